Context: an optimization exercise on an open-source flow, tuned for small area, a short achievable clock period and few clock cycles per item. The choices shown serve that exercise and are no tape-out recipe.
At most, simulation tests tie the RTL to the original design; equivalence was not proved.
Runs are listed by start time; runs that overlapped did not see each other's results, and the first one shown may already differ from the original design.
The series may have gaps, and a smaller design here may also do less where the tests do not look.
No functional check of the RTL was part of runs 2 and 3.
Power and IR drop assume default switching activity.

`design.v`:
```
module fp_add_sub_param #(
    parameter int EXP_W = 11,
    parameter int MAN_W = 52
) (
    input  logic                   Clock,
    input  logic                   Reset,
    input  logic                   A_store_bit,
    input  logic [EXP_W+MAN_W:0]   A,
    output logic                   A_acknowledgment,
    input  logic                   B_store_bit,
    input  logic [EXP_W+MAN_W:0]   B,
    input  logic                   Op,
    output logic                   B_acknowledgment,
    output logic [EXP_W+MAN_W:0]   SUM,
    output logic [3:0]             Flags,
    output logic                   SUM_store_bit,
    input  logic                   SUM_acknowledgment
);
    localparam int W  = 1 + EXP_W + MAN_W;
    localparam int SW = MAN_W + 4;
    localparam logic [EXP_W:0] EMAX = {1'b0, {EXP_W{1'b1}}};
    localparam logic [W-1:0] QNAN = {1'b0, {EXP_W{1'b1}}, 1'b1, {(MAN_W-1){1'b0}}};
    localparam logic [3:0] S_STORE_A = 4'd0, S_STORE_B = 4'd1, S_UNPACK = 4'd2,
                           S_SPECIAL = 4'd3, S_ALIGN   = 4'd4, S_ADD    = 4'd5,
                           S_NORM    = 4'd6, S_ROUND   = 4'd7, S_PACK   = 4'd8,
                           S_OUTPUT  = 4'd9;
    logic [3:0]       state_q, state_d;
    logic             a_ack_q, a_ack_d, b_ack_q, b_ack_d, vld_q, vld_d;
    logic [W-1:0]     a_q, a_d, b_q, b_d, res_q, res_d;
    logic             op_q, op_d;
    logic [3:0]       flags_q, flags_d;
    logic             sa_q, sa_d, sb_q, sb_d;
    logic [EXP_W-1:0] ea_q, ea_d, eb_q, eb_d;
    logic [MAN_W:0]   ma_q, ma_d, mb_q, mb_d;
    logic             sgn_q, sgn_d, zsgn_q, zsgn_d, sub_q, sub_d;
    logic [EXP_W:0]   exp_q, exp_d;
    logic [SW-1:0]    big_q, big_d, small_q, small_d, norm_q, norm_d;
    logic [SW:0]      acc_q, acc_d;
    logic [MAN_W:0]   man_q, man_d;
    logic             inx_q, inx_d;
    logic [EXP_W-1:0] a_exp, b_exp, e_big, e_small, e_diff;
    logic [MAN_W-1:0] a_frac, b_frac;
    logic             a_nan, b_nan, a_snan, b_snan, a_inf, b_inf;
    logic             a_big, s_big, inc, zsign;
    logic [MAN_W:0]   sig_big, sig_small;
    logic [SW-1:0]    small_ext;
    logic [31:0]      sh, lz, lim, nsh;
    logic [MAN_W+1:0] rnd;
    assign a_exp  = a_q[MAN_W +: EXP_W];
    assign b_exp  = b_q[MAN_W +: EXP_W];
    assign a_frac = a_q[MAN_W-1:0];
    assign b_frac = b_q[MAN_W-1:0];
    assign a_nan  = (a_exp == '1) && (a_frac != '0);
    assign b_nan  = (b_exp == '1) && (b_frac != '0);
    assign a_snan = a_nan && !a_frac[MAN_W-1];
    assign b_snan = b_nan && !b_frac[MAN_W-1];
    assign a_inf  = (a_exp == '1) && (a_frac == '0);
    assign b_inf  = (b_exp == '1) && (b_frac == '0);
    function automatic logic [31:0] clz(input logic [SW-1:0] v);
        clz = 32'(SW);
        for (int unsigned i = 0; i < SW; i++)
            if (v[i]) clz = 32'(SW - 1) - 32'(i);
    endfunction
    always_comb begin
        state_d = state_q;  a_ack_d = a_ack_q;  b_ack_d = b_ack_q;  vld_d = vld_q;
        a_d = a_q;  b_d = b_q;  op_d = op_q;  res_d = res_q;  flags_d = flags_q;
        sa_d = sa_q;  sb_d = sb_q;  ea_d = ea_q;  eb_d = eb_q;  ma_d = ma_q;  mb_d = mb_q;
        sgn_d = sgn_q;  zsgn_d = zsgn_q;  sub_d = sub_q;  exp_d = exp_q;
        big_d = big_q;  small_d = small_q;  acc_d = acc_q;  norm_d = norm_q;
        man_d = man_q;  inx_d = inx_q;
        a_big = 1'b0;  s_big = 1'b0;  e_big = '0;  e_small = '0;  e_diff = '0;
        sig_big = '0;  sig_small = '0;  small_ext = '0;  sh = '0;  lz = '0;
        lim = '0;  nsh = '0;  inc = 1'b0;  rnd = '0;  zsign = 1'b0;
        case (state_q)
            S_STORE_A: begin
                if (!a_ack_q) a_ack_d = 1'b1;
                else if (A_store_bit) begin
                    a_d = A;  a_ack_d = 1'b0;  state_d = S_STORE_B;
                end
            end
            S_STORE_B: begin
                if (!b_ack_q) b_ack_d = 1'b1;
                else if (B_store_bit) begin
                    b_d = B;  op_d = Op;  b_ack_d = 1'b0;  state_d = S_UNPACK;
                end
            end
            S_UNPACK: begin
                sa_d = a_q[W-1];
                sb_d = b_q[W-1] ^ op_q;
                ea_d = (a_exp == '0) ? EXP_W'(1) : a_exp;
                eb_d = (b_exp == '0) ? EXP_W'(1) : b_exp;
                ma_d = {a_exp != '0, a_frac};
                mb_d = {b_exp != '0, b_frac};
                state_d = S_SPECIAL;
            end
            S_SPECIAL: begin
                state_d = S_OUTPUT;
                vld_d   = 1'b1;
                if (a_nan || b_nan) begin
                    res_d = QNAN;  flags_d = {a_snan | b_snan, 3'b000};
                end else if (a_inf && b_inf && (sa_q != sb_q)) begin
                    res_d = QNAN;  flags_d = 4'b1000;
                end else if (a_inf || b_inf) begin
                    res_d = {a_inf ? sa_q : sb_q, {EXP_W{1'b1}}, {MAN_W{1'b0}}};
                    flags_d = 4'b0000;
                end else begin
                    state_d = S_ALIGN;  vld_d = 1'b0;
                end
            end
            S_ALIGN: begin
                a_big     = {ea_q, ma_q} >= {eb_q, mb_q};
                e_big     = a_big ? ea_q : eb_q;
                e_small   = a_big ? eb_q : ea_q;
                sig_big   = a_big ? ma_q : mb_q;
                sig_small = a_big ? mb_q : ma_q;
                s_big     = a_big ? sa_q : sb_q;
                e_diff    = e_big - e_small;
                sh        = 32'(e_diff);
                small_ext = {sig_small, 3'b000};
                if (sh >= 32'(MAN_W + 3))
                    small_d = {{(SW-1){1'b0}}, |sig_small};
                else
                    small_d = (small_ext >> sh) |
                              {{(SW-1){1'b0}}, |(small_ext & ~({SW{1'b1}} << sh))};
                big_d   = {sig_big, 3'b000};
                exp_d   = {1'b0, e_big};
                sgn_d   = s_big;
                sub_d   = sa_q ^ sb_q;
                zsgn_d  = sa_q & sb_q;
                state_d = S_ADD;
            end
            S_ADD: begin
                acc_d   = sub_q ? ({1'b0, big_q} - {1'b0, small_q})
                                : ({1'b0, big_q} + {1'b0, small_q});
                state_d = S_NORM;
            end
            S_NORM: begin
                if (acc_q[SW]) begin
                    norm_d = {acc_q[SW:2], acc_q[1] | acc_q[0]};
                    exp_d  = exp_q + 1'b1;
                end else begin
                    lz     = clz(acc_q[SW-1:0]);
                    lim    = 32'(exp_q) - 32'd1;
                    nsh    = (lz < lim) ? lz : lim;
                    norm_d = acc_q[SW-1:0] << nsh;
                    exp_d  = exp_q - (EXP_W+1)'(nsh);
                end
                state_d = S_ROUND;
            end
            S_ROUND: begin
                inc   = norm_q[2] & (norm_q[1] | norm_q[0] | norm_q[3]);
                rnd   = {1'b0, norm_q[SW-1:3]} + {{(MAN_W+1){1'b0}}, inc};
                inx_d = |norm_q[2:0];
                if (rnd[MAN_W+1]) begin
                    man_d = rnd[MAN_W+1:1];
                    exp_d = exp_q + 1'b1;
                end else begin
                    man_d = rnd[MAN_W:0];
                end
                state_d = S_PACK;
            end
            S_PACK: begin
                zsign = (man_q == '0) ? zsgn_q : sgn_q;
                if (exp_q >= EMAX) begin
                    res_d = {sgn_q, {EXP_W{1'b1}}, {MAN_W{1'b0}}};  flags_d = 4'b0101;
                end else if (!man_q[MAN_W]) begin
                    res_d = {zsign, {EXP_W{1'b0}}, man_q[MAN_W-1:0]};
                    flags_d = {2'b00, inx_q, inx_q};
                end else begin
                    res_d = {sgn_q, exp_q[EXP_W-1:0], man_q[MAN_W-1:0]};
                    flags_d = {3'b000, inx_q};
                end
                vld_d   = 1'b1;
                state_d = S_OUTPUT;
            end
            S_OUTPUT: begin
                if (SUM_acknowledgment) begin
                    vld_d = 1'b0;  state_d = S_STORE_A;
                end
            end
            default: state_d = S_STORE_A;
        endcase
    end
    always_ff @(posedge Clock or negedge Reset) begin
        if (!Reset) begin
            state_q <= S_STORE_A;  a_ack_q <= 1'b0;  b_ack_q <= 1'b0;  vld_q <= 1'b0;
            a_q <= '0;  b_q <= '0;  op_q <= 1'b0;  res_q <= '0;  flags_q <= '0;
            sa_q <= 1'b0;  sb_q <= 1'b0;  ea_q <= '0;  eb_q <= '0;  ma_q <= '0;  mb_q <= '0;
            sgn_q <= 1'b0;  zsgn_q <= 1'b0;  sub_q <= 1'b0;  exp_q <= '0;
            big_q <= '0;  small_q <= '0;  acc_q <= '0;  norm_q <= '0;
            man_q <= '0;  inx_q <= 1'b0;
        end else begin
            state_q <= state_d;  a_ack_q <= a_ack_d;  b_ack_q <= b_ack_d;  vld_q <= vld_d;
            a_q <= a_d;  b_q <= b_d;  op_q <= op_d;  res_q <= res_d;  flags_q <= flags_d;
            sa_q <= sa_d;  sb_q <= sb_d;  ea_q <= ea_d;  eb_q <= eb_d;  ma_q <= ma_d;  mb_q <= mb_d;
            sgn_q <= sgn_d;  zsgn_q <= zsgn_d;  sub_q <= sub_d;  exp_q <= exp_d;
            big_q <= big_d;  small_q <= small_d;  acc_q <= acc_d;  norm_q <= norm_d;
            man_q <= man_d;  inx_q <= inx_d;
        end
    end
    assign A_acknowledgment = a_ack_q;
    assign B_acknowledgment = b_ack_q;
    assign SUM              = res_q;
    assign Flags            = flags_q;
    assign SUM_store_bit    = vld_q;
endmodule
```
`run.sh`:
```
#!/bin/bash
# synth_recipe.tcl (not shown) runs the flow's synth.tcl, then flattens the netlist and writes it again
# the make line also repeats each setting of config.mk as NAME=value (left out here)
make -C /OpenROAD-flow-scripts/flow DESIGN_CONFIG=/design/flow/config.mk WORK_HOME=/design/flow/orfs CLKGATE_MAP_FILE= SYNTH_SCRIPT=/design/flow/synth_recipe.tcl finish
```
`config.mk`:
```
export PLATFORM = sky130hd
export DESIGN_NAME = fp_add_sub_param
export DESIGN_NICKNAME = fp_add_sub_param
export VERILOG_FILES = /design/flow/design.v
export SDC_FILE = /design/flow/constraint.sdc
export NUM_CORES = 4
export LEC_CHECK = 0
export CAP_MARGIN = 20
export CORE_MARGIN = 2
export CORE_UTILIZATION = 40
export SLEW_MARGIN = 20
```
`constraint.sdc`:
```
create_clock -name core_clock -period 10.0 [get_ports {Clock}]
set_input_delay 2.0000 -clock core_clock [delete_from_list [all_inputs] [get_ports {Clock}]]
set_output_delay 2.0000 -clock core_clock [all_outputs]
set_load 0.01 [all_outputs]
```
==> results.yml, run 1 <==
synth:
  async_reset_ff_share_pct: 100
  synthFlopType: "dfrtp_1"
  synth_cells: 4837
  seq_area_frac_synth_pct: 36.7
  yosysWarnings: 1
  synth-edff-count: 0
  ys_types: 92
  ys_seq_elements: 625
  syn_area_per_cell_um2: 8.80
  syn-cell-area_um2: 42600
worst_setup_path:
  worstPathRequired_ns: 10.59
  rrSetupSlack_ns: 2.89
  path_max_fanout: 10
  worstReg2RegEnd: "norm_q[41]"
  reg2reg_depth: 23
  critPathLaunch: "acc_q[7]"
  crit_arrival_ns: 7.69
  crit_path_end: "norm_q[41]"
  crit_path_end_kind: "register"
  critical_path_class: "register to register"
  start_kind: "register"
  r2r_start: "acc_q[7]"
sta:
  final.period_utilization_pct: 71.1
  hold_viol: 0
  timing.fmax_mhz: 141
  finalSetupViolations: 0
  final.setup.tns_ns: 0
  relSlewSlack_pct: 19.6
  period_minus_slack_ns: 7.11
  rsz0062_at_grt: "no"
  drv_slew: 0
  tightestPinTransition_ns: 1.20
  skew_ns: 0.0468
route:
  dr.pass1.iters: 18
  wl_per_cell_um: 23.8
  vias: 37900
  drcViolationCount: 0
  drt-vias-per-instance: 6.00
  ant_nets: 0
  drt-total-wl_um: 150000
  first_iter_violations: 3851
outcome:
  outcome: "finished clean"
floorplanning:
  die_x_um: 330
  coreArea_um2: 105000
  rows: 119
  start_util_pct: 40.4
  fp.dieH_um: 330
  num_io_pins: 205
  dieArea_um2: 109000
cts:
  cts_htree_levels: 3
  post_cts_buffers: 0
  cts_root_buf: "clkbuf_16"
  clk_latency_ns: 0.66
  clk_transition_reported_paths_ns: 0.06
  cts_tree: "done"
  numCtsBuffers: 77
  clockBufferDepth: 3
  hold_buffers: 0
  clkSinkCount: 625
  cts_resized: 0
hold_path:
  hp-class: "register to register"
cells_and_area:
  nets: 5185
  layout_common_cells: "dfrtp_1 (623), nand2_1 (565), nor2_1 (390)"
  synthToLayoutAreaGrowth_pct: 13.8
  final_common_cell: "dfrtp_1"
  diodes: 0
  drive_above_1_share_pct: 10.4
placement:
  gp_congestion: 1.00
  hpwl_um: 113000
  io_buffers: 204
flow_run:
  maxCapViolations: 0
global_route:
  grt_start_max_net_pins: 187
  track_usage_pct: 27.0
  antenna_found_initial: 3
  grt_pass1_wl_um: 228000
  grt.overflow.total: 0
  grt_pass1_vias: 36100
cell usage after synthesis (all sizes together), types with 71 or more instances:
library cell	number	area, µm²
nand2	568	2130
clkbuf	251	942
ha	190	2380
a21oi	333	1670
nor4	71	444
nor2	397	1500
nand3	115	576
nor3	80	400
dfrtp	625	15600
mux2	251	2830
mux2i	313	3130
xnor2	86	753
inv	214	803
o21ai	372	1870
sequential cells by signal (all words and copies together), names as in the netlist, 11 cells and up:
register,flops
norm_q,56
big_q,53
man_q,53
res_q,64
b_q,64
a_q,64
ma_q,53
small_q,56
acc_q,57
eb_q,11
exp_q,12
ea_q,11
mb_q,53
metal layers:
layer	GRT usage (%)	up-vias	part of all wire [%]
met5	0	-	0
met4	11.8	0	4.8
met3	3.30	342	5.9
met2	43.3	1460	46
met1	36.7	18500	43
li1	-	17600	-
critical path: stages, from the launching register on:
cell       delay (ns)
dfrtp_1          0.51
or4_1            0.59
o21ai_0          0.18
a31oi_1          0.10
o21ai_0          0.16
a21boi_0         0.20
o21ai_0          0.25
nand2_1          0.09
a31o_2           0.28
inv_1            0.06
ha_1             0.14
a21oi_1          0.06
o21ai_0          0.25
a31oi_1          0.08
nor2_1           0.21
o21a_1           0.42
mux2i_1          0.44
inv_2            0.21
nor2_1           0.85
nand2_1          0.44
nor2_1           0.89
a221oi_1         0.21
o2111ai_1        0.24
o21a_1           0.18
through the flow:
step | hold WS, ns | util, % | setup WS [ns] | cell area (µm²) | cells
floorplan | 0.445 | - | 3.73 | 42600 | 4839
global placement | 0.464 | 43.4 | 3.15 | 45700 | 6171
detailed placement | 0.463 | 43.4 | 3.12 | 45700 | 6171
CTS | 0.477 | 46.0 | 3.07 | 48500 | 6307
global route | 0.519 | 46.0 | 2.47 | 48500 | 6307
finish | 0.476 | 46.0 | 2.89 | 48500 | 6307
cell families (layout without fill, tap and decap cells):
| family | after synthesis | count (layout) | synth area share, % |
|---|---|---|---|
| AO/OA/AOI/OAI | 1321 | 1321 | 20.0 |
| other | 1 | 3 | 0.00881 |
| buffers and inverters | 531 | 608 | 4.73 |
| XOR/XNOR | 114 | 114 | 2.35 |
| adder cells (fa/ha/maj) | 192 | 192 | 5.68 |
| AND/OR/NAND/NOR | 1471 | 1471 | 15.6 |
| flip-flops | 625 | 625 | 36.7 |
| multiplexers | 582 | 582 | 15.0 |
how the worst min path moves through the flow:
stage | cells after the start | from | slack (ns) | endpoint
finish | 2 | zsgn_q | 0.48 | zsgn_q
global route | 1 | res_q[7] | 0.52 | res_q[7]
CTS | 2 | zsgn_q | 0.48 | zsgn_q
detailed placement | 2 | zsgn_q | 0.46 | zsgn_q
global placement | 2 | zsgn_q | 0.46 | zsgn_q
floorplan | 2 | zsgn_q | 0.45 | zsgn_q
area by class of cell:
class	instances	area, µm²
clock inverters	31	460
clock buffers	105	2250
flip-flops and latches	625	15600
multi-input cells	3683	25100
fillers	10300	57000
well taps	1391	1740
inverters	215	807
repair buffers	257	2490
Testbench counts, summed over its fixed seeds: cycles 24,521, items 2,048.
Power of run 1 is not shown: the default activity estimate is doubtful for this run.
==> run 2: changes to the inputs <==
==> design.v (replaced) <==
module fp_add_sub_param #(
    parameter int EXP_W = 11,
    parameter int MAN_W = 52
) (
    input  logic                   Clock,
    input  logic                   Reset,
    input  logic                   A_store_bit,
    input  logic [EXP_W+MAN_W:0]   A,
    output logic                   A_acknowledgment,
    input  logic                   B_store_bit,
    input  logic [EXP_W+MAN_W:0]   B,
    input  logic                   Op,
    output logic                   B_acknowledgment,
    output logic [EXP_W+MAN_W:0]   SUM,
    output logic [3:0]             Flags,
    output logic                   SUM_store_bit,
    input  logic                   SUM_acknowledgment
);
    localparam int W   = 1 + EXP_W + MAN_W;
    localparam int SW  = MAN_W + 4;              
    localparam int SHW = $clog2(SW);             
    localparam int NH  = MAN_W + 2;              
    localparam int LW  = 64;                     
    localparam int LB  = $clog2(LW);
    localparam logic [W-1:0] QNAN = {1'b0, {EXP_W{1'b1}}, 1'b1, {(MAN_W-1){1'b0}}};
    logic v1_q, v2_q, vo_q, en;
    assign en = ~vo_q | SUM_acknowledgment;
    assign A_acknowledgment = B_store_bit & en;
    assign B_acknowledgment = A_store_bit & en;
    assign SUM_store_bit    = vo_q;
    always_ff @(posedge Clock or negedge Reset) begin
        if (!Reset) begin
            v1_q <= 1'b0;
            v2_q <= 1'b0;
            vo_q <= 1'b0;
        end else if (en) begin
            v1_q <= A_store_bit & B_store_bit;
            v2_q <= v1_q;
            vo_q <= v2_q;
        end
    end
    logic [EXP_W-1:0] ea, eb, ea1, eb1, d, e_big;
    logic [EXP_W:0]   dab, dba;
    logic [MAN_W-1:0] fa, fb;
    logic [MAN_W:0]   ma, mb;
    logic             sa, sb, a_ez, b_ez, a_emax, b_emax, a_nan, b_nan, a_inf, b_inf;
    logic             e_ge, e_eq, rev, inv, sub, s_big, zsgn;
    logic             spec, spec_nan, spec_sgn, spec_inv;
    logic [SHW-1:0]   shamt;
    logic [MAN_W:0]   bigx, smlx;
    assign ea = A[MAN_W +: EXP_W];
    assign eb = B[MAN_W +: EXP_W];
    assign fa = A[MAN_W-1:0];
    assign fb = B[MAN_W-1:0];
    assign sa = A[W-1];
    assign sb = B[W-1] ^ Op;
    assign a_ez   = ~|ea;
    assign b_ez   = ~|eb;
    assign a_emax = &ea;
    assign b_emax = &eb;
    assign a_nan  = a_emax & (|fa);
    assign b_nan  = b_emax & (|fb);
    assign a_inf  = a_emax & ~(|fa);
    assign b_inf  = b_emax & ~(|fb);
    assign spec     = a_emax | b_emax;
    assign spec_nan = a_nan | b_nan | (a_inf & b_inf & (sa ^ sb));
    assign spec_inv = (a_nan & ~fa[MAN_W-1]) | (b_nan & ~fb[MAN_W-1]) |
                      (~a_nan & ~b_nan & a_inf & b_inf & (sa ^ sb));
    assign spec_sgn = a_inf ? sa : sb;
    assign ea1 = {ea[EXP_W-1:1], ea[0] | a_ez};
    assign eb1 = {eb[EXP_W-1:1], eb[0] | b_ez};
    assign ma  = {~a_ez, fa};
    assign mb  = {~b_ez, fb};
    assign dab = {1'b0, ea1} - {1'b0, eb1};
    assign dba = {1'b0, eb1} - {1'b0, ea1};
    assign sub   = sa ^ sb;
    assign zsgn  = sa & sb;
    assign e_ge  = ea >= eb;
    assign e_eq  = ea == eb;
    assign rev   = sub & e_eq & (fa < fb);
    assign inv   = sub & ~rev;
    assign d     = e_ge ? dab[EXP_W-1:0] : dba[EXP_W-1:0];
    assign shamt = (|d[EXP_W-1:SHW]) ? {SHW{1'b1}} : d[SHW-1:0];
    assign e_big = e_ge ? ea1 : eb1;
    assign s_big = (e_ge & ~rev) ? sa : sb;
    assign bigx  = (e_ge ? ma : mb) ^ {(MAN_W+1){rev}};
    assign smlx  = (e_ge ? mb : ma) ^ {(MAN_W+1){inv}};
    logic [MAN_W:0]   bigx_q, smlx_q;
    logic [SHW-1:0]   shamt_q;
    logic [EXP_W-1:0] eb1_q;
    logic             rev1_q, inv1_q, sub1_q, sgn1_q, zsgn1_q;
    logic             spec1_q, snan1_q, ssgn1_q, sinv1_q;
    always_ff @(posedge Clock) begin
        if (en) begin
            bigx_q  <= bigx;
            smlx_q  <= smlx;
            shamt_q <= shamt;
            eb1_q   <= e_big;
            rev1_q  <= rev;
            inv1_q  <= inv;
            sub1_q  <= sub;
            sgn1_q  <= s_big;
            zsgn1_q <= zsgn;
            spec1_q <= spec;
            snan1_q <= spec_nan;
            ssgn1_q <= spec_sgn;
            sinv1_q <= spec_inv;
        end
    end
    function automatic logic [NH-1:0] padd(input logic [NH-1:0] a, input logic [NH-1:0] b,
                                           input logic cin);
        logic [NH-1:0] g, p, gg, pp;
        g  = a & b;
        p  = a ^ b;
        gg = g;
        pp = p;
        for (int l = 0; (1 << l) < NH; l++)
            for (int i = NH - 1; i >= (1 << l); i--) begin
                gg[i] = gg[i] | (pp[i] & gg[i - (1 << l)]);
                pp[i] = pp[i] & pp[i - (1 << l)];
            end
        padd = p ^ ({gg[NH-2:0], 1'b0} | ({pp[NH-2:0], 1'b1} & {NH{cin}}));
    endfunction
    logic [SW:0]    xs;
    logic [MAN_W:0] sml_true;
    logic           stk, c3;
    logic [2:0]     y3, lo3;
    logic [SW:0]    sum;
    assign xs = $signed({inv1_q, smlx_q, {3{inv1_q}}}) >>> shamt_q;
    assign sml_true = smlx_q ^ {(MAN_W+1){inv1_q}};
    always_comb begin
        stk = 1'b0;
        for (int i = 0; i <= MAN_W; i++)
            if (32'(i) + 32'd3 < 32'(shamt_q)) stk = stk | sml_true[i];
    end
    assign y3  = {xs[2:1] ^ {2{inv1_q}}, (xs[0] ^ inv1_q) | stk};
    assign c3  = sub1_q & (y3 == 3'b000);
    assign lo3 = sub1_q ? (3'b000 - y3) : y3;
    assign sum = {padd({rev1_q, bigx_q}, xs[SW:3], c3), lo3};
    logic [LB-1:0]    spos;
    logic             sok;
    logic [EXP_W-1:0] ep1;
    assign sok  = eb1_q <= EXP_W'(SW);
    assign spos = LB'(SW) - eb1_q[LB-1:0];
    assign ep1  = eb1_q + 1'b1;
    logic [SW:0]      sum_q;
    logic [EXP_W-1:0] ep1_q;
    logic [LB-1:0]    spos_q;
    logic             sok_q;
    logic             sgn2_q, zsgn2_q, spec2_q, snan2_q, ssgn2_q, sinv2_q;
    always_ff @(posedge Clock) begin
        if (en) begin
            sum_q   <= sum;
            ep1_q   <= ep1;
            spos_q  <= spos;
            sok_q   <= sok;
            sgn2_q  <= sgn1_q;
            zsgn2_q <= zsgn1_q;
            spec2_q <= spec1_q;
            snan2_q <= snan1_q;
            ssgn2_q <= ssgn1_q;
            sinv2_q <= sinv1_q;
        end
    end
    logic [LW-1:0]    sent, lv;
    logic [LB-1:0]    s;
    logic [SW:0]      t;
    logic [SW-1:0]    norm;
    logic [MAN_W:0]   rm, rnd;
    logic [MAN_W:0]   ones;
    logic             inc, inx, rovf, zero, hid, e2046, e2045, ovf_e, ovf;
    logic [EXP_W:0]   efa, efb;
    logic [EXP_W-1:0] ef;
    logic             r_sgn;
    logic [EXP_W-1:0] r_exp;
    logic [MAN_W-1:0] r_frac;
    logic [3:0]       flg;
    logic [W-1:0]     res;
    assign sent = sok_q ? (LW'(1) << spos_q) : '0;
    assign lv   = {sum_q[SW], sum_q[SW-1:0] | sent[SW-1:0], {(LW-SW-1){1'b1}}};
    always_comb begin
        logic [LW-1:0]    z;
        logic [LB*LW-1:0] c;
        logic [LW-1:0]    nz;
        logic [LB*LW-1:0] nc;
        for (int i = 0; i < LW; i++) begin
            z[i] = ~lv[i];
            c[i*LB +: LB] = '0;
        end
        nz = '0;
        nc = '0;
        for (int l = 0; l < LB; l++) begin
            for (int j = 0; j < LW / 2; j++) begin
                if (j < (LW >> (l + 1))) begin
                    nz[j] = z[2*j] & z[2*j+1];
                    nc[j*LB +: LB] = z[2*j+1] ? (c[(2*j)*LB +: LB] | LB'(1 << l))
                                              : c[(2*j+1)*LB +: LB];
                end
            end
            z = nz;
            c = nc;
        end
        s = c[LB-1:0];
    end
    always_comb begin
        t = sum_q;
        for (int k = LB - 1; k >= 0; k--)
            if (s[k]) t = t << (1 << k);
    end
    assign norm = {t[SW:2], t[1] | t[0]};
    assign inc = norm[2] & (norm[1] | norm[0] | norm[3]);
    assign inx = |norm[2:0];
    assign rm  = norm[SW-1:3];
    always_comb begin
        ones = rm;
        for (int l = 0; (1 << l) < MAN_W + 1; l++)
            for (int i = MAN_W; i >= (1 << l); i--)
                ones[i] = ones[i] & ones[i - (1 << l)];
    end
    assign rnd  = rm ^ ({ones[MAN_W-1:0], 1'b1} & {(MAN_W+1){inc}});
    assign rovf = inc & ones[MAN_W];
    assign hid  = rnd[MAN_W] | rovf;
    assign zero = ~|sum_q;
    assign efa = {1'b0, ep1_q} - (EXP_W+1)'(s);
    assign efb = {1'b0, ep1_q} + 1'b1 - (EXP_W+1)'(s);
    assign ef  = rovf ? efb[EXP_W-1:0] : efa[EXP_W-1:0];
    assign e2046 = ep1_q == {{(EXP_W-1){1'b1}}, 1'b1};
    assign e2045 = ep1_q == {{(EXP_W-1){1'b1}}, 1'b0};
    assign ovf_e = sum_q[SW] & e2046;
    assign ovf   = ovf_e | (rovf & ((sum_q[SW] & e2045) | (~sum_q[SW] & sum_q[SW-1] & e2046)));
    always_comb begin
        if (spec2_q) begin
            r_sgn  = ~snan2_q & ssgn2_q;
            r_exp  = '1;
            r_frac = {snan2_q, {(MAN_W-1){1'b0}}};
            flg    = {sinv2_q, 3'b000};
        end else begin
            r_sgn  = zero ? zsgn2_q : sgn2_q;
            r_exp  = ovf_e ? '1 : (hid ? ef : '0);
            r_frac = ovf_e ? '0 : rnd[MAN_W-1:0];
            flg    = ovf ? 4'b0101 : {2'b00, ~hid & inx, inx};
        end
    end
    assign res = {r_sgn, r_exp, r_frac};
    logic [W-1:0] res_q;
    logic [3:0]   flg_q;
    always_ff @(posedge Clock) begin
        if (en) begin
            res_q <= res;
            flg_q <= flg;
        end
    end
    assign SUM   = res_q;
    assign Flags = flg_q;
endmodule
--- a/config.mk
+++ b/config.mk
@@ -6,6 +6,7 @@
 export NUM_CORES = 4
 export LEC_CHECK = 0
+export ABC_AREA = 1
 export CAP_MARGIN = 20
 export CORE_MARGIN = 2
-export CORE_UTILIZATION = 40
+export CORE_UTILIZATION = 55
 export SLEW_MARGIN = 20
==> run 2 against run 1 <==
Net effect: design area shrank 32%; clock-buffer cell count shrank 65; sequential share of layout area shrank 6.4 points; first-iteration DRC count shrank 15%; cell count shrank 19%; via count shrank 19%; non-clock buffer count shrank 25; routed wire length shrank 29%.
==> results.yml, run 2 <==
global_route:
  grt_start_max_net_pins: 110
  grt_pass1_vias: 28500
  antenna_found_initial: 0
  track_usage_pct: 37.3
  grt.overflow.total: 0
  grt_pass1_wl_um: 162000
worst_setup_path:
  crit_slowest_cell: "clkinv_1"
  crit_arrival_ns: 7.68
  start_kind: "register"
  crit_family: "compound AO/OA/AOI/OAI gates"
  worst_path_most_repeated_cell: "nand2_1"
  slowest_delay_ns: 0.75
  worst-path-buf-inv: 6
  worstPathRequired_ns: 10.30
  crit_path_end_kind: "register"
  path_max_fanout: 27
  critical_path_class: "register to register"
floorplanning:
  num_io_pins: 205
  start_util_pct: 55.8
  rows: 84
  dieArea_um2: 55400
  coreArea_um2: 52800
  fp.dieH_um: 235
  die_x_um: 235
synth:
  synth_cells: 4310
  async_reset_ff_share_pct: 1.06
  yosysTopAreaCell: "edfxtp_1"
  seq_area_frac_synth_pct: 28.8
  synthMostInstantiatedCell: "nand2_1"
  synthTopCellsByCount: "nand2_1 (1116), nand3_1 (558), o21ai_0 (381)"
  ys_seq_elements: 283
  syn-cell-area_um2: 29400
  yosysWarnings: 1
  synth-edff-count: 280
  ys_types: 62
  yosysTopAreaCellShare_pct: 28.6
  synth_area_leaders: "edfxtp_1 (29%), nand2_1 (14%), nand3_1 (9.5%), ha_1 (6.6%), o21ai_0 (6.5%)"
  syn_area_per_cell_um2: 6.83
  synthFlopType: "edfxtp_1"
power_and_ir_drop:
  powerDensity_nw_per_um2: 280
  power_leakage_nw: 14.3
  p_total_mw: 9.19
  ir_worst_vdd_uv: 158
placement:
  hpwl_um: 84700
  io_buffers: 204
  gp_congestion: 1.04
  pre_cts_slack_ns: 2.70
cts:
  cts_resized: 0
  clk_transition_reported_paths_ns: 0.06
  numCtsBuffers: 34
  hold_buffers: 0
  post_cts_buffers: 0
  cts_tree: "done"
  clk_latency_ns: 0.56
  cts_root_buf: "clkbuf_16"
  clkSinkCount: 283
  cts_htree_levels: 2
  clockBufferDepth: 3
route:
  first_iter_violations: 3277
  ant_nets: 0
  wl_per_cell_um: 20.7
  drcViolationCount: 0
  drt-vias-per-instance: 6.02
  vias: 30700
  dr.pass1.iters: 7
  drt-total-wl_um: 106000
cells_and_area:
  layout_common_cells: "nand2_1 (1114), nand3_1 (556), o21ai_0 (381)"
  drive_above_1_share_pct: 4.33
  nets: 4686
  final_common_cell: "nand2_1"
  diodes: 0
  post-route-util_pct: 62.2
  synthToLayoutAreaGrowth_pct: 11.5
  largest_reg_flops: 64
  reg.largest.list: "res_q x64, sum_q x57"
  regMostFlops: "res_q"
sta:
  rsz0062_at_grt: "no"
  relSlewSlack_pct: 24.5
  final.period_utilization_pct: 73.9
  hold_viol: 0
  skew_ns: 0.0269
  setup_ws_ns: 2.61
  timing.fmax_mhz: 135
  period_minus_slack_ns: 7.39
  final.setup.tns_ns: 0
  tightestPinTransition_ns: 1.12
  finalSetupViolations: 0
  drv_slew: 0
hold_path:
  hp-class: "register to register"
outcome:
  outcome: "finished clean"
flow_run:
  maxCapViolations: 0
-- run 2: cell count changes after synthesis, moves of 68 or more --
cell      previous run  this run
a21oi_1            332       195
a22o_1              70         2
clkbuf_1           251        97
dfrtp_1            625         3
edfxtp_1             0       280
inv_1              211       379
mux2_2             251         0
mux2i_1            313        24
nand2_1            568      1116
nand3_1            115       558
xor2_1              28       193
-- run 2: final timing paths --
path,from,endpoint,slack [ns],cells past startpoint
worst max-delay path,shamt_q[4],sum_q[48],2.61,33
worst min-delay path,spec1_q,spec2_q,0.40,0
worst max register to register,shamt_q[4],sum_q[48],2.61,33
worst min register to register,spec1_q,spec2_q,0.40,0
max in group asynchronous,Reset,v2_q,8.24,1
min in group asynchronous,Reset,vo_q,1.62,1
-- run 2: logic make-up after synthesis --
family | share of synthesized area [%]
muxes | 0.816
xor gates and xnor gates | 7.08
adders and majority gates | 7.18
DFF | 28.8
AOI/OAI and AO/OA | 14.0
and+or+nand+nor | 33.8
buffers and inverters | 8.30
-- run 2: report_power, final --
group          internal (mW)  switching (mW)  total [mW]
Sequential              1.95           0.414        2.36
Combinational           1.80            3.72        5.53
Clock                  0.775           0.524        1.30
Total                   4.53            4.66        9.19
-- run 2: final cells by class --
type	instances	area [µm²]
multi-input cells	3433	18500
clock inverters	21	250
inverters	404	1530
well taps	688	861
repair buffers	232	2250
flip-flops and latches	283	8480
clock buffers	40	895
fillers	5020	19900
-- run 2: through the flow --
stage,instances,instance area (µm²),hold slack [ns]
6_report,5101,32800,0.403
5_1_grt,5101,32800,0.408
4_1_cts,5101,32800,0.405
3_5_place_dp,5040,31700,0.405
3_3_place_gp,5040,31700,0.401
2_1_floorplan,4310,29400,0.400
-- run 2: layer usage --
metal	vias to the layer above	wire (µm)	share of wire, %	global-route usage, %
met5	-	0	0	0
met2	1554	48900	46	62.6
li1	14800	-	-	-
met3	339	8280	7.8	4.92
met1	14000	41100	39	45.8
met4	0	7340	6.9	22.9
==> run 3: changes to the inputs <==
--- a/config.mk
+++ b/config.mk
@@ -9,4 +9,5 @@
 export CAP_MARGIN = 20
 export CORE_MARGIN = 2
-export CORE_UTILIZATION = 55
+export CORE_UTILIZATION = 45
+export SETUP_SLACK_MARGIN = 5
 export SLEW_MARGIN = 20
==> run 3 against run 2 <==
Net effect: cell count grew 7.5%; sequential power is essentially flat; die area grew 22%; via count grew 2.8%; combinational power grew 11%; largest power group unchanged; flip-flop and latch count is the same; largest cell class unchanged; still clean on timing, DRC and antenna; core utilization shrank 5.8 points.
==> results.yml, run 3 <==
outcome:
  outcome: "finished clean"
worst_setup_path:
  worst-path-buf-inv: 19
  crit_path_end_kind: "register"
  path_max_fanout: 33
  worst_path_most_repeated_cell: "buf_4"
  critPathLaunch: "shamt_q[0]"
  crit_slowest_cell: "edfxtp_1"
  start_kind: "register"
  r2r_start: "shamt_q[0]"
  crit_arrival_ns: 5.50
  worstPathRequired_ns: 10.31
  crit_family: "buffers and inverters"
  slowest_delay_ns: 0.41
  critical_path_class: "register to register"
power_and_ir_drop:
  p_seq_share_pct: 24.2
  power_leakage_nw: 15.9
  p_int_mw: 4.88
  ir_worst_vdd_uv: 136
  powerDensity_nw_per_um2: 269
  power_switching_mw: 4.92
  comb_power_share_pct: 62.5
  p_sw_share_pct: 50.2
  clock_power_share_pct: 13.3
  p_total_mw: 9.81
floorplanning:
  dieArea_um2: 67500
  rows: 93
  num_io_pins: 205
  die_x_um: 260
  start_util_pct: 45.6
  fp.dieH_um: 260
  coreArea_um2: 64600
sta:
  final.setup.tns_ns: 0
  timing.fmax_mhz: 192
  relSlewSlack_pct: 31.6
  skew_ns: 0.0251
  rsz0062_at_grt: "yes"
  finalSetupViolations: 0
  period_minus_slack_ns: 5.20
  tightestPinTransition_ns: 1.03
  hold_viol: 0
  setup_ws_ns: 4.80
  final.period_utilization_pct: 52.0
  drv_slew: 0
route:
  drt-total-wl_um: 121000
  drt-vias-per-instance: 5.75
  vias: 31600
  drcViolationCount: 0
  wl_per_cell_um: 22.0
  ant_nets: 0
  dr.pass1.iters: 6
  first_iter_violations: 3027
global_route:
  grt_pass1_wl_um: 174000
  antenna_found_initial: 3
  grt_pass1_vias: 29000
  grt_start_max_net_pins: 99
  grt.overflow.total: 0
  track_usage_pct: 33.8
synth:
  yosysTopAreaCell: "edfxtp_1"
  ys_types: 62
  synth_area_leaders: "edfxtp_1 (29%), nand2_1 (14%), nand3_1 (9.5%), ha_1 (6.6%), o21ai_0 (6.5%)"
  synthMostInstantiatedCell: "nand2_1"
  synth-edff-count: 280
  yosysTopAreaCellShare_pct: 28.6
  ys_seq_elements: 283
  async_reset_ff_share_pct: 1.06
  synth_cells: 4310
  seq_area_frac_synth_pct: 28.8
  syn_area_per_cell_um2: 6.83
  syn-cell-area_um2: 29400
  yosysWarnings: 1
  synthFlopType: "edfxtp_1"
  synthTopCellsByCount: "nand2_1 (1116), nand3_1 (558), o21ai_0 (381)"
cells_and_area:
  synthToLayoutAreaGrowth_pct: 23.8
  fin_area_um2: 36400
  fillers: 6336
  final_common_cell: "nand2_1"
  largest_reg_flops: 64
  nets: 4902
  regMostFlops: "res_q"
  instances_no_fill: 5485
  layout_common_cells: "nand2_1 (1081), nand3_1 (547), inv_1 (360)"
  reg.largest.list: "res_q x64, sum_q x57"
  drive_above_1_share_pct: 12.8
hold_path:
  hp-class: "register to register"
  min-delay-start: "sinv1_q"
placement:
  hpwl_um: 90200
  pre_cts_slack_ns: 2.91
  gp_congestion: 1.01
  dpl_cell_area_um2: 31900
  placed_cells: 5208
  io_buffers: 204
flow_run:
  maxCapViolations: 0
cts:
  hold_buffers: 0
  clockBufferDepth: 3
  clk_transition_reported_paths_ns: 0.06
  cts_htree_levels: 2
  clk_latency_ns: 0.56
  clkSinkCount: 283
  numCtsBuffers: 36
  cts_tree: "done"
  cts_root_buf: "clkbuf_16"
-- run 3: cell counts after synthesis --
Identical to the previous run, type by type.
-- run 3: final cells by class --
type | count | area, µm² | area share, %
antenna | 3 | 7.51 | 0.0206
clock buffer | 46 | 980 | 2.69
clock inverter | 15 | 178 | 0.488
inverter | 404 | 1640 | 4.50
multi-input combinational | 3442 | 19600 | 53.8
sequential | 283 | 8480 | 23.3
tap | 855 | 1070 | 2.94
timing repair buffer | 435 | 4460 | 12.3
timing repair inverter | 2 | 16.3 | 0.0447
-- run 3: kinds of logic after synthesis --
logic type               after synthesis  share of synthesized area (%)
AO/OA/AOI/OAI                        738                           14.0
flip-flops                           283                           28.8
adder cells (fa/ha/maj)              164                           7.18
buffers and inverters                594                           8.30
AND/OR/NAND/NOR                     2269                           33.8
multiplexers                          24                          0.816
XOR/XNOR                             238                           7.08
-- run 3: power by group through the flow --
| stage | Clock, mW | Combinational (mW) | Sequential [mW] |
|---|---|---|---|
| floorplan | 0 | 3.78 | 2.25 |
| global placement | 0 | 5.39 | 2.41 |
| detailed placement | 0 | 5.38 | 2.42 |
| CTS | 1.32 | 5.70 | 2.37 |
| global route | 1.35 | 6.76 | 2.39 |
| finish | 1.30 | 6.13 | 2.38 |
-- run 3: worst register-to-register path: cells and delay by family, from the launching register on --
family | cells | cell delay (ns)
flip-flops | 1 | 0.41
buffers and inverters | 19 | 2.51
AO/OA/AOI/OAI | 4 | 0.66
XOR/XNOR | 1 | 0.14
adder cells (fa/ha/maj) | 1 | 0.35
AND/OR/NAND/NOR | 5 | 0.49
multiplexers | 2 | 0.42
-- run 3: repair_timing --
item                                    in CTS  in global routing
cloned                                      13                 15
resized for setup                          201                228
pin swaps                                   32                 77
setup buffers                               99                 86
endpoints found under the setup margin     231                180
-- run 3: layer usage --
metal  routed length (µm)  part of all wire [%]  track usage (%)
met1                46400                    38             40.0
met2                58300                    48             58.7
met5                    0                     0                0
met3                 7040                   5.8             3.63
met4                 9110                   7.5             21.1
-- run 3: path summary, 6_finish.rpt --
kind,slack (ns),end,cells after the start
max,4.80,sum_q[6],32
min,0.40,sinv2_q,0
min in group asynchronous,1.63,v2_q,1
min reg2reg,0.40,sinv2_q,0
max reg2reg,4.80,sum_q[6],32
max in group asynchronous,8.20,v1_q,1
-- run 3: metrics by stage --
step | util, % | hold slack (ns)
after CTS | 53.8 | 0.398
after global routing | 56.4 | 0.415
final | 56.4 | 0.403
after global placement | 49.4 | 0.401
after detailed placement | 49.4 | 0.405
after floorplan | - | 0.400
==> run 4: changes to the inputs <==
--- a/design.v
+++ b/design.v
@@ -19,8 +19,8 @@
     localparam int W   = 1 + EXP_W + MAN_W;
     localparam int SW  = MAN_W + 4;              
-    localparam int SHW = $clog2(SW);             
+    localparam int SHW = 6;                      
     localparam int NH  = MAN_W + 2;              
     localparam int LW  = 64;                     
-    localparam int LB  = $clog2(LW);
+    localparam int LB  = 6;                      
     localparam logic [W-1:0] QNAN = {1'b0, {EXP_W{1'b1}}, 1'b1, {(MAN_W-1){1'b0}}};
     logic v1_q, v2_q, vo_q, en;
@@ -123,9 +123,11 @@
     endfunction
     logic [SW:0]    xs;
+    logic [SW+(1<<SHW):0] xs_w;
     logic [MAN_W:0] sml_true;
     logic           stk, c3;
     logic [2:0]     y3, lo3;
     logic [SW:0]    sum;
-    assign xs = $signed({inv1_q, smlx_q, {3{inv1_q}}}) >>> shamt_q;
+    assign xs_w = {{(1 << SHW){inv1_q}}, inv1_q, smlx_q, {3{inv1_q}}} >> shamt_q;
+    assign xs   = xs_w[SW:0];
     assign sml_true = smlx_q ^ {(MAN_W+1){inv1_q}};
     always_comb begin
==> run 4 against run 3 <==
Net effect: worst hold slack is the same; clock power is essentially flat; setup slack is the same; die area is the same; first-iteration DRC count is the same; sequential share of layout area is the same; via count is the same; design area is the same; still clean on timing, DRC and antenna.
==> results.yml, run 4 <==
sta:
  timing.fmax_mhz: 192
  finalSetupViolations: 0
  hold_viol: 0
  rsz0062_at_grt: "yes"
  skew_ns: 0.0251
  relSlewSlack_pct: 31.6
  tightestPinTransition_ns: 1.03
  drv_slew: 0
  whs_ns: 0.403
  final.setup.tns_ns: 0
  final.period_utilization_pct: 52.0
  period_minus_slack_ns: 5.20
route:
  vias: 31600
  wl_met3_um: 7040
  drt-vias-per-instance: 5.75
  met2_length_um: 58300
  dr.pass1.iters: 6
  first_iter_violations: 3027
  ant_nets: 0
  maxUsedRoutingLayer: "met4"
  wl_met1_um: 46400
  drcViolationCount: 0
  drt-total-wl_um: 121000
  wl_per_cell_um: 22.0
power_and_ir_drop:
  power_switching_mw: 4.92
  power_leakage_nw: 15.9
  ir_worst_vdd_uv: 136
  comb_power_share_pct: 62.5
  p_int_mw: 4.88
  clock_power_share_pct: 13.3
  powerDensity_nw_per_um2: 269
  p_sw_share_pct: 50.2
  p_seq_share_pct: 24.2
synth:
  synth_area_leaders: "edfxtp_1 (29%), nand2_1 (14%), nand3_1 (9.5%), ha_1 (6.6%), o21ai_0 (6.5%)"
  synth_cells: 4310
  async_reset_ff_share_pct: 1.06
  synthXorXnorAreaFrac_pct: 7.08
  yosysTopAreaCell: "edfxtp_1"
  yosys.area_share.simple_pct: 33.8
  syn_area_per_cell_um2: 6.83
  synth_comb_area_leader: "simple AND/OR/NAND/NOR gates"
  synth_mux_area_share_pct: 0.816
  seq_area_frac_synth_pct: 28.8
  synthMostInstantiatedCell: "nand2_1"
  synth_fa_ha_area_share_pct: 7.18
  syn-cell-area_um2: 29400
  synth_compound_area_share_pct: 14.0
  yosysTopAreaCellShare_pct: 28.6
  ys_seq_elements: 283
  synthFlopType: "edfxtp_1"
  yosysWarnings: 1
  synthTopCellsByCount: "nand2_1 (1116), nand3_1 (558), o21ai_0 (381)"
  synth-edff-count: 280
  ys_types: 62
global_route:
  grt_pass1_wl_um: 174000
  track_usage_pct: 33.8
  grt.overflow.total: 0
  grt_start_max_net_pins: 99
  antenna_found_initial: 3
  grt_pass1_vias: 29000
cts:
  clk_latency_ns: 0.56
  cts_root_buf: "clkbuf_16"
  hold_buffers: 0
  clk_transition_reported_paths_ns: 0.06
  cts_htree_levels: 2
  cts_tree: "done"
  clockBufferDepth: 3
  numCtsBuffers: 36
  clkSinkCount: 283
placement:
  io_buffers: 204
  placed_cells: 5208
  gp_congestion: 1.01
  hpwl_um: 90200
  dpl_cell_area_um2: 31900
worst_setup_path:
  slowest_delay_ns: 0.41
  start_kind: "register"
  worst_path_most_repeated_cell: "buf_4"
  worstPathRequired_ns: 10.31
  critical_path_class: "register to register"
  path_max_fanout: 33
  crit_path_end_kind: "register"
  crit_slowest_cell: "edfxtp_1"
  crit_arrival_ns: 5.50
cells_and_area:
  fin_area_um2: 36400
  largest_reg_flops: 64
  post-route-util_pct: 56.4
  reg.largest.list: "res_q x64, sum_q x57"
  layout_common_cells: "nand2_1 (1081), nand3_1 (547), inv_1 (360)"
  nets: 4902
  drive_above_1_share_pct: 12.8
  regMostFlops: "res_q"
  instances_no_fill: 5485
  final_common_cell: "nand2_1"
  synthToLayoutAreaGrowth_pct: 23.8
floorplanning:
  dieArea_um2: 67500
  die_x_um: 260
  rows: 93
  num_io_pins: 205
  coreArea_um2: 64600
  fp.dieH_um: 260
  start_util_pct: 45.6
flow_run:
  maxCapViolations: 0
outcome:
  outcome: "finished clean"
hold_path:
  hp-class: "register to register"
-- run 4: cell counts after synthesis --
No cell type changed its count.
-- run 4: area by class of cell --
class | count | area [µm²]
Timing Repair inverter | 2 | 16.3
Sequential cell | 283 | 8480
Timing Repair Buffer | 435 | 4460
Tap cell | 855 | 1070
Clock inverter | 15 | 178
Fill cell | 6336 | 28200
Clock buffer | 46 | 980
Multi-Input combinational cell | 3442 | 19600
Inverter | 404 | 1640
Antenna cell | 3 | 7.51
-- run 4: final timing paths --
path                       startpoint       end  slack (ns)  depth (start not counted)
setup / recovery           shamt_q[0]  sum_q[6]        4.80                         32
hold / removal                sinv1_q   sinv2_q        0.40                          0
setup reg to reg           shamt_q[0]  sum_q[6]        4.80                         32
hold reg to reg               sinv1_q   sinv2_q        0.40                          0
max in group asynchronous       Reset      v1_q        8.20                          1
min in group asynchronous       Reset      v2_q        1.63                          1
-- run 4: layer usage --
metal,GRT usage [%],up-vias
met5,0,-
met4,21.1,0
met3,3.63,371
met2,58.7,1365
met1,40.0,14500
li1,-,15300
-- run 4: power groups by stage --
stage	Clock, mW	Combinational [mW]	Sequential [mW]
2_1_floorplan	0	3.78	2.25
3_3_place_gp	0	5.39	2.41
3_5_place_dp	0	5.38	2.42
4_1_cts	1.32	5.70	2.37
5_1_grt	1.35	6.76	2.39
6_report	1.30	6.13	2.38
-- run 4: timing repair --
action                                  CTS  global route
cloned                                   13            15
gates resized for setup                 201           228
endpoints found under the setup margin  231           180
hold endpoints to repair                  0             0
setup buffers                            99            86
pin swaps                                32            77
-- run 4: kinds of logic (layout without fill, tap and decap cells) --
family | after synthesis | in the layout
buffers and inverters | 594 | 902
other | 0 | 3
AO/OA/AOI/OAI | 738 | 738
adder cells (fa/ha/maj) | 164 | 164
AND/OR/NAND/NOR | 2269 | 2278
multiplexers | 24 | 24
flip-flops | 283 | 283
XOR/XNOR | 238 | 238
-- run 4: worst max-delay path, delay by kind of cell (launching register included) --
family                     cells  cell delay (ns)
AOI/OAI and AO/OA              4             0.66
xor gates and xnor gates       1             0.14
adders and majority gates      1             0.35
muxes                          2             0.42
buffers and inverters         19             2.50
DFF                            1             0.41
and+or+nand+nor                5             0.48
-- run 4: per-stage QoR --
step	worst slack, ns	power, mW
after floorplan	3.27	6.03
after global placement	2.96	7.80
after detailed placement	2.91	7.80
after CTS	4.85	9.39
after global routing	4.57	10.5
final	4.80	9.81
Testbench counts for the RTL of run 4, summed over its fixed seeds: cycles 2,080, items 2,048.
==> run 5: changes to the inputs <==
--- a/design.v
+++ b/design.v
@@ -108,24 +108,9 @@
         end
     end
-    function automatic logic [NH-1:0] padd(input logic [NH-1:0] a, input logic [NH-1:0] b,
-                                           input logic cin);
-        logic [NH-1:0] g, p, gg, pp;
-        g  = a & b;
-        p  = a ^ b;
-        gg = g;
-        pp = p;
-        for (int l = 0; (1 << l) < NH; l++)
-            for (int i = NH - 1; i >= (1 << l); i--) begin
-                gg[i] = gg[i] | (pp[i] & gg[i - (1 << l)]);
-                pp[i] = pp[i] & pp[i - (1 << l)];
-            end
-        padd = p ^ ({gg[NH-2:0], 1'b0} | ({pp[NH-2:0], 1'b1} & {NH{cin}}));
-    endfunction
     logic [SW:0]    xs;
     logic [SW+(1<<SHW):0] xs_w;
     logic [MAN_W:0] sml_true;
-    logic           stk, c3;
-    logic [2:0]     y3, lo3;
-    logic [SW:0]    sum;
+    logic           stk;
+    logic [SW:0]    xop, yop, sum;
     assign xs_w = {{(1 << SHW){inv1_q}}, inv1_q, smlx_q, {3{inv1_q}}} >> shamt_q;
     assign xs   = xs_w[SW:0];
@@ -136,8 +121,7 @@
             if (32'(i) + 32'd3 < 32'(shamt_q)) stk = stk | sml_true[i];
     end
-    assign y3  = {xs[2:1] ^ {2{inv1_q}}, (xs[0] ^ inv1_q) | stk};
-    assign c3  = sub1_q & (y3 == 3'b000);
-    assign lo3 = sub1_q ? (3'b000 - y3) : y3;
-    assign sum = {padd({rev1_q, bigx_q}, xs[SW:3], c3), lo3};
+    assign yop = {xs[SW:1], inv1_q ? (xs[0] & ~stk) : (xs[0] | stk)};
+    assign xop = {rev1_q, bigx_q, {3{rev1_q}}};
+    fp_add_sub_param_add #(.N(SW + 1)) u_add (.a(xop), .b(yop), .cin(sub1_q), .s(sum));
     logic [LB-1:0]    spos;
     logic             sok;
@@ -169,14 +153,8 @@
     logic [SW:0]      t;
     logic [SW-1:0]    norm;
-    logic [MAN_W:0]   rm, rnd;
-    logic [MAN_W:0]   ones;
-    logic             inc, inx, rovf, zero, hid, e2046, e2045, ovf_e, ovf;
-    logic [EXP_W:0]   efa, efb;
-    logic [EXP_W-1:0] ef;
-    logic             r_sgn;
-    logic [EXP_W-1:0] r_exp;
-    logic [MAN_W-1:0] r_frac;
-    logic [3:0]       flg;
-    logic [W-1:0]     res;
+    logic [MAN_W:0]   m;
+    logic             inc, inx, zero, e2046, e2045, ovf_e, ovf_c, sgn, ff;
+    logic [EXP_W-1:0] efa;
+    logic [3:0]       fl;
     assign sent = sok_q ? (LW'(1) << spos_q) : '0;
     assign lv   = {sum_q[SW], sum_q[SW-1:0] | sent[SW-1:0], {(LW-SW-1){1'b1}}};
@@ -211,47 +189,79 @@
     end
     assign norm = {t[SW:2], t[1] | t[0]};
-    assign inc = norm[2] & (norm[1] | norm[0] | norm[3]);
-    assign inx = |norm[2:0];
-    assign rm  = norm[SW-1:3];
-    always_comb begin
-        ones = rm;
-        for (int l = 0; (1 << l) < MAN_W + 1; l++)
-            for (int i = MAN_W; i >= (1 << l); i--)
-                ones[i] = ones[i] & ones[i - (1 << l)];
-    end
-    assign rnd  = rm ^ ({ones[MAN_W-1:0], 1'b1} & {(MAN_W+1){inc}});
-    assign rovf = inc & ones[MAN_W];
-    assign hid  = rnd[MAN_W] | rovf;
+    assign inc  = norm[2] & (norm[1] | norm[0] | norm[3]);
+    assign inx  = |norm[2:0];
     assign zero = ~|sum_q;
-    assign efa = {1'b0, ep1_q} - (EXP_W+1)'(s);
-    assign efb = {1'b0, ep1_q} + 1'b1 - (EXP_W+1)'(s);
-    assign ef  = rovf ? efb[EXP_W-1:0] : efa[EXP_W-1:0];
+    assign efa  = ep1_q - EXP_W'(s);
     assign e2046 = ep1_q == {{(EXP_W-1){1'b1}}, 1'b1};
     assign e2045 = ep1_q == {{(EXP_W-1){1'b1}}, 1'b0};
     assign ovf_e = sum_q[SW] & e2046;
-    assign ovf   = ovf_e | (rovf & ((sum_q[SW] & e2045) | (~sum_q[SW] & sum_q[SW-1] & e2046)));
+    assign ovf_c = (sum_q[SW] & e2045) | (~sum_q[SW] & sum_q[SW-1] & e2046);
     always_comb begin
         if (spec2_q) begin
-            r_sgn  = ~snan2_q & ssgn2_q;
-            r_exp  = '1;
-            r_frac = {snan2_q, {(MAN_W-1){1'b0}}};
-            flg    = {sinv2_q, 3'b000};
+            m   = {1'b1, snan2_q, {(MAN_W-1){1'b0}}};
+            sgn = ~snan2_q & ssgn2_q;
+            ff  = 1'b1;
+            fl  = {sinv2_q, 3'b000};
+        end else if (ovf_e) begin
+            m   = {1'b1, {MAN_W{1'b0}}};
+            sgn = sgn2_q;
+            ff  = 1'b1;
+            fl  = 4'b0101;
         end else begin
-            r_sgn  = zero ? zsgn2_q : sgn2_q;
-            r_exp  = ovf_e ? '1 : (hid ? ef : '0);
-            r_frac = ovf_e ? '0 : rnd[MAN_W-1:0];
-            flg    = ovf ? 4'b0101 : {2'b00, ~hid & inx, inx};
-        end
-    end
-    assign res = {r_sgn, r_exp, r_frac};
-    logic [W-1:0] res_q;
-    logic [3:0]   flg_q;
+            m   = norm[SW-1:3];
+            sgn = zero ? zsgn2_q : sgn2_q;
+            ff  = 1'b0;
+            fl  = {2'b00, ovf_c, inx};
+        end
+    end
+    logic [MAN_W:0]   m_q;
+    logic [EXP_W-1:0] efa_q;
+    logic             inc_q, sgn_q, ff_q;
+    logic [3:0]       fl_q;
     always_ff @(posedge Clock) begin
         if (en) begin
-            res_q <= res;
-            flg_q <= flg;
-        end
-    end
-    assign SUM   = res_q;
-    assign Flags = flg_q;
+            m_q   <= m;
+            efa_q <= (spec2_q | ovf_e) ? {EXP_W{1'b1}} : efa;
+            inc_q <= inc & ~spec2_q & ~ovf_e;
+            sgn_q <= sgn;
+            ff_q  <= ff;
+            fl_q  <= fl;
+        end
+    end
+    logic [MAN_W:0]   ones, rnd;
+    logic             rovf, hid;
+    logic [EXP_W-1:0] efb;
+    always_comb begin
+        ones = m_q;
+        for (int l = 0; (1 << l) < MAN_W + 1; l++)
+            for (int i = MAN_W; i >= 1; i--)
+                if (i >= (1 << l)) ones[i] = ones[i] & ones[i - (1 << l)];
+    end
+    assign rnd  = m_q ^ ({ones[MAN_W-1:0], 1'b1} & {(MAN_W+1){inc_q}});
+    assign rovf = inc_q & ones[MAN_W];
+    assign hid  = rnd[MAN_W] | rovf;
+    assign efb  = efa_q + 1'b1;
+    assign SUM   = {sgn_q, hid ? (rovf ? efb : efa_q) : {EXP_W{1'b0}}, rnd[MAN_W-1:0]};
+    assign Flags = ff_q ? fl_q : ((rovf & fl_q[1]) ? 4'b0101 : {2'b00, ~hid & fl_q[0], fl_q[0]});
 endmodule
+module fp_add_sub_param_add #(
+    parameter int N = 57
+) (
+    input  logic [N-1:0] a,
+    input  logic [N-1:0] b,
+    input  logic         cin,
+    output logic [N-1:0] s
+);
+    logic [N:0] g, p;
+    always_comb begin
+        g = {a & b, cin};
+        p = {a ^ b, 1'b0};
+        for (int l = 0; (1 << l) < N + 1; l++)
+            for (int i = 0; i < N + 1; i++)
+                if (((i >> l) & 1) == 1) begin
+                    g[i] = g[i] | (p[i] & g[((i >> (l + 1)) << (l + 1)) + (1 << l) - 1]);
+                    p[i] = p[i] & p[((i >> (l + 1)) << (l + 1)) + (1 << l) - 1];
+                end
+    end
+    assign s = a ^ b ^ g[N-1:0];
+endmodule
==> run 5 against run 4 <==
Net effect: worst hold slack better by 0.015 ns; routed wire length is 10% lower; clock-buffer cell count is 4 lower; critical path depth is 14 lower; register-to-register slack better by 0.31 ns; global-route usage is 0.97 points lower; first-iteration DRC count is 7.3% lower; cell count is 5.9% lower; clock power is 5% lower; setup slack worse by 0.089 ns; critical path type is now register to output port; largest cell class unchanged; largest power group unchanged.
==> results.yml, run 5 <==
outcome:
  outcome: "finished clean"
sta:
  timing.fmax_mhz: 189
  final.period_utilization_pct: 52.9
  hold_viol: 0
  relSlewSlack_pct: 35.6
  final.setup.tns_ns: 0
  skew_ns: 0.0234
  period_minus_slack_ns: 5.29
  finalSetupViolations: 0
  drv_slew: 0
  rsz0062_at_grt: "yes"
  tightestPinTransition_ns: 0.966
power_and_ir_drop:
  clock_power_share_pct: 14.2
  comb_power_share_pct: 56.7
  power_switching_mw: 4.21
  ir_worst_vdd_uv: 151
  p_sw_share_pct: 48.6
  power_leakage_nw: 15.3
  p_seq_share_pct: 29.1
  p_int_mw: 4.45
  powerDensity_nw_per_um2: 253
worst_setup_path:
  path_max_fanout: 3
  slowest_delay_ns: 0.35
  crit_arrival_ns: 3.29
  start_kind: "register"
  worstPathRequired_ns: 8.00
  crit_slowest_cell: "edfxtp_1"
  critical_path_class: "register to output port"
  worst_path_most_repeated_cell: "nand2_2"
  crit_path_end_kind: "output port"
  worst-path-buf-inv: 6
  cp_cell_sequence: "nand4_1 -> nor2_4 -> nand2_2 -> nor2_4 -> nand2_2 -> nor2_4 -> nand4_1 -> nor2_2 -> nand2_2 -> nor4_4 -> buf_4 -> clkinvlp_4 -> nand3_4 -> buf_6 -> buf_4 -> nand2_2 -> inv_1 -> buf_2"
  crit_family: "simple AND/OR/NAND/NOR gates"
synth:
  ys_seq_elements: 286
  synthTopCellsByCount: "nand2_1 (1079), inv_1 (412), nand3_1 (410)"
  async_reset_ff_share_pct: 1.05
  synth-edff-count: 283
  synthFlopType: "edfxtp_1"
  ys_types: 65
  synth_cells: 4058
  yosysTopAreaCell: "edfxtp_1"
  syn_area_per_cell_um2: 6.94
  yosysWarnings: 2
  synth_area_leaders: "edfxtp_1 (30%), nand2_1 (14%), nand3_1 (7.3%), xor2_1 (6.4%), o21ai_0 (6.2%)"
  syn-cell-area_um2: 28200
  seq_area_frac_synth_pct: 30.4
  yosysTopAreaCellShare_pct: 30.2
  synthMostInstantiatedCell: "nand2_1"
route:
  drt-total-wl_um: 109000
  vias: 29200
  dr.pass1.iters: 7
  first_iter_violations: 2805
  drcViolationCount: 0
  drt-vias-per-instance: 5.65
  ant_nets: 0
  wl_per_cell_um: 21.1
global_route:
  track_usage_pct: 32.8
  grt_pass1_vias: 27500
  grt_start_max_net_pins: 104
  grt.overflow.total: 0
  antenna_found_initial: 1
  grt_pass1_wl_um: 162000
floorplanning:
  fp.dieH_um: 254
  dieArea_um2: 64600
  die_x_um: 254
  start_util_pct: 45.6
  coreArea_um2: 61800
  num_io_pins: 205
  rows: 91
placement:
  hpwl_um: 82200
  io_buffers: 204
  gp_congestion: 0.983
  placed_cells: 4944
cts:
  clk_transition_reported_paths_ns: 0.05
  clkSinkCount: 286
  cts_tree: "done"
  clockBufferDepth: 3
  cts_htree_levels: 2
  hold_buffers: 0
  cts_root_buf: "clkbuf_16"
  numCtsBuffers: 35
  clk_latency_ns: 0.57
cells_and_area:
  final_common_cell: "nand2_1"
  post-route-util_pct: 55.3
  drive_above_1_share_pct: 11.1
  synthToLayoutAreaGrowth_pct: 21.3
  largest_reg_flops: 57
  layout_common_cells: "nand2_1 (1054), nand3_1 (397), inv_1 (387)"
  nets: 4579
  regMostFlops: "sum_q"
  instances_no_fill: 5159
flow_run:
  maxCapViolations: 0
hold_path:
  hp-class: "register to register"
## run 5: kinds of logic after synthesis
logic type                 Yosys count  synth area share (%)
AOI/OAI and AO/OA                  678                  13.7
xor gates and xnor gates           253                  7.87
adders and majority gates          148                  6.82
buffers and inverters              614                  8.80
DFF                                286                  30.4
muxes                               32                  1.15
and+or+nand+nor                   2047                  31.3
## run 5: worst paths after layout
path                       startpoint         to  slack (ns)  cells past startpoint
min in group asynchronous       Reset       vo_q        1.62                      1
max in group asynchronous       Reset       v1_q        8.24                      1
hold / removal                snan1_q    snan2_q        0.42                      0
setup / recovery               m_q[4]    SUM[54]        4.71                     18
hold reg to reg               snan1_q    snan2_q        0.42                      0
setup reg to reg           shamt_q[1]  sum_q[32]        5.11                     30
## run 5: what timing repair did
item	in CTS	in global routing
setup endpoints to repair	224	230
gates resized for setup	300	162
pin swaps	38	56
setup buffers	82	56
cloned	9	6
## run 5: through the flow
| stage | power [mW] | worst slack, ns | cell area [µm²] | hold slack (ns) |
|---|---|---|---|---|
| 6_report | 8.66 | 4.71 | 34200 | 0.419 |
| 5_1_grt | 9.32 | 4.54 | 34200 | 0.435 |
| 4_1_cts | 8.40 | 4.59 | 33100 | 0.420 |
| 3_5_place_dp | 7.04 | 2.79 | 30700 | 0.407 |
| 3_3_place_gp | 7.04 | 2.92 | 30700 | 0.402 |
| 2_1_floorplan | 5.46 | 3.23 | 28200 | 0.400 |
## run 5: layout make-up
| cell class | instances | area [µm²] |
|---|---|---|
| fill | 6118 | 27700 |
| multi-input combinational | 3162 | 18000 |
| sequential | 286 | 8570 |
| timing repair buffer | 382 | 3780 |
| inverter | 427 | 1650 |
| tap | 837 | 1050 |
| clock buffer | 42 | 923 |
| clock inverter | 19 | 163 |
| timing repair inverter | 3 | 15.0 |
| antenna | 1 | 2.50 |
## run 5: metal layers
layer | GRT usage (%) | up-vias | wire, µm
met5 | 0 | - | 0
met4 | 18.4 | 0 | 7420
met3 | 4.08 | 316 | 6230
met2 | 56.8 | 1169 | 52200
met1 | 39.5 | 13400 | 42800
li1 | - | 14200 | -
## run 5: power groups by stage
stage | clock [mW] | combinational (mW) | sequential, mW
finish | 1.23 | 4.91 | 2.52
global route | 1.30 | 5.47 | 2.55
CTS | 1.26 | 4.64 | 2.50
detailed placement | 0 | 4.52 | 2.52
global placement | 0 | 4.50 | 2.53
floorplan | 0 | 3.21 | 2.25
Testbench counts for the RTL of run 5, summed over its fixed seeds: cycles 2,080, items 2,048.
==> run 6: changes to the inputs <==
==> flow/run.sh (new file) <==
#!/bin/bash
# The standard layout, with the ports buffered by buf_2 instead of the default
# buffer_ports choice (a delay cell). Every port still gets its own buffer.
set -euo pipefail
export BUFFER_PORTS_ARGS="-buffer_cell sky130_fd_sc_hd__buf_2"
bash standard.sh > standard_flow.log 2>&1
==> standard.sh (new file) <==
#!/bin/bash
# synth_recipe.tcl (not shown) runs the flow's synth.tcl, then flattens the netlist and writes it again
# the make line also repeats each setting of config.mk as NAME=value (left out here)
make -C /OpenROAD-flow-scripts/flow DESIGN_CONFIG=/design/flow/config.mk WORK_HOME=/design/flow/orfs CLKGATE_MAP_FILE= SYNTH_SCRIPT=/design/flow/synth_recipe.tcl "${@:-finish}"
--- a/config.mk
+++ b/config.mk
@@ -9,5 +9,5 @@
 export CAP_MARGIN = 20
 export CORE_MARGIN = 2
-export CORE_UTILIZATION = 45
+export CORE_UTILIZATION = 60
 export SETUP_SLACK_MARGIN = 5
 export SLEW_MARGIN = 20
removed: run.sh
==> run 6 against run 5 <==
Net effect: global-route usage up 7.5 points; sequential power about the same; sequential share of layout area up 1.1 points; core utilization up 15 points; combinational power down 0.8%; non-clock buffer count down 16; critical endpoint is now SUM[57].
==> results.yml, run 6 <==
placement:
  hpwl_um: 76000
  gp_congestion: 1.03
  io_buffers: 204
  dpl_cell_area_um2: 29400
  placed_cells: 4711
cells_and_area:
  instances_no_fill: 4907
  post-route-util_pct: 70.4
  drive_above_1_share_pct: 14.1
  largest_reg_flops: 57
  final_common_cell: "nand2_1"
  regMostFlops: "sum_q"
  nets: 4557
  layout_common_cells: "nand2_1 (1061), nand3_1 (402), inv_1 (397)"
  synthToLayoutAreaGrowth_pct: 16.1
  fin_area_um2: 32700
worst_setup_path:
  worst_path_most_repeated_cell: "nor2_4"
  path_max_fanout: 10
  worst-path-buf-inv: 5
  worstPathRequired_ns: 8.00
  start_kind: "register"
  crit_family: "simple AND/OR/NAND/NOR gates"
  crit_slowest_cell: "edfxtp_1"
  cp_cell_sequence: "nand4_1 -> nor2_4 -> nand2_4 -> nor2_4 -> buf_4 -> buf_4 -> nand4_1 -> nor3_4 -> nand3_4 -> nor2_4 -> nand2_1 -> nand2_2 -> nand3_4 -> buf_12 -> nand3_1 -> inv_1 -> buf_2"
  crit_arrival_ns: 3.16
  critical_path_class: "register to output port"
  slowest_delay_ns: 0.35
  crit_path_end_kind: "output port"
power_and_ir_drop:
  power_leakage_nw: 15.0
  powerDensity_nw_per_um2: 263
  ir_worst_vdd_uv: 218
synth:
  yosysTopAreaCellShare_pct: 30.2
  synthTopCellsByCount: "nand2_1 (1079), inv_1 (412), nand3_1 (410)"
  synthMostInstantiatedCell: "nand2_1"
  seq_area_frac_synth_pct: 30.4
  yosysWarnings: 2
  synth_area_leaders: "edfxtp_1 (30%), nand2_1 (14%), nand3_1 (7.3%), xor2_1 (6.4%), o21ai_0 (6.2%)"
  yosysTopAreaCell: "edfxtp_1"
  syn_area_per_cell_um2: 6.94
  ys_types: 65
  synth-edff-count: 283
  ys_seq_elements: 286
  synth_cells: 4058
  async_reset_ff_share_pct: 1.05
  synthFlopType: "edfxtp_1"
  syn-cell-area_um2: 28200
sta:
  relSlewSlack_pct: 32.8
  drv_slew: 0
  whs_ns: 0.418
  tightestPinTransition_ns: 1.01
  period_minus_slack_ns: 5.16
  rsz0062_at_grt: "yes"
  hold_viol: 0
  finalSetupViolations: 0
  final.period_utilization_pct: 51.6
  final.setup.tns_ns: 0
  timing.fmax_mhz: 194
  skew_ns: 0.0205
floorplanning:
  rows: 79
  dieArea_um2: 48700
  num_io_pins: 205
  start_util_pct: 60.6
  die_x_um: 221
  coreArea_um2: 46500
  fp.dieH_um: 221
global_route:
  grt.overflow.total: 0
  antenna_found_initial: 2
  grt_pass1_wl_um: 151000
  track_usage_pct: 40.3
  grt_pass1_vias: 27300
  grt_start_max_net_pins: 161
route:
  vias: 30200
  first_iter_violations: 3954
  drt-total-wl_um: 103000
  ant_nets: 0
  drt-vias-per-instance: 6.16
  wl_per_cell_um: 21.0
  dr.pass1.iters: 7
  drcViolationCount: 0
cts:
  clkSinkCount: 286
  cts_root_buf: "clkbuf_16"
  hold_buffers: 0
  cts_htree_levels: 1
  clk_latency_ns: 0.58
  cts_tree: "done"
  clockBufferDepth: 3
  numCtsBuffers: 31
  clk_transition_reported_paths_ns: 0.06
flow_run:
  maxCapViolations: 0
hold_path:
  hp-class: "register to register"
outcome:
  outcome: "finished clean"
## run 6: cell counts after synthesis
No cell type changed its count.
## run 6: worst paths after layout
kind,from,end,cells past startpoint,slack (ns)
max in group asynchronous,Reset,v1_q,1,8.68
hold reg to reg,sgn1_q,sgn2_q,0,0.42
min in group asynchronous,Reset,vo_q,1,1.21
setup reg to reg,shamt_q[1],sum_q[31],28,4.90
setup / recovery,m_q[4],SUM[57],17,4.84
hold / removal,sgn1_q,sgn2_q,0,0.42
## run 6: kinds of logic after synthesis
family,synth area share [%]
AOI/OAI and AO/OA,13.7
adders and majority gates,6.82
buffers and inverters,8.80
DFF,30.4
xor gates and xnor gates,7.87
and+or+nand+nor,31.3
muxes,1.15
## run 6: routing by layer
| metal | GRT usage (%) | up-vias | share of wire, % |
|---|---|---|---|
| li1 | - | 14200 | - |
| met3 | 5.64 | 491 | 8.9 |
| met1 | 50.1 | 13600 | 38 |
| met5 | 0 | - | 0.013 |
| met2 | 65.9 | 1884 | 46 |
| met4 | 26.2 | 2 | 7.7 |
## run 6: what timing repair did
action / 4_1_cts / 5_1_grt
resized for setup: 137 / 128
pin swaps: 18 / 43
setup buffers: 57 / 66
endpoints found under the setup margin: 179 / 116
cloned: 7 / 7
## run 6: report_power, final
group          switching [mW]  total [mW]  internal [mW]
combinational            3.22        4.87           1.64
sequential              0.507        2.49           1.98
clock                   0.496        1.24          0.748
## run 6: final cells by class
class	count	area, µm²
flip-flops and latches	286	8570
diodes	1	2.50
inverters	427	1650
multi-input cells	3160	17900
well taps	607	759
fillers	3887	13800
repair buffers	366	2720
clock buffers	34	787
repair inverters	3	15.0
clock inverters	23	303
## run 6: per-stage QoR
stage	worst slack [ns]	power, mW
after floorplan	3.23	5.46
after global placement	2.98	6.75
after detailed placement	2.74	6.81
after CTS	4.71	8.18
after global routing	4.66	9.19
final	4.84	8.60
==> run 7: changes to the inputs <==
--- a/design.v
+++ b/design.v
@@ -45,5 +45,5 @@
     logic [MAN_W:0]   ma, mb;
     logic             sa, sb, a_ez, b_ez, a_emax, b_emax, a_nan, b_nan, a_inf, b_inf;
-    logic             e_ge, e_eq, rev, inv, sub, s_big, zsgn;
+    logic             agb, sub, s_big, zsgn;
     logic             spec, spec_nan, spec_sgn, spec_inv;
     logic [SHW-1:0]   shamt;
@@ -76,18 +76,15 @@
     assign sub   = sa ^ sb;
     assign zsgn  = sa & sb;
-    assign e_ge  = ea >= eb;
-    assign e_eq  = ea == eb;
-    assign rev   = sub & e_eq & (fa < fb);
-    assign inv   = sub & ~rev;
-    assign d     = e_ge ? dab[EXP_W-1:0] : dba[EXP_W-1:0];
+    assign agb   = A[W-2:0] >= B[W-2:0];
+    assign d     = agb ? dab[EXP_W-1:0] : dba[EXP_W-1:0];
     assign shamt = (|d[EXP_W-1:SHW]) ? {SHW{1'b1}} : d[SHW-1:0];
-    assign e_big = e_ge ? ea1 : eb1;
-    assign s_big = (e_ge & ~rev) ? sa : sb;
-    assign bigx  = (e_ge ? ma : mb) ^ {(MAN_W+1){rev}};
-    assign smlx  = (e_ge ? mb : ma) ^ {(MAN_W+1){inv}};
+    assign e_big = agb ? ea1 : eb1;
+    assign s_big = agb ? sa : sb;
+    assign bigx  = agb ? ma : mb;
+    assign smlx  = agb ? (mb ^ {(MAN_W+1){sub}}) : (ma ^ {(MAN_W+1){sub}});
     logic [MAN_W:0]   bigx_q, smlx_q;
     logic [SHW-1:0]   shamt_q;
     logic [EXP_W-1:0] eb1_q;
-    logic             rev1_q, inv1_q, sub1_q, sgn1_q, zsgn1_q;
+    logic             inv1_q, sgn1_q, zsgn1_q;
     logic             spec1_q, snan1_q, ssgn1_q, sinv1_q;
     always_ff @(posedge Clock) begin
@@ -97,7 +94,5 @@
             shamt_q <= shamt;
             eb1_q   <= e_big;
-            rev1_q  <= rev;
-            inv1_q  <= inv;
-            sub1_q  <= sub;
+            inv1_q  <= sub;
             sgn1_q  <= s_big;
             zsgn1_q <= zsgn;
@@ -122,6 +117,6 @@
     end
     assign yop = {xs[SW:1], inv1_q ? (xs[0] & ~stk) : (xs[0] | stk)};
-    assign xop = {rev1_q, bigx_q, {3{rev1_q}}};
-    fp_add_sub_param_add #(.N(SW + 1)) u_add (.a(xop), .b(yop), .cin(sub1_q), .s(sum));
+    assign xop = {1'b0, bigx_q, 3'b000};
+    fp_add_sub_param_add #(.N(SW + 1)) u_add (.a(xop), .b(yop), .cin(inv1_q), .s(sum));
     logic [LB-1:0]    spos;
     logic             sok;
==> flow/run.sh (replaced) <==
#!/bin/bash
# The standard layout, with two changes: the ports are buffered by buf_2 instead of
# the default buffer_ports choice (a delay cell), every port still getting its own
# buffer; and clock tree synthesis adds no dummy loads.
set -euo pipefail
export BUFFER_PORTS_ARGS="-buffer_cell sky130_fd_sc_hd__buf_2"
export CTS_ARGS="-sink_clustering_enable -repair_clock_nets -dont_use_dummy_load"
bash standard.sh > standard_flow.log 2>&1
==> run 7 against run 6 <==
Net effect: still clean on timing, DRC and antenna; non-clock buffer count fell by 79; synthesized cell count rose by 2.0%; clock skew rose by 0.0045 ns; global-route usage fell by 3.2 points; die area fell by 0.82%; clock power fell by 24%; worst hold slack got worse by 0.0026 ns; setup slack got worse by 0.0076 ns; power fell by 7.5%; critical path depth rose by 2; critical path type unchanged; critical endpoint is now SUM[60]; largest cell class unchanged.
==> results.yml, run 7 <==
synth:
  synth_mux_area_share_pct: 0.287
  seq_area_frac_synth_pct: 30.5
  yosysTopAreaCell: "edfxtp_1"
  synthMostInstantiatedCell: "nand2_1"
  synth_area_leaders: "edfxtp_1 (30%), nand2_1 (16%), nand3_1 (9.2%), ha_1 (6.3%), inv_1 (5.4%)"
  synthXorXnorAreaFrac_pct: 6.12
  ys_seq_elements: 284
  synthTopCellsByCount: "nand2_1 (1161), nand3_1 (514), inv_1 (404)"
  yosysTopAreaCellShare_pct: 30.2
  synth_comb_area_leader: "simple AND/OR/NAND/NOR gates"
  syn_area_per_cell_um2: 6.75
  synth-edff-count: 281
  yosysWarnings: 2
  synth_fa_ha_area_share_pct: 6.77
  synth_cells: 4140
  synth_compound_area_share_pct: 12.5
  yosys.area_share.simple_pct: 35.2
  async_reset_ff_share_pct: 1.06
  synthFlopType: "edfxtp_1"
  ys_types: 58
  syn-cell-area_um2: 27900
cells_and_area:
  fillers: 4175
  regMostFlops: "sum_q"
  drive_above_1_share_pct: 11.2
  synthToLayoutAreaGrowth_pct: 11.7
  instances_no_fill: 4882
  final_common_cell: "nand2_1"
  layout_common_cells: "nand2_1 (1146), nand3_1 (501), inv_1 (388)"
  diodes: 0
  post-route-util_pct: 67.4
  fin_area_um2: 31200
  largest_reg_flops: 57
  nets: 4558
global_route:
  grt_start_max_net_pins: 131
  grt.overflow.total: 0
  grt_pass1_wl_um: 141000
  antenna_found_initial: 0
  track_usage_pct: 37.2
  grt_pass1_vias: 26300
worst_setup_path:
  crit_family: "simple AND/OR/NAND/NOR gates"
  rrSetupSlack_ns: 5.16
  start_kind: "register"
  worst_path_most_repeated_cell: "nand4_1"
  worst-path-buf-inv: 6
  crit_arrival_ns: 3.17
  path_max_fanout: 4
  crit_slowest_cell: "edfxtp_1"
  worstPathRequired_ns: 8.00
  crit_path_end_kind: "output port"
  critical_path_class: "register to output port"
  slowest_delay_ns: 0.36
  cp_cell_sequence: "nand4_1 -> nor2_2 -> nand2_2 -> nor2_4 -> nand4_1 -> inv_2 -> nand4_1 -> nor2_2 -> nand2_2 -> nor3_4 -> buf_6 -> nand2_4 -> inv_4 -> nand2_4 -> inv_2 -> nand4_1 -> nand3_1 -> inv_1 -> buf_2"
route:
  drt-total-wl_um: 93600
  drcViolationCount: 0
  dr.pass1.iters: 6
  first_iter_violations: 3347
  wl_per_cell_um: 19.2
  vias: 29500
  ant_nets: 0
  drt-vias-per-instance: 6.05
floorplanning:
  fp.dieH_um: 220
  num_io_pins: 205
  die_x_um: 220
  rows: 79
  start_util_pct: 60.4
  dieArea_um2: 48300
  coreArea_um2: 46300
sta:
  period_minus_slack_ns: 5.17
  rsz0062_at_grt: "yes"
  hold_viol: 0
  skew_ns: 0.0250
  relSlewSlack_pct: 29.5
  tightestPinTransition_ns: 1.05
  finalSetupViolations: 0
  timing.fmax_mhz: 193
  drv_slew: 0
  final.period_utilization_pct: 51.7
  final.setup.tns_ns: 0
cts:
  cts_tree: "done"
  cts_root_buf: "clkbuf_16"
  clk_transition_reported_paths_ns: 0.06
  cts_htree_levels: 1
  numCtsBuffers: 30
  hold_buffers: 0
  clkSinkCount: 284
  clk_latency_ns: 0.58
  clockBufferDepth: 3
placement:
  gp_congestion: 1.07
  io_buffers: 204
  hpwl_um: 70800
  dpl_cell_area_um2: 29100
  placed_cells: 4790
hold_path:
  hp-class: "register to register"
power_and_ir_drop:
  powerDensity_nw_per_um2: 255
  power_leakage_nw: 14.4
  ir_worst_vdd_uv: 371
  p_total_mw: 7.96
outcome:
  outcome: "finished clean"
flow_run:
  maxCapViolations: 0
-- run 7: report_power, final --
group / switching, mW / leakage (nW) / internal (mW)
clock network: 0.418 / 0.370 / 0.520
registers: 0.498 / 2.96 / 1.97
logic: 3.01 / 11.1 / 1.54
-- run 7: final timing paths --
| path | depth (start not counted) | startpoint | end |
|---|---|---|---|
| max reg2reg | 23 | shamt_q[1] | sum_q[54] |
| min | 0 | ssgn1_q | ssgn2_q |
| min reg2reg | 0 | ssgn1_q | ssgn2_q |
| max in group asynchronous | 1 | Reset | vo_q |
| min in group asynchronous | 1 | Reset | v1_q |
| max | 19 | m_q[1] | SUM[60] |
-- run 7: metrics by stage --
step	setup slack, ns	hold WS, ns
CTS	4.81	0.413
floorplan	3.26	0.400
global placement	3.87	0.402
global route	4.67	0.424
finish	4.83	0.416
detailed placement	3.72	0.405
-- run 7: layout make-up --
class | instances | area [µm²] | share of cell area [%]
sequential | 284 | 8510 | 27.3
inverter | 426 | 1640 | 5.27
multi-input combinational | 3245 | 17600 | 56.4
timing repair buffer | 287 | 1920 | 6.16
tap | 607 | 759 | 2.43
timing repair inverter | 3 | 15.0 | 0.0481
clock buffer | 30 | 751 | 2.41
-- run 7: layer usage --
layer  vias up  global-route usage [%]  wire length [µm]
met3       343                    3.88              7320
li1      14300                       -                 -
met5         -                       0                 0
met2      1492                    62.5             43300
met4         0                    18.8              5810
met1     13400                    47.6             37100
-- run 7: timing repair --
| action | CTS | global route |
|---|---|---|
| gates resized for setup | 92 | 135 |
| setup buffers | 34 | 19 |
| pin swaps | 14 | 24 |
| cloned | 4 | 4 |
| setup endpoints to repair | 157 | 120 |
-- run 7: kinds of logic after synthesis --
group,count (synthesis)
mux,8
xor+xnor,195
compound gates,619
buf+inv,614
simple gates,2273
fa+ha+maj,147
flops,284
Testbench counts for the RTL of run 7, summed over its fixed seeds: cycles 2,080, items 2,048.
==> run 8: changes to the inputs <==
==> flow/run.sh (replaced) <==
#!/bin/bash
# The standard layout, with two changes: the ports are buffered by buf_2 instead of
# the default buffer_ports choice (a delay cell), every port still getting its own
# buffer; and clock tree synthesis uses clkbuf_8 for clusters of up to 30 sinks
# and adds no dummy loads.
set -euo pipefail
export BUFFER_PORTS_ARGS="-buffer_cell sky130_fd_sc_hd__buf_2"
export CTS_ARGS="-sink_clustering_enable -repair_clock_nets -dont_use_dummy_load -sink_clustering_size 30 -buf_list sky130_fd_sc_hd__clkbuf_8"
bash standard.sh > standard_flow.log 2>&1
--- a/config.mk
+++ b/config.mk
@@ -9,5 +9,5 @@
 export CAP_MARGIN = 20
 export CORE_MARGIN = 2
-export CORE_UTILIZATION = 60
+export CORE_UTILIZATION = 55
 export SETUP_SLACK_MARGIN = 5
 export SLEW_MARGIN = 20
==> run 8 against run 7 <==
Net effect: sequential share of layout area up 0.16 points; cell count up 1.8%; first-iteration DRC count shrank 3.9%; power down 1.3%; critical path type unchanged; largest cell class unchanged; largest power group unchanged.
==> results.yml, run 8 <==
route:
  vias: 29100
  ant_nets: 0
  wl_per_cell_um: 19.1
  first_iter_violations: 3217
  dr.pass1.iters: 6
  drcViolationCount: 0
  drt-vias-per-instance: 5.86
  drt-total-wl_um: 94700
cts:
  cts_tree: "done"
  hold_buffers: 0
  clockBufferDepth: 3
  clk_transition_reported_paths_ns: 0.06
  clkSinkCount: 284
  cts_root_buf: "clkbuf_8"
  clk_latency_ns: 0.65
  cts_htree_levels: 2
  numCtsBuffers: 48
cells_and_area:
  layout_common_cells: "nand2_1 (1143), nand3_1 (507), inv_1 (389)"
  drive_above_1_share_pct: 11.2
  fillers: 4786
  nets: 4577
  fin_area_um2: 31000
  synthToLayoutAreaGrowth_pct: 11.0
  instances_no_fill: 4969
  largest_reg_flops: 57
  final_common_cell: "nand2_1"
  regMostFlops: "sum_q"
global_route:
  track_usage_pct: 34.8
  grt_pass1_wl_um: 144000
  grt_start_max_net_pins: 175
  grt_pass1_vias: 26400
  grt.overflow.total: 0
  antenna_found_initial: 3
sta:
  skew_ns: 0.0811
  final.setup.tns_ns: 0
  rsz0062_at_grt: "yes"
  period_minus_slack_ns: 5.23
  hold_viol: 0
  final.period_utilization_pct: 52.3
  finalSetupViolations: 0
  timing.fmax_mhz: 191
  tightestPinTransition_ns: 1.08
  whs_ns: 0.370
  relSlewSlack_pct: 27.6
  drv_slew: 0
synth:
  ys_seq_elements: 284
  synthMostInstantiatedCell: "nand2_1"
  ys_types: 58
  yosysTopAreaCellShare_pct: 30.2
  seq_area_frac_synth_pct: 30.5
  synthFlopType: "edfxtp_1"
  synth_area_leaders: "edfxtp_1 (30%), nand2_1 (16%), nand3_1 (9.2%), ha_1 (6.3%), inv_1 (5.4%)"
  synth_cells: 4140
  syn-cell-area_um2: 27900
  async_reset_ff_share_pct: 1.06
  synth-edff-count: 281
  yosysWarnings: 2
  yosysTopAreaCell: "edfxtp_1"
  synthTopCellsByCount: "nand2_1 (1161), nand3_1 (514), inv_1 (404)"
  syn_area_per_cell_um2: 6.75
placement:
  gp_congestion: 1.04
  dpl_cell_area_um2: 29200
  io_buffers: 204
  placed_cells: 4853
  hpwl_um: 72400
floorplanning:
  dieArea_um2: 52600
  num_io_pins: 205
  rows: 82
  fp.dieH_um: 229
  start_util_pct: 55.7
  die_x_um: 229
  coreArea_um2: 50200
power_and_ir_drop:
  p_total_mw: 7.85
  ir_worst_vdd_uv: 118
  powerDensity_nw_per_um2: 253
  power_leakage_nw: 14.4
worst_setup_path:
  critical_path_class: "register to output port"
  path_max_fanout: 7
  crit_path_end_kind: "output port"
  start_kind: "register"
  crit_arrival_ns: 3.23
  worstPathRequired_ns: 8.00
outcome:
  outcome: "finished clean"
flow_run:
  maxCapViolations: 0
hold_path:
  hp-class: "register to register"
run 8: path summary, 6_finish.rpt:
| path | startpoint | end | slack [ns] | cells after the start |
|---|---|---|---|---|
| setup / recovery | m_q[3] | SUM[56] | 4.77 | 17 |
| hold / removal | sgn1_q | sgn2_q | 0.37 | 0 |
| setup reg to reg | shamt_q[1] | sum_q[31] | 5.16 | 21 |
| hold reg to reg | sgn1_q | sgn2_q | 0.37 | 0 |
| max in group asynchronous | Reset | v1_q | 8.76 | 1 |
| min in group asynchronous | Reset | vo_q | 1.14 | 1 |
run 8: cell families after synthesis:
| family | synth area share, % |
|---|---|
| xor+xnor | 6.12 |
| fa+ha+maj | 6.77 |
| compound gates | 12.5 |
| mux | 0.287 |
| flops | 30.5 |
| buf+inv | 8.66 |
| simple gates | 35.2 |
run 8: area by class of cell:
| class | instances | area (µm²) | area share [%] |
|---|---|---|---|
| timing repair buffer | 287 | 1860 | 5.98 |
| antenna | 3 | 7.51 | 0.0242 |
| clock buffer | 48 | 661 | 2.13 |
| inverter | 426 | 1650 | 5.31 |
| tap | 672 | 841 | 2.71 |
| sequential | 284 | 8510 | 27.4 |
| multi-input combinational | 3246 | 17500 | 56.3 |
| timing repair inverter | 3 | 15.0 | 0.0484 |
run 8: layer usage:
metal / part of all wire (%) / track usage [%]
met1: 40 / 44.3
met2: 46 / 57.4
met3: 7.4 / 4.88
met4: 6.1 / 18.3
met5: 0 / 0
run 8: per-stage QoR:
step / setup slack [ns] / util (%)
after floorplan: 3.26 / -
after global placement: 3.77 / 58.2
after detailed placement: 3.71 / 58.2
after CTS: 4.73 / 60.5
after global routing: 4.59 / 61.8
final: 4.77 / 61.8
run 8: power by group:
group	leakage [nW]	switching [mW]	total, mW	internal (mW)
Combinational	11.1	3.01	4.55	1.54
Clock	0.345	0.424	0.845	0.420
Sequential	2.96	0.493	2.46	1.97
Total	14.4	3.93	7.85	3.92
run 8: worst max-delay path: stages, from the launching register on:
cell and delay, ns:
edfxtp_1 0.35, nand4_1 0.13, nor2_2 0.15, nand2_2 0.10, nor2_4 0.13, nand4_1 0.15
inv_2 0.12, nand4_1 0.20, nor2_2 0.21, nand2_2 0.09, nor3_4 0.13, buf_6 0.15
inv_2 0.03, o21ai_1 0.06, a21o_2 0.22, nand3_1 0.16, inv_1 0.07, buf_2 0.12
run 8: what timing repair did:
action,CTS,global route
resized for setup,72,106
endpoints found under the setup margin,173,115
hold endpoints to repair,0,0
pin swaps,11,17
gates cloned,3,6
setup buffers,26,30
==> run 9: changes to the inputs <==
==> flow/run.sh (replaced) <==
#!/bin/bash
set -euo pipefail
export BUFFER_PORTS_ARGS="-buffer_cell sky130_fd_sc_hd__buf_2"
export CTS_ARGS="-sink_clustering_enable -repair_clock_nets -dont_use_dummy_load"
export SETUP_SLACK_MARGIN=5.25
bash standard.sh > standard_flow.log 2>&1
--- a/config.mk
+++ b/config.mk
@@ -9,5 +9,4 @@
 export CAP_MARGIN = 20
 export CORE_MARGIN = 2
-export CORE_UTILIZATION = 55
-export SETUP_SLACK_MARGIN = 5
+export CORE_UTILIZATION = 60
 export SLEW_MARGIN = 20
==> run 9 against run 8 <==
Net effect: still clean on timing, DRC and antenna; register-to-register slack improved by 0.19 ns; routed wire length increased by 8.7%; synthesized cell count unchanged; sequential power about the same; via count increased by 5.6%; clock skew decreased by 0.052 ns; critical path depth decreased by 2; power increased by 7.0%; die area decreased by 8.2%; global-route usage increased by 3.0 points; critical path type unchanged.
==> results.yml, run 9 <==
cells_and_area:
  regMostFlops: "sum_q"
  nets: 4630
  fin_area_um2: 32400
  layout_common_cells: "nand2_1 (1138), nand3_1 (500), inv_1 (380)"
  multi_input_area_um2: 18000
  largest_reg_flops: 57
  seq_area_um2: 8510
  drive_above_1_share_pct: 14.4
  synthToLayoutAreaGrowth_pct: 16.1
  instances_no_fill: 4956
  fillers: 3931
  final_common_cell: "nand2_1"
global_route:
  grt_start_max_net_pins: 131
  grt_pass1_vias: 26500
  antenna_found_initial: 4
  grt_pass1_wl_um: 143000
  track_usage_pct: 37.7
  grt.overflow.total: 0
cts:
  cts_htree_levels: 1
  clkSinkCount: 284
  clockBufferDepth: 3
  clk_latency_ns: 0.58
  clk_transition_reported_paths_ns: 0.07
  hold_buffers: 0
  cts_root_buf: "clkbuf_16"
  numCtsBuffers: 30
  cts_tree: "done"
sta:
  period_minus_slack_ns: 5.37
  timing.fmax_mhz: 186
  final.period_utilization_pct: 53.7
  whs_ns: 0.416
  final.setup.tns_ns: 0
  relSlewSlack_pct: 15.0
  skew_ns: 0.0289
  drv_slew: 0
  hold_viol: 0
  rsz0062_at_grt: "yes"
  tightestPinTransition_ns: 1.26
  finalSetupViolations: 0
power_and_ir_drop:
  ir_worst_vdd_uv: 273
  p_sw_share_pct: 50.3
  comb_power_share_pct: 59.2
  powerDensity_nw_per_um2: 259
  power_switching_mw: 4.22
  power_leakage_nw: 15.0
  clock_power_share_pct: 11.2
  p_seq_share_pct: 29.5
  p_int_mw: 4.18
floorplanning:
  dieArea_um2: 48300
  die_x_um: 220
  num_io_pins: 205
  rows: 79
  fp.dieH_um: 220
  coreArea_um2: 46300
  start_util_pct: 60.4
synth:
  synth_area_leaders: "edfxtp_1 (30%), nand2_1 (16%), nand3_1 (9.2%), ha_1 (6.3%), inv_1 (5.4%)"
  syn_area_per_cell_um2: 6.75
  ys_seq_elements: 284
  yosysTopAreaCellShare_pct: 30.2
  seq_area_frac_synth_pct: 30.5
  synthFlopType: "edfxtp_1"
  synth-edff-count: 281
  ys_types: 58
  synthMostInstantiatedCell: "nand2_1"
  yosysTopAreaCell: "edfxtp_1"
  yosysWarnings: 2
  synth_cells: 4140
  synthTopCellsByCount: "nand2_1 (1161), nand3_1 (514), inv_1 (404)"
  async_reset_ff_share_pct: 1.06
  syn-cell-area_um2: 27900
placement:
  placed_cells: 4790
  hpwl_um: 70800
  io_buffers: 204
  dpl_cell_area_um2: 29100
  gp_congestion: 1.07
route:
  drt-vias-per-instance: 6.20
  first_iter_violations: 4178
  drt-total-wl_um: 103000
  met2_length_um: 46900
  dr.pass1.iters: 12
  wl_per_cell_um: 20.8
  wl_met3_um: 10200
  vias: 30800
  drcViolationCount: 0
  maxUsedRoutingLayer: "met5"
  wl_met1_um: 38300
  ant_nets: 0
worst_setup_path:
  start_kind: "register"
  worstReg2RegEnd: "sum_q[56]"
  worstPathRequired_ns: 8.00
  path_max_fanout: 4
  cp_cell_sequence: "nand4_1 -> nor2_2 -> nand2_2 -> nor2_4 -> nand4_1 -> buf_4 -> buf_6 -> nor2_4 -> nand4_1 -> inv_2 -> nand3_4 -> nor3_2 -> nand3_1 -> xnor2_1 -> buf_2"
  reg2reg_depth: 24
  crit_arrival_ns: 3.37
  crit_slowest_cell: "edfxtp_1"
  crit_path_end_kind: "output port"
  rrSetupSlack_ns: 5.35
  critPathLaunch: "m_q[1]"
  worst_path_most_repeated_cell: "nand4_1"
  r2r_start: "shamt_q[0]"
  critical_path_class: "register to output port"
  slowest_delay_ns: 0.40
hold_path:
  whs_path_depth: 0
  min_to: "ssgn2_q"
  min-delay-start: "ssgn1_q"
  hp-class: "register to register"
outcome:
  outcome: "finished clean"
flow_run:
  maxCapViolations: 0
## run 9: changes by cell type in the layout (fill, tap and decap cells not counted), sizes merged
cell | before | now
clkinv | 6 | 4
nand2 | 1170 | 1171
diode | 3 | 2
clkinvlp | 9 | 12
clkbuf | 52 | 43
bufbuf | 0 | 1
buf | 283 | 342
nand3 | 516 | 514
a21o | 5 | 6
o21bai | 14 | 15
## run 9: worst max-delay path by stage
stage / depth (start not counted) / endpoint / slack [ns]
final: 15 / SUM[51] / 4.63
after floorplan: 2 / bigx_q[0] / 3.26
after global routing: 11 / SUM[53] / 4.37
after detailed placement: 12 / smlx_q[2] / 3.72
after global placement: 12 / smlx_q[6] / 3.87
after CTS: 17 / SUM[61] / 4.81
## run 9: power by group through the flow
stage | logic, mW | registers [mW] | clock network [mW]
2_1_floorplan | 3.18 | 2.22 | 0
3_3_place_gp | 4.15 | 2.45 | 0
3_5_place_dp | 4.19 | 2.46 | 0
4_1_cts | 4.34 | 2.43 | 0.948
5_1_grt | 5.46 | 2.49 | 0.987
6_report | 4.98 | 2.48 | 0.944
## run 9: per-stage QoR
stage | worst slack, ns | power [mW] | util (%)
2_1_floorplan | 3.26 | 5.40 | -
3_3_place_gp | 3.87 | 6.60 | 63.0
3_5_place_dp | 3.72 | 6.65 | 63.0
4_1_cts | 4.81 | 7.71 | 66.8
5_1_grt | 4.37 | 8.94 | 70.1
6_report | 4.63 | 8.40 | 70.1
## run 9: layer usage
metal	vias up	GRT usage, %
met5	-	0
met4	8	19.2
met3	479	3.98
met2	1944	63.5
met1	13900	48.1
li1	14400	-
## run 9: cells by family (layout without fill, tap and decap cells)
family                   count (synthesis)  count (layout)  share of synthesized area (%)
AND/OR/NAND/NOR                       2273            2276                           35.2
AO/OA/AOI/OAI                          619             621                           12.5
buffers and inverters                  614             816                           8.66
flip-flops                             284             284                           30.5
XOR/XNOR                               195             195                           6.12
adder cells (fa/ha/maj)                147             147                           6.77
multiplexers                             8               8                          0.287
other                                    0               2                              0
## run 9: repair_timing
action / in CTS / in global routing
endpoints found under the hold margin: 0 / 0
pin swaps: 19 / 50
cloned: 5 / 17
gates resized for setup: 141 / 225
setup buffers: 59 / 52
setup endpoints to repair: 255 / 179
## run 9: critical path, delay by kind of cell, from the launching register on
kind                      cells  cell delay, ns
and+or+nand+nor              10            1.58
buffers and inverters         4            0.64
DFF                           1            0.40
xor gates and xnor gates      1            0.16
## run 9: final cells by class
cell class,instances,share of cell area (%)
multi-input cells,3247,55.4
repair inverters,4,0.0617
well taps,607,2.34
diodes,2,0.0154
flip-flops and latches,284,26.3
repair buffers,356,8.46
clock buffers,30,2.31
inverters,426,5.12

## static timing again, ports no longer ideal
No port has a modelled driver above. Below, the same layouts with a new extraction and two added sets of constraints. Step 1, drivers: a clkbuf_16 drives Clock and a buf_2 each remaining input, both assumed. Step 2 also shifts input and output timing later by t, the mid clock arrival at the registers, as if the neighbouring blocks saw the same clock. Three values: ideal, step 1, step 2; two values: the first two.
run	t (ns)	slack for setup (ns)	worst hold slack (ns)	worst register clock-pin slew, ns	worst data-port slew with drivers (ns)
run 1	0.716	2.893 / 2.893 / 2.893	0.476 / 0.476 / 0.476	0.06 / 0.06	0.06
run 2	0.612	2.613 / 2.613 / 2.613	0.403 / 0.403 / 0.403	0.07 / 0.07	0.06
run 3	0.616	4.800 / 4.800 / 4.505	0.403 / 0.403 / 0.403	0.07 / 0.07	0.09
run 4	0.616	4.800 / 4.800 / 4.505	0.403 / 0.403 / 0.403	0.07 / 0.07	0.09
run 5	0.629	4.711 / 4.638 / 4.497	0.419 / 0.419 / 0.419	0.08 / 0.08	0.07
run 6	0.635	4.838 / 4.773 / 4.594	0.418 / 0.418 / 0.418	0.07 / 0.07	0.05
run 7	0.631	4.830 / 4.766 / 4.692	0.416 / 0.416 / 0.416	0.06 / 0.06	0.06
run 8	0.661	4.769 / 4.716 / 4.228	0.370 / 0.370 / 0.370	0.06 / 0.06	0.05
run 9	0.625	4.627 / 4.567 / 4.789	0.416 / 0.416 / 0.416	0.07 / 0.07	0.06
After both steps setup and hold are still met in every run listed. For run 8, which loses most, drivers alone change the setup slack by -0.053 ns; drivers and shift together by -0.541 ns.
